Background: an optimization exercise with open tools, aiming at small area and a short achievable clock period. Do not read the settings as production practice. Function was checked by simulation only, so behaviour that the tests miss may differ from the original. Runs are listed by start time; runs that overlapped did not see each other's results, and the first one shown may already differ from the original design. Not every run is shown, and edits may drop behaviour that the tests do not exercise.

$ cat flow/run.sh
#!/bin/bash
# synth_recipe.tcl (not shown) runs the flow's synth.tcl, then flattens the netlist and writes it again
# the make line also repeats each setting of config.mk as NAME=value (left out here)
make -C /OpenROAD-flow-scripts/flow DESIGN_CONFIG=/design/flow/config.mk WORK_HOME=/design/flow/orfs CLKGATE_MAP_FILE= SYNTH_SCRIPT=/design/flow/synth_recipe.tcl finish
$ cat flow/config.mk
export PLATFORM = sky130hd
export DESIGN_NAME = enigma_ir_top
export DESIGN_NICKNAME = enigma_ir_top
export VERILOG_FILES = /design/flow/design.v
export SDC_FILE = /design/flow/constraint.sdc
export NUM_CORES = 4
export LEC_CHECK = 0
export CAP_MARGIN = 20
export CORE_MARGIN = 2
export CORE_UTILIZATION = 40
export SLEW_MARGIN = 20
export SYNTH_MEMORY_MAX_BITS = 8192
$ cat flow/constraint.sdc
create_clock -name core_clock -period 27.0 [get_ports {clk_100_passthrough}]
set_input_delay 5.4000 -clock core_clock [delete_from_list [all_inputs] [get_ports {clk_100_passthrough}]]
set_output_delay 5.4000 -clock core_clock [all_outputs]
set_load 0.01 [all_outputs]
$ cat flow/design.v
`timescale 1ns/1ps
module ir_pulse_timer (
  input  logic        clk_100_passthrough,
  input  logic        rst_n,
  input  logic        ir_line,
  output logic        pulse_edge,
  output logic        pulse_level,
  output logic [11:0] pulse_width,
  output logic [11:0] idle_width
);
  logic        sync_1;
  logic        sync_2;
  logic        line_d;
  logic [11:0] cnt;
  always_ff @(posedge clk_100_passthrough or negedge rst_n) begin
    if (!rst_n) begin
      sync_1      <= 1'b0;
      sync_2      <= 1'b0;
      line_d      <= 1'b0;
      cnt         <= '0;
      pulse_edge  <= 1'b0;
      pulse_level <= 1'b0;
      pulse_width <= '0;
    end else begin
      sync_1     <= ir_line;
      sync_2     <= sync_1;
      line_d     <= sync_2;
      pulse_edge <= sync_2 ^ line_d;
      if (sync_2 != line_d) begin
        pulse_level <= line_d;
        pulse_width <= cnt;
        cnt         <= 12'd1;
      end else if (cnt != 12'hfff) begin
        cnt <= cnt + 12'd1;
      end
    end
  end
  assign idle_width = cnt;
endmodule
`timescale 1ns/1ps
module ir_frame_fsm (
  input  logic        clk_100_passthrough,
  input  logic        rst_n,
  input  logic        pulse_edge,
  input  logic        pulse_level,
  input  logic [11:0] pulse_width,
  input  logic [11:0] idle_width,
  output logic        letter_valid,
  output logic [4:0]  letter,
  output logic        err_valid,
  output logic [1:0]  err_code
);
  localparam logic [11:0] start_mark_min = 12'd120;
  localparam logic [11:0] space_one_min  = 12'd40;
  localparam logic [11:0] space_max      = 12'd100;
  localparam logic [11:0] timeout_cycles = 12'd320;
  localparam logic [1:0] err_none    = 2'd0;
  localparam logic [1:0] err_timing  = 2'd1;
  localparam logic [1:0] err_timeout = 2'd2;
  localparam logic [1:0] err_range   = 2'd3;
  localparam logic [2:0] st_idle        = 3'd0;
  localparam logic [2:0] st_start_mark  = 3'd1;
  localparam logic [2:0] st_start_space = 3'd2;
  localparam logic [2:0] st_bit_mark    = 3'd3;
  localparam logic [2:0] st_bit_space   = 3'd4;
  localparam logic [2:0] st_stop_mark   = 3'd5;
  logic [2:0] state;
  logic [2:0] state_d;
  logic [2:0] bit_cnt;
  logic [2:0] bit_cnt_d;
  logic [4:0] shreg;
  logic [4:0] shreg_d;
  logic [4:0] code_d;
  logic       space_bit;
  logic       in_sync;
  logic       in_sync_d;
  logic       fire_letter;
  logic       fire_err;
  logic [1:0] err_d;
  always_comb begin
    state_d     = state;
    bit_cnt_d   = bit_cnt;
    shreg_d     = shreg;
    in_sync_d   = in_sync;
    fire_letter = 1'b0;
    fire_err    = 1'b0;
    err_d       = err_none;
    space_bit   = (pulse_width >= space_one_min);
    code_d      = {shreg[3:0], space_bit};
    if (state != st_idle && !pulse_edge && idle_width >= timeout_cycles) begin
      fire_err = 1'b1;
      err_d    = err_timeout;
    end else if (pulse_edge) begin
      case (state)
        st_idle: begin
          if (!pulse_level && (in_sync || pulse_width > space_max)) begin
            state_d   = st_start_mark;
            in_sync_d = 1'b1;
          end
        end
        st_start_mark: begin
          if (pulse_width >= start_mark_min) begin
            state_d = st_start_space;
          end else begin
            fire_err = 1'b1;
            err_d    = err_timing;
          end
        end
        st_start_space: begin
          if (pulse_width >= space_one_min && pulse_width <= space_max) begin
            state_d   = st_bit_mark;
            bit_cnt_d = '0;
          end else begin
            fire_err = 1'b1;
            err_d    = err_timing;
          end
        end
        st_bit_mark: begin
          if (pulse_width < space_one_min) begin
            state_d = st_bit_space;
          end else begin
            fire_err = 1'b1;
            err_d    = err_timing;
          end
        end
        st_bit_space: begin
          if (pulse_width > space_max) begin
            fire_err = 1'b1;
            err_d    = err_timing;
          end else begin
            shreg_d = code_d;
            if (bit_cnt == 3'd4) begin
              if (code_d > 5'd25) begin
                fire_err = 1'b1;
                err_d    = err_range;
              end else begin
                fire_letter = 1'b1;
                state_d     = st_stop_mark;
              end
            end else begin
              bit_cnt_d = bit_cnt + 3'd1;
              state_d   = st_bit_mark;
            end
          end
        end
        st_stop_mark: begin
          if (pulse_width < space_one_min) begin
            state_d = st_idle;
          end else begin
            fire_err = 1'b1;
            err_d    = err_timing;
          end
        end
        default: state_d = st_idle;
      endcase
    end
    if (fire_err) begin
      state_d   = st_idle;
      in_sync_d = 1'b0;
    end
  end
  always_ff @(posedge clk_100_passthrough or negedge rst_n) begin
    if (!rst_n) begin
      state        <= st_idle;
      bit_cnt      <= '0;
      in_sync      <= 1'b1;
      letter_valid <= 1'b0;
      err_valid    <= 1'b0;
      err_code     <= err_none;
    end else begin
      state        <= state_d;
      bit_cnt      <= bit_cnt_d;
      in_sync      <= in_sync_d;
      letter_valid <= fire_letter;
      err_valid    <= fire_err;
      err_code     <= err_d;
    end
  end
  always_ff @(posedge clk_100_passthrough) begin
    shreg <= shreg_d;
    if (fire_letter) begin
      letter <= code_d;
    end
  end
endmodule
`timescale 1ns/1ps
module enigma_rotor_core (
  input  logic        clk_100_passthrough,
  input  logic        rst_n,
  input  logic        rotor_load,
  input  logic [14:0] rotor_start,
  input  logic        letter_valid,
  input  logic [4:0]  letter,
  output logic        cipher_valid,
  output logic [4:0]  cipher_letter
);
  logic [4:0] pos0, pos1, pos2;
  logic [4:0] step0, step1, step2;
  logic [4:0] load0, load1, load2;
  logic       s1_valid;
  logic [4:0] s1_letter;
  logic [4:0] path;
  function automatic logic [4:0] rotor1_fwd(input logic [4:0] k);
    case (k)
      5'd0: rotor1_fwd = 5'd4;
      5'd1: rotor1_fwd = 5'd10;
      5'd2: rotor1_fwd = 5'd12;
      5'd3: rotor1_fwd = 5'd5;
      5'd4: rotor1_fwd = 5'd11;
      5'd5: rotor1_fwd = 5'd6;
      5'd6: rotor1_fwd = 5'd3;
      5'd7: rotor1_fwd = 5'd16;
      5'd8: rotor1_fwd = 5'd21;
      5'd9: rotor1_fwd = 5'd25;
      5'd10: rotor1_fwd = 5'd13;
      5'd11: rotor1_fwd = 5'd19;
      5'd12: rotor1_fwd = 5'd14;
      5'd13: rotor1_fwd = 5'd22;
      5'd14: rotor1_fwd = 5'd24;
      5'd15: rotor1_fwd = 5'd7;
      5'd16: rotor1_fwd = 5'd23;
      5'd17: rotor1_fwd = 5'd20;
      5'd18: rotor1_fwd = 5'd18;
      5'd19: rotor1_fwd = 5'd15;
      5'd20: rotor1_fwd = 5'd0;
      5'd21: rotor1_fwd = 5'd8;
      5'd22: rotor1_fwd = 5'd1;
      5'd23: rotor1_fwd = 5'd17;
      5'd24: rotor1_fwd = 5'd2;
      5'd25: rotor1_fwd = 5'd9;
      default: rotor1_fwd = 5'd0;
    endcase
  endfunction
  function automatic logic [4:0] rotor2_fwd(input logic [4:0] k);
    case (k)
      5'd0: rotor2_fwd = 5'd0;
      5'd1: rotor2_fwd = 5'd9;
      5'd2: rotor2_fwd = 5'd3;
      5'd3: rotor2_fwd = 5'd10;
      5'd4: rotor2_fwd = 5'd18;
      5'd5: rotor2_fwd = 5'd8;
      5'd6: rotor2_fwd = 5'd17;
      5'd7: rotor2_fwd = 5'd20;
      5'd8: rotor2_fwd = 5'd23;
      5'd9: rotor2_fwd = 5'd1;
      5'd10: rotor2_fwd = 5'd11;
      5'd11: rotor2_fwd = 5'd7;
      5'd12: rotor2_fwd = 5'd22;
      5'd13: rotor2_fwd = 5'd19;
      5'd14: rotor2_fwd = 5'd12;
      5'd15: rotor2_fwd = 5'd2;
      5'd16: rotor2_fwd = 5'd16;
      5'd17: rotor2_fwd = 5'd6;
      5'd18: rotor2_fwd = 5'd25;
      5'd19: rotor2_fwd = 5'd13;
      5'd20: rotor2_fwd = 5'd15;
      5'd21: rotor2_fwd = 5'd24;
      5'd22: rotor2_fwd = 5'd5;
      5'd23: rotor2_fwd = 5'd21;
      5'd24: rotor2_fwd = 5'd14;
      5'd25: rotor2_fwd = 5'd4;
      default: rotor2_fwd = 5'd0;
    endcase
  endfunction
  function automatic logic [4:0] rotor3_fwd(input logic [4:0] k);
    case (k)
      5'd0: rotor3_fwd = 5'd1;
      5'd1: rotor3_fwd = 5'd3;
      5'd2: rotor3_fwd = 5'd5;
      5'd3: rotor3_fwd = 5'd7;
      5'd4: rotor3_fwd = 5'd9;
      5'd5: rotor3_fwd = 5'd11;
      5'd6: rotor3_fwd = 5'd2;
      5'd7: rotor3_fwd = 5'd15;
      5'd8: rotor3_fwd = 5'd17;
      5'd9: rotor3_fwd = 5'd19;
      5'd10: rotor3_fwd = 5'd23;
      5'd11: rotor3_fwd = 5'd21;
      5'd12: rotor3_fwd = 5'd25;
      5'd13: rotor3_fwd = 5'd13;
      5'd14: rotor3_fwd = 5'd24;
      5'd15: rotor3_fwd = 5'd4;
      5'd16: rotor3_fwd = 5'd8;
      5'd17: rotor3_fwd = 5'd22;
      5'd18: rotor3_fwd = 5'd6;
      5'd19: rotor3_fwd = 5'd0;
      5'd20: rotor3_fwd = 5'd10;
      5'd21: rotor3_fwd = 5'd12;
      5'd22: rotor3_fwd = 5'd20;
      5'd23: rotor3_fwd = 5'd18;
      5'd24: rotor3_fwd = 5'd16;
      5'd25: rotor3_fwd = 5'd14;
      default: rotor3_fwd = 5'd0;
    endcase
  endfunction
  function automatic logic [4:0] rotor1_inv(input logic [4:0] k);
    case (k)
      5'd0: rotor1_inv = 5'd20;
      5'd1: rotor1_inv = 5'd22;
      5'd2: rotor1_inv = 5'd24;
      5'd3: rotor1_inv = 5'd6;
      5'd4: rotor1_inv = 5'd0;
      5'd5: rotor1_inv = 5'd3;
      5'd6: rotor1_inv = 5'd5;
      5'd7: rotor1_inv = 5'd15;
      5'd8: rotor1_inv = 5'd21;
      5'd9: rotor1_inv = 5'd25;
      5'd10: rotor1_inv = 5'd1;
      5'd11: rotor1_inv = 5'd4;
      5'd12: rotor1_inv = 5'd2;
      5'd13: rotor1_inv = 5'd10;
      5'd14: rotor1_inv = 5'd12;
      5'd15: rotor1_inv = 5'd19;
      5'd16: rotor1_inv = 5'd7;
      5'd17: rotor1_inv = 5'd23;
      5'd18: rotor1_inv = 5'd18;
      5'd19: rotor1_inv = 5'd11;
      5'd20: rotor1_inv = 5'd17;
      5'd21: rotor1_inv = 5'd8;
      5'd22: rotor1_inv = 5'd13;
      5'd23: rotor1_inv = 5'd16;
      5'd24: rotor1_inv = 5'd14;
      5'd25: rotor1_inv = 5'd9;
      default: rotor1_inv = 5'd0;
    endcase
  endfunction
  function automatic logic [4:0] rotor2_inv(input logic [4:0] k);
    case (k)
      5'd0: rotor2_inv = 5'd0;
      5'd1: rotor2_inv = 5'd9;
      5'd2: rotor2_inv = 5'd15;
      5'd3: rotor2_inv = 5'd2;
      5'd4: rotor2_inv = 5'd25;
      5'd5: rotor2_inv = 5'd22;
      5'd6: rotor2_inv = 5'd17;
      5'd7: rotor2_inv = 5'd11;
      5'd8: rotor2_inv = 5'd5;
      5'd9: rotor2_inv = 5'd1;
      5'd10: rotor2_inv = 5'd3;
      5'd11: rotor2_inv = 5'd10;
      5'd12: rotor2_inv = 5'd14;
      5'd13: rotor2_inv = 5'd19;
      5'd14: rotor2_inv = 5'd24;
      5'd15: rotor2_inv = 5'd20;
      5'd16: rotor2_inv = 5'd16;
      5'd17: rotor2_inv = 5'd6;
      5'd18: rotor2_inv = 5'd4;
      5'd19: rotor2_inv = 5'd13;
      5'd20: rotor2_inv = 5'd7;
      5'd21: rotor2_inv = 5'd23;
      5'd22: rotor2_inv = 5'd12;
      5'd23: rotor2_inv = 5'd8;
      5'd24: rotor2_inv = 5'd21;
      5'd25: rotor2_inv = 5'd18;
      default: rotor2_inv = 5'd0;
    endcase
  endfunction
  function automatic logic [4:0] rotor3_inv(input logic [4:0] k);
    case (k)
      5'd0: rotor3_inv = 5'd19;
      5'd1: rotor3_inv = 5'd0;
      5'd2: rotor3_inv = 5'd6;
      5'd3: rotor3_inv = 5'd1;
      5'd4: rotor3_inv = 5'd15;
      5'd5: rotor3_inv = 5'd2;
      5'd6: rotor3_inv = 5'd18;
      5'd7: rotor3_inv = 5'd3;
      5'd8: rotor3_inv = 5'd16;
      5'd9: rotor3_inv = 5'd4;
      5'd10: rotor3_inv = 5'd20;
      5'd11: rotor3_inv = 5'd5;
      5'd12: rotor3_inv = 5'd21;
      5'd13: rotor3_inv = 5'd13;
      5'd14: rotor3_inv = 5'd25;
      5'd15: rotor3_inv = 5'd7;
      5'd16: rotor3_inv = 5'd24;
      5'd17: rotor3_inv = 5'd8;
      5'd18: rotor3_inv = 5'd23;
      5'd19: rotor3_inv = 5'd9;
      5'd20: rotor3_inv = 5'd22;
      5'd21: rotor3_inv = 5'd11;
      5'd22: rotor3_inv = 5'd17;
      5'd23: rotor3_inv = 5'd10;
      5'd24: rotor3_inv = 5'd14;
      5'd25: rotor3_inv = 5'd12;
      default: rotor3_inv = 5'd0;
    endcase
  endfunction
  function automatic logic [4:0] reflector_b(input logic [4:0] k);
    case (k)
      5'd0: reflector_b = 5'd24;
      5'd1: reflector_b = 5'd17;
      5'd2: reflector_b = 5'd20;
      5'd3: reflector_b = 5'd7;
      5'd4: reflector_b = 5'd16;
      5'd5: reflector_b = 5'd18;
      5'd6: reflector_b = 5'd11;
      5'd7: reflector_b = 5'd3;
      5'd8: reflector_b = 5'd15;
      5'd9: reflector_b = 5'd23;
      5'd10: reflector_b = 5'd13;
      5'd11: reflector_b = 5'd6;
      5'd12: reflector_b = 5'd14;
      5'd13: reflector_b = 5'd10;
      5'd14: reflector_b = 5'd12;
      5'd15: reflector_b = 5'd8;
      5'd16: reflector_b = 5'd4;
      5'd17: reflector_b = 5'd1;
      5'd18: reflector_b = 5'd5;
      5'd19: reflector_b = 5'd25;
      5'd20: reflector_b = 5'd2;
      5'd21: reflector_b = 5'd22;
      5'd22: reflector_b = 5'd21;
      5'd23: reflector_b = 5'd9;
      5'd24: reflector_b = 5'd0;
      5'd25: reflector_b = 5'd19;
      default: reflector_b = 5'd0;
    endcase
  endfunction
  function automatic logic [4:0] add26(input logic [4:0] a, input logic [4:0] b);
    logic [5:0] s;
    s = {1'b0, a} + {1'b0, b};
    if (s >= 6'd26) begin
      s = s - 6'd26;
    end
    add26 = s[4:0];
  endfunction
  function automatic logic [4:0] sub26(input logic [4:0] a, input logic [4:0] b);
    logic [5:0] d;
    if (a >= b) begin
      d = {1'b0, a} - {1'b0, b};
    end else begin
      d = {1'b0, a} + 6'd26 - {1'b0, b};
    end
    sub26 = d[4:0];
  endfunction
  always_comb begin
    step0 = add26(pos0, 5'd1);
    step1 = pos1;
    step2 = pos2;
    if (pos0 == 5'd21) begin
      step1 = add26(pos1, 5'd1);
      if (pos1 == 5'd4) begin
        step2 = add26(pos2, 5'd1);
      end
    end
  end
  always_comb begin
    load0 = (rotor_start[4:0]   > 5'd25) ? 5'd0 : rotor_start[4:0];
    load1 = (rotor_start[9:5]   > 5'd25) ? 5'd0 : rotor_start[9:5];
    load2 = (rotor_start[14:10] > 5'd25) ? 5'd0 : rotor_start[14:10];
  end
  always_comb begin
    path = s1_letter;
    path = sub26(rotor3_fwd(add26(path, pos0)), pos0);
    path = sub26(rotor2_fwd(add26(path, pos1)), pos1);
    path = sub26(rotor1_fwd(add26(path, pos2)), pos2);
    path = reflector_b(path);
    path = sub26(rotor1_inv(add26(path, pos2)), pos2);
    path = sub26(rotor2_inv(add26(path, pos1)), pos1);
    path = sub26(rotor3_inv(add26(path, pos0)), pos0);
  end
  always_ff @(posedge clk_100_passthrough or negedge rst_n) begin
    if (!rst_n) begin
      pos0         <= 5'd0;
      pos1         <= 5'd0;
      pos2         <= 5'd0;
      s1_valid     <= 1'b0;
      cipher_valid <= 1'b0;
    end else begin
      cipher_valid <= s1_valid;
      if (rotor_load) begin
        pos0     <= load0;
        pos1     <= load1;
        pos2     <= load2;
        s1_valid <= 1'b0;
      end else if (letter_valid) begin
        pos0     <= step0;
        pos1     <= step1;
        pos2     <= step2;
        s1_valid <= 1'b1;
      end else begin
        s1_valid <= 1'b0;
      end
    end
  end
  always_ff @(posedge clk_100_passthrough) begin
    if (letter_valid) begin
      s1_letter <= letter;
    end
    if (s1_valid) begin
      cipher_letter <= path;
    end
  end
endmodule
`timescale 1ns/1ps
module letter_buffer (
  input  logic        clk_100_passthrough,
  input  logic        rst_n,
  input  logic        cipher_valid,
  input  logic [4:0]  cipher_letter,
  input  logic [9:0]  rd_addr,
  output logic [4:0]  rd_data,
  output logic [10:0] letter_count
);
  logic [4:0] mem [0:255];
  logic [7:0] wr_addr;
  assign wr_addr = letter_count[7:0];
  always_ff @(posedge clk_100_passthrough) begin
    if (cipher_valid) begin
      mem[wr_addr] <= cipher_letter;
    end
    rd_data <= mem[rd_addr[7:0]];
  end
  always_ff @(posedge clk_100_passthrough or negedge rst_n) begin
    if (!rst_n) begin
      letter_count <= '0;
    end else if (cipher_valid) begin
      if (letter_count == 11'd255) begin
        letter_count <= '0;
      end else begin
        letter_count <= letter_count + 11'd1;
      end
    end
  end
endmodule
`timescale 1ns/1ps
module enigma_ir_top (
  input  logic        clk_100_passthrough,
  input  logic        rst_n,
  input  logic        ir_line,
  input  logic        rotor_load,
  input  logic [14:0] rotor_start,
  input  logic [9:0]  rd_addr,
  output logic        cipher_valid,
  output logic [4:0]  cipher_letter,
  output logic        err_valid,
  output logic [1:0]  err_code,
  output logic [10:0] letter_count,
  output logic [4:0]  rd_data
);
  logic        pulse_edge;
  logic        pulse_level;
  logic [11:0] pulse_width;
  logic [11:0] idle_width;
  logic        letter_valid;
  logic [4:0]  letter;
  ir_pulse_timer u_timer (
    .clk_100_passthrough (clk_100_passthrough),
    .rst_n               (rst_n),
    .ir_line             (ir_line),
    .pulse_edge          (pulse_edge),
    .pulse_level         (pulse_level),
    .pulse_width         (pulse_width),
    .idle_width          (idle_width)
  );
  ir_frame_fsm u_frame (
    .clk_100_passthrough (clk_100_passthrough),
    .rst_n               (rst_n),
    .pulse_edge          (pulse_edge),
    .pulse_level         (pulse_level),
    .pulse_width         (pulse_width),
    .idle_width          (idle_width),
    .letter_valid        (letter_valid),
    .letter              (letter),
    .err_valid           (err_valid),
    .err_code            (err_code)
  );
  enigma_rotor_core u_core (
    .clk_100_passthrough (clk_100_passthrough),
    .rst_n               (rst_n),
    .rotor_load          (rotor_load),
    .rotor_start         (rotor_start),
    .letter_valid        (letter_valid),
    .letter              (letter),
    .cipher_valid        (cipher_valid),
    .cipher_letter       (cipher_letter)
  );
  letter_buffer u_buffer (
    .clk_100_passthrough (clk_100_passthrough),
    .rst_n               (rst_n),
    .cipher_valid        (cipher_valid),
    .cipher_letter       (cipher_letter),
    .rd_addr             (rd_addr),
    .rd_data             (rd_data),
    .letter_count        (letter_count)
  );
endmodule
==> results of run 1 <==
area by class of cell:
cell class,instances,area share
multi-input combinational,1769,0.277
tap,2030,0.0371
inverter,119,0.00653
clock inverter,77,0.0105
timing repair buffer,152,0.0195
sequential,1372,0.597
clock buffer,169,0.0530
worst paths after layout:
kind	from	cells past startpoint	end	slack, ns
min	u_timer.sync_1	0	u_timer.sync_2	0.35
min reg2reg	u_timer.sync_1	0	u_timer.sync_2	0.35
max reg2reg	u_core.pos0[0]	126	u_core.cipher_letter[4]	1.93
max in group asynchronous	rst_n	2	u_buffer.letter_count[2]	21.40
max	u_core.pos0[0]	126	u_core.cipher_letter[4]	1.93
min in group asynchronous	rst_n	1	u_timer.sync_2	4.57
worst max-delay path: cells and delay by family (launching register included):
family	cells	cell delay [ns]
compound gates	47	8.25
xor+xnor	14	2.77
fa+ha+maj	22	6.67
buf+inv	16	1.76
flops	1	0.40
mux	9	1.97
simple gates	18	2.98
kinds of logic (layout without fill, tap and decap cells):
| kind of cell | count (synthesis) | in the layout | synth area share |
|---|---|---|---|
| xor+xnor | 88 | 88 | 0.0128 |
| simple gates | 615 | 615 | 0.0447 |
| mux | 494 | 494 | 0.165 |
| flops | 1372 | 1372 | 0.672 |
| compound gates | 380 | 380 | 0.0435 |
| buf+inv | 287 | 517 | 0.0199 |
| fa+ha+maj | 192 | 192 | 0.0425 |
stage by stage:
stage / util / TNS (ns)
3_5_place_dp: 0.421 / 0
2_1_floorplan: - / 0
6_report: 0.452 / 0
3_3_place_gp: 0.421 / 0
4_1_cts: 0.450 / 0
5_1_grt: 0.452 / -0.103
metal layers:
layer  vias to the layer above  GRT usage
met5                         -          0
met4                         6     0.0465
met3                       180     0.0316
met2                       867      0.284
met1                     16400      0.249
li1                      13900          -
state kept, by name, indices dropped and copies added (netlist names), 11 cells and up:
name                   cells
u_timer.pulse_width       12
u_timer.cnt               12
u_buffer.mem            1280
u_buffer.letter_count     11
timing repair:
item / 4_1_cts / 5_1_grt
resized for setup: 0 / 38
endpoints found under the setup margin: 0 / 5
setup buffers: 0 / 9
layout by cell type, fill, tap and decap left out, drive strengths merged, types with 12 or more instances in the layout:
cell type / instances
a22oi: 34
nand3: 51
inv: 128
nor2b: 20
and3: 14
nor2: 325
clkdlybuf4s50: 46
o21ai: 64
or3: 15
a221oi: 13
mux2i: 57
xor2: 34
dfrtp: 67
fa: 24
edfxtp: 1299
nand2: 101
a21o: 19
a21oi: 71
o211ai: 13
nor3: 26
clkbuf: 169
o22ai: 12
a22o: 15
a211oi: 16
xnor2: 54
o31ai: 13
mux4: 400
and2: 14
buf: 106
clkinv: 54
nand2b: 17
o21a: 17
ha: 168
mux2: 37
a31oi: 19
==> summary.txt, run 1 <==
Area contributors post-synth -> edfxtp_1, mux4_2, ha_1, dfrtp_1, nor2_1
Slew Limit Fails -> 0
Core area -> 0.151 mm2
Port Buffers -> 51
Die width -> 394 um
Share of post-route cells with drive strength above 1 -> 0.215
Most frequent cells after synthesis -> edfxtp_1, mux4_2, nor2_1
Final nets -> 3771
Filler cell count -> 13000
Mapped Area -> 0.0607 mm2
Placed wire-length estimate -> 86800 um
WL per Instance -> 24.2 um
Worst endpoint data arrival time -> 25.56 ns
DR pass1 iterations -> 6
Crit-path max FO -> 6
Clk_skew -> 0.0353 ns
Area share of the largest cell type after synthesis -> 0.642
Status -> complete, no violations
Fin area -> 0.0684 mm2
# diodes -> 0
First-pass GRT wire length -> 206000 um
Num ports -> 54
Largest net degree at the start of global routing -> 239
Final setup violation count -> 0
Fin crit share -> 0.929
Vias after detailed routing -> 31400
DRC viols -> 0
Die Y -> 394 um
Avg Vias per Cell -> 5.51
Worst hold path type -> reg -> reg
Final min period -> 25.07 ns
Critical Path Max Stage Delay -> 0.43 ns
DR WL met2 -> 66400 um
Sink Count -> 1372
Least-Margin Pin Slew -> 1.10 ns
Top-count cell post-synth -> edfxtp_1
H-tree lvl count -> 4
Layout Area Growth over Synthesis -> 12.6%
Worst path most repeated cell -> ha_1
Clock Path Buffers -> 3
Starting DRT DRC Count -> 3129
Initial Util -> 0.401
Worst setup margin -> 1.93 ns
Mapped Avg Cell Area -> 17.7 um2
Reg clk slew, reported paths -> 0.06 ns
Root cell of the clock tree -> clkbuf_16
Total CTS buffers -> 136
Max-cap violations -> 0
Ys async rst share -> 0.0496
Total GRT Usage -> 0.177
Placed inst area -> 0.0638 mm2
Die area -> 0.155 mm2
Library cells used by synthesis -> 78
Vias in the first global route -> 31800
Seq/Total Area, Yosys -> 0.672
Met1 WL -> 60100 um
Multi-input combinational cell area -> 0.0189 mm2
Non-Filler Instances -> 5688
RePlAce Congestion -> 0.802
YS warnings -> 4
#FFs+latches synth -> 1372
Final hold violation count -> 0
Ys flop type -> edfxtp_1
Worst slew margin -> 0.261
Row Count -> 143
Clock latency (worst-skew pair) -> 0.76 ns
Placed instance count -> 5432
DR WL met3 -> 8660 um
Fmax achieved -> 39.9 MHz
Critical path's slowest cell -> fa_1
Critical path type -> reg -> reg
WHS -> 0.355 ns
Req. time, crit path -> 27.49 ns
Worst setup EP type -> register
Hold buffer count at CTS -> 0
Synth area leader -> edfxtp_1
Crit path launch type -> register
Cell count after synthesis -> 3428
CTS tree -> done
Final wirelength -> 138000 um
Grt ovf -> 0
FF/Latch Area -> 0.0408 mm2
EDFF count, synth -> 1299
Final ANT Viol Nets -> 0
Pre-CTS setup slack -> 0.349 ns
Top routing layer in use -> met5
Number of antenna violations at the first check in global routing -> 5
Power of run 1 is not shown: default switching activity piles up to over one toggle a cycle in this logic, so the estimate is an artifact.
==> run 2: changes to the inputs <==
==> flow/design.v (replaced) <==
`timescale 1ns/1ps
module ir_pulse_timer (
  input  logic       clk_100_passthrough,
  input  logic       rst_n,
  input  logic       ir_line,
  output logic       pulse_edge,
  output logic       pulse_level,
  output logic       pw_ge40,
  output logic       pw_gt100,
  output logic       pw_ge120,
  output logic       idle_ge320
);
  logic       sync_1;
  logic       sync_2;
  logic       line_d;
  logic [8:0] cnt;
  always_ff @(posedge clk_100_passthrough or negedge rst_n) begin
    if (!rst_n) begin
      sync_1      <= 1'b0;
      sync_2      <= 1'b0;
      line_d      <= 1'b0;
      cnt         <= '0;
      pulse_edge  <= 1'b0;
      pulse_level <= 1'b0;
      pw_ge40     <= 1'b0;
      pw_gt100    <= 1'b0;
      pw_ge120    <= 1'b0;
    end else begin
      sync_1     <= ir_line;
      sync_2     <= sync_1;
      line_d     <= sync_2;
      pulse_edge <= sync_2 ^ line_d;
      if (sync_2 != line_d) begin
        pulse_level <= line_d;
        pw_ge40     <= (cnt >= 9'd40);
        pw_gt100    <= (cnt > 9'd100);
        pw_ge120    <= (cnt >= 9'd120);
        cnt         <= 9'd1;
      end else if (cnt != 9'h1ff) begin
        cnt <= cnt + 9'd1;
      end
    end
  end
  assign idle_ge320 = (cnt >= 9'd320);
endmodule
`timescale 1ns/1ps
module ir_frame_fsm (
  input  logic       clk_100_passthrough,
  input  logic       rst_n,
  input  logic       pulse_edge,
  input  logic       pulse_level,
  input  logic       pw_ge40,
  input  logic       pw_gt100,
  input  logic       pw_ge120,
  input  logic       idle_ge320,
  output logic       letter_valid,
  output logic [4:0] letter,
  output logic       err_valid,
  output logic [1:0] err_code
);
  localparam logic [1:0] err_none    = 2'd0;
  localparam logic [1:0] err_timing  = 2'd1;
  localparam logic [1:0] err_timeout = 2'd2;
  localparam logic [1:0] err_range   = 2'd3;
  localparam logic [2:0] st_idle        = 3'd0;
  localparam logic [2:0] st_start_mark  = 3'd1;
  localparam logic [2:0] st_start_space = 3'd2;
  localparam logic [2:0] st_bit_mark    = 3'd3;
  localparam logic [2:0] st_bit_space   = 3'd4;
  localparam logic [2:0] st_stop_mark   = 3'd5;
  logic [2:0] state;
  logic [2:0] state_d;
  logic [2:0] bit_cnt;
  logic [2:0] bit_cnt_d;
  logic [4:0] shreg;
  logic       shreg_en;
  logic [4:0] code_d;
  logic       in_sync;
  logic       in_sync_d;
  logic       fire_letter;
  logic       fire_err;
  logic [1:0] err_d;
  always_comb begin
    state_d     = state;
    bit_cnt_d   = bit_cnt;
    shreg_en    = 1'b0;
    in_sync_d   = in_sync;
    fire_letter = 1'b0;
    fire_err    = 1'b0;
    err_d       = err_none;
    code_d      = {shreg[3:0], pw_ge40};
    if (state != st_idle && !pulse_edge && idle_ge320) begin
      fire_err = 1'b1;
      err_d    = err_timeout;
    end else if (pulse_edge) begin
      case (state)
        st_idle: begin
          if (!pulse_level && (in_sync || pw_gt100)) begin
            state_d   = st_start_mark;
            in_sync_d = 1'b1;
          end
        end
        st_start_mark: begin
          if (pw_ge120) begin
            state_d = st_start_space;
          end else begin
            fire_err = 1'b1;
            err_d    = err_timing;
          end
        end
        st_start_space: begin
          if (pw_ge40 && !pw_gt100) begin
            state_d   = st_bit_mark;
            bit_cnt_d = '0;
          end else begin
            fire_err = 1'b1;
            err_d    = err_timing;
          end
        end
        st_bit_mark: begin
          if (!pw_ge40) begin
            state_d = st_bit_space;
          end else begin
            fire_err = 1'b1;
            err_d    = err_timing;
          end
        end
        st_bit_space: begin
          if (pw_gt100) begin
            fire_err = 1'b1;
            err_d    = err_timing;
          end else begin
            shreg_en = 1'b1;
            if (bit_cnt == 3'd4) begin
              if (code_d > 5'd25) begin
                fire_err = 1'b1;
                err_d    = err_range;
              end else begin
                fire_letter = 1'b1;
                state_d     = st_stop_mark;
              end
            end else begin
              bit_cnt_d = bit_cnt + 3'd1;
              state_d   = st_bit_mark;
            end
          end
        end
        st_stop_mark: begin
          if (!pw_ge40) begin
            state_d = st_idle;
          end else begin
            fire_err = 1'b1;
            err_d    = err_timing;
          end
        end
        default: state_d = st_idle;
      endcase
    end
    if (fire_err) begin
      state_d   = st_idle;
      in_sync_d = 1'b0;
    end
  end
  always_ff @(posedge clk_100_passthrough or negedge rst_n) begin
    if (!rst_n) begin
      state        <= st_idle;
      bit_cnt      <= '0;
      in_sync      <= 1'b1;
      letter_valid <= 1'b0;
      err_valid    <= 1'b0;
      err_code     <= err_none;
    end else begin
      state        <= state_d;
      bit_cnt      <= bit_cnt_d;
      in_sync      <= in_sync_d;
      letter_valid <= fire_letter;
      err_valid    <= fire_err;
      err_code     <= err_d;
    end
  end
  always_ff @(posedge clk_100_passthrough) begin
    if (shreg_en) begin
      shreg <= code_d;
    end
  end
  assign letter = shreg;
endmodule
`timescale 1ns/1ps
module enigma_rotor_core (
  input  logic        clk_100_passthrough,
  input  logic        rst_n,
  input  logic        rotor_load,
  input  logic [14:0] rotor_start,
  input  logic        letter_valid,
  input  logic [4:0]  letter,
  output logic        cipher_valid,
  output logic [4:0]  cipher_letter
);
  logic [4:0] q0, q1, q2;
  logic [4:0] p0, p1, p2;
  logic [4:0] nq0, nq1, nq2;
  logic [4:0] c0, c1, c2;
  logic [4:0] lq0, lq1, lq2;
  logic [4:0] mid;
  logic [4:0] mid_d;
  logic [4:0] out_d;
  logic       s1_valid;
  function automatic logic [4:0] r3_fwd(input logic [5:0] s);
    case (s)
      6'd0: r3_fwd = 5'd1;
      6'd1: r3_fwd = 5'd3;
      6'd2: r3_fwd = 5'd5;
      6'd3: r3_fwd = 5'd7;
      6'd4: r3_fwd = 5'd9;
      6'd5: r3_fwd = 5'd11;
      6'd6: r3_fwd = 5'd2;
      6'd7: r3_fwd = 5'd15;
      6'd8: r3_fwd = 5'd17;
      6'd9: r3_fwd = 5'd19;
      6'd10: r3_fwd = 5'd23;
      6'd11: r3_fwd = 5'd21;
      6'd12: r3_fwd = 5'd25;
      6'd13: r3_fwd = 5'd13;
      6'd14: r3_fwd = 5'd24;
      6'd15: r3_fwd = 5'd4;
      6'd16: r3_fwd = 5'd8;
      6'd17: r3_fwd = 5'd22;
      6'd18: r3_fwd = 5'd6;
      6'd19: r3_fwd = 5'd0;
      6'd20: r3_fwd = 5'd10;
      6'd21: r3_fwd = 5'd12;
      6'd22: r3_fwd = 5'd20;
      6'd23: r3_fwd = 5'd18;
      6'd24: r3_fwd = 5'd16;
      6'd25: r3_fwd = 5'd14;
      6'd26: r3_fwd = 5'd1;
      6'd27: r3_fwd = 5'd3;
      6'd28: r3_fwd = 5'd5;
      6'd29: r3_fwd = 5'd7;
      6'd30: r3_fwd = 5'd9;
      6'd31: r3_fwd = 5'd11;
      6'd32: r3_fwd = 5'd2;
      6'd33: r3_fwd = 5'd15;
      6'd34: r3_fwd = 5'd17;
      6'd35: r3_fwd = 5'd19;
      6'd36: r3_fwd = 5'd23;
      6'd37: r3_fwd = 5'd21;
      6'd38: r3_fwd = 5'd25;
      6'd39: r3_fwd = 5'd13;
      6'd40: r3_fwd = 5'd24;
      6'd41: r3_fwd = 5'd4;
      6'd42: r3_fwd = 5'd8;
      6'd43: r3_fwd = 5'd22;
      6'd44: r3_fwd = 5'd6;
      6'd45: r3_fwd = 5'd0;
      6'd46: r3_fwd = 5'd10;
      6'd47: r3_fwd = 5'd12;
      6'd48: r3_fwd = 5'd20;
      6'd49: r3_fwd = 5'd18;
      6'd50: r3_fwd = 5'd16;
      6'd51: r3_fwd = 5'd14;
      6'd52: r3_fwd = 5'd1;
      6'd53: r3_fwd = 5'd3;
      6'd54: r3_fwd = 5'd5;
      6'd55: r3_fwd = 5'd7;
      6'd56: r3_fwd = 5'd9;
      6'd57: r3_fwd = 5'd11;
      6'd58: r3_fwd = 5'd2;
      6'd59: r3_fwd = 5'd15;
      6'd60: r3_fwd = 5'd17;
      6'd61: r3_fwd = 5'd19;
      6'd62: r3_fwd = 5'd23;
      6'd63: r3_fwd = 5'd21;
      default: r3_fwd = 5'd0;
    endcase
  endfunction
  function automatic logic [4:0] r2_fwd(input logic [5:0] s);
    case (s)
      6'd0: r2_fwd = 5'd0;
      6'd1: r2_fwd = 5'd9;
      6'd2: r2_fwd = 5'd3;
      6'd3: r2_fwd = 5'd10;
      6'd4: r2_fwd = 5'd18;
      6'd5: r2_fwd = 5'd8;
      6'd6: r2_fwd = 5'd17;
      6'd7: r2_fwd = 5'd20;
      6'd8: r2_fwd = 5'd23;
      6'd9: r2_fwd = 5'd1;
      6'd10: r2_fwd = 5'd11;
      6'd11: r2_fwd = 5'd7;
      6'd12: r2_fwd = 5'd22;
      6'd13: r2_fwd = 5'd19;
      6'd14: r2_fwd = 5'd12;
      6'd15: r2_fwd = 5'd2;
      6'd16: r2_fwd = 5'd16;
      6'd17: r2_fwd = 5'd6;
      6'd18: r2_fwd = 5'd25;
      6'd19: r2_fwd = 5'd13;
      6'd20: r2_fwd = 5'd15;
      6'd21: r2_fwd = 5'd24;
      6'd22: r2_fwd = 5'd5;
      6'd23: r2_fwd = 5'd21;
      6'd24: r2_fwd = 5'd14;
      6'd25: r2_fwd = 5'd4;
      6'd26: r2_fwd = 5'd0;
      6'd27: r2_fwd = 5'd9;
      6'd28: r2_fwd = 5'd3;
      6'd29: r2_fwd = 5'd10;
      6'd30: r2_fwd = 5'd18;
      6'd31: r2_fwd = 5'd8;
      6'd32: r2_fwd = 5'd17;
      6'd33: r2_fwd = 5'd20;
      6'd34: r2_fwd = 5'd23;
      6'd35: r2_fwd = 5'd1;
      6'd36: r2_fwd = 5'd11;
      6'd37: r2_fwd = 5'd7;
      6'd38: r2_fwd = 5'd22;
      6'd39: r2_fwd = 5'd19;
      6'd40: r2_fwd = 5'd12;
      6'd41: r2_fwd = 5'd2;
      6'd42: r2_fwd = 5'd16;
      6'd43: r2_fwd = 5'd6;
      6'd44: r2_fwd = 5'd25;
      6'd45: r2_fwd = 5'd13;
      6'd46: r2_fwd = 5'd15;
      6'd47: r2_fwd = 5'd24;
      6'd48: r2_fwd = 5'd5;
      6'd49: r2_fwd = 5'd21;
      6'd50: r2_fwd = 5'd14;
      6'd51: r2_fwd = 5'd4;
      6'd52: r2_fwd = 5'd0;
      6'd53: r2_fwd = 5'd9;
      6'd54: r2_fwd = 5'd3;
      6'd55: r2_fwd = 5'd10;
      6'd56: r2_fwd = 5'd18;
      6'd57: r2_fwd = 5'd8;
      6'd58: r2_fwd = 5'd17;
      6'd59: r2_fwd = 5'd20;
      6'd60: r2_fwd = 5'd23;
      6'd61: r2_fwd = 5'd1;
      6'd62: r2_fwd = 5'd11;
      6'd63: r2_fwd = 5'd7;
      default: r2_fwd = 5'd0;
    endcase
  endfunction
  function automatic logic [4:0] r1_fwd(input logic [5:0] s);
    case (s)
      6'd0: r1_fwd = 5'd4;
      6'd1: r1_fwd = 5'd10;
      6'd2: r1_fwd = 5'd12;
      6'd3: r1_fwd = 5'd5;
      6'd4: r1_fwd = 5'd11;
      6'd5: r1_fwd = 5'd6;
      6'd6: r1_fwd = 5'd3;
      6'd7: r1_fwd = 5'd16;
      6'd8: r1_fwd = 5'd21;
      6'd9: r1_fwd = 5'd25;
      6'd10: r1_fwd = 5'd13;
      6'd11: r1_fwd = 5'd19;
      6'd12: r1_fwd = 5'd14;
      6'd13: r1_fwd = 5'd22;
      6'd14: r1_fwd = 5'd24;
      6'd15: r1_fwd = 5'd7;
      6'd16: r1_fwd = 5'd23;
      6'd17: r1_fwd = 5'd20;
      6'd18: r1_fwd = 5'd18;
      6'd19: r1_fwd = 5'd15;
      6'd20: r1_fwd = 5'd0;
      6'd21: r1_fwd = 5'd8;
      6'd22: r1_fwd = 5'd1;
      6'd23: r1_fwd = 5'd17;
      6'd24: r1_fwd = 5'd2;
      6'd25: r1_fwd = 5'd9;
      6'd26: r1_fwd = 5'd4;
      6'd27: r1_fwd = 5'd10;
      6'd28: r1_fwd = 5'd12;
      6'd29: r1_fwd = 5'd5;
      6'd30: r1_fwd = 5'd11;
      6'd31: r1_fwd = 5'd6;
      6'd32: r1_fwd = 5'd3;
      6'd33: r1_fwd = 5'd16;
      6'd34: r1_fwd = 5'd21;
      6'd35: r1_fwd = 5'd25;
      6'd36: r1_fwd = 5'd13;
      6'd37: r1_fwd = 5'd19;
      6'd38: r1_fwd = 5'd14;
      6'd39: r1_fwd = 5'd22;
      6'd40: r1_fwd = 5'd24;
      6'd41: r1_fwd = 5'd7;
      6'd42: r1_fwd = 5'd23;
      6'd43: r1_fwd = 5'd20;
      6'd44: r1_fwd = 5'd18;
      6'd45: r1_fwd = 5'd15;
      6'd46: r1_fwd = 5'd0;
      6'd47: r1_fwd = 5'd8;
      6'd48: r1_fwd = 5'd1;
      6'd49: r1_fwd = 5'd17;
      6'd50: r1_fwd = 5'd2;
      6'd51: r1_fwd = 5'd9;
      6'd52: r1_fwd = 5'd4;
      6'd53: r1_fwd = 5'd10;
      6'd54: r1_fwd = 5'd12;
      6'd55: r1_fwd = 5'd5;
      6'd56: r1_fwd = 5'd11;
      6'd57: r1_fwd = 5'd6;
      6'd58: r1_fwd = 5'd3;
      6'd59: r1_fwd = 5'd16;
      6'd60: r1_fwd = 5'd21;
      6'd61: r1_fwd = 5'd25;
      6'd62: r1_fwd = 5'd13;
      6'd63: r1_fwd = 5'd19;
      default: r1_fwd = 5'd0;
    endcase
  endfunction
  function automatic logic [4:0] refl(input logic [5:0] s);
    case (s)
      6'd0: refl = 5'd24;
      6'd1: refl = 5'd17;
      6'd2: refl = 5'd20;
      6'd3: refl = 5'd7;
      6'd4: refl = 5'd16;
      6'd5: refl = 5'd18;
      6'd6: refl = 5'd11;
      6'd7: refl = 5'd3;
      6'd8: refl = 5'd15;
      6'd9: refl = 5'd23;
      6'd10: refl = 5'd13;
      6'd11: refl = 5'd6;
      6'd12: refl = 5'd14;
      6'd13: refl = 5'd10;
      6'd14: refl = 5'd12;
      6'd15: refl = 5'd8;
      6'd16: refl = 5'd4;
      6'd17: refl = 5'd1;
      6'd18: refl = 5'd5;
      6'd19: refl = 5'd25;
      6'd20: refl = 5'd2;
      6'd21: refl = 5'd22;
      6'd22: refl = 5'd21;
      6'd23: refl = 5'd9;
      6'd24: refl = 5'd0;
      6'd25: refl = 5'd19;
      6'd26: refl = 5'd24;
      6'd27: refl = 5'd17;
      6'd28: refl = 5'd20;
      6'd29: refl = 5'd7;
      6'd30: refl = 5'd16;
      6'd31: refl = 5'd18;
      6'd32: refl = 5'd11;
      6'd33: refl = 5'd3;
      6'd34: refl = 5'd15;
      6'd35: refl = 5'd23;
      6'd36: refl = 5'd13;
      6'd37: refl = 5'd6;
      6'd38: refl = 5'd14;
      6'd39: refl = 5'd10;
      6'd40: refl = 5'd12;
      6'd41: refl = 5'd8;
      6'd42: refl = 5'd4;
      6'd43: refl = 5'd1;
      6'd44: refl = 5'd5;
      6'd45: refl = 5'd25;
      6'd46: refl = 5'd2;
      6'd47: refl = 5'd22;
      6'd48: refl = 5'd21;
      6'd49: refl = 5'd9;
      6'd50: refl = 5'd0;
      6'd51: refl = 5'd19;
      6'd52: refl = 5'd24;
      6'd53: refl = 5'd17;
      6'd54: refl = 5'd20;
      6'd55: refl = 5'd7;
      6'd56: refl = 5'd16;
      6'd57: refl = 5'd18;
      6'd58: refl = 5'd11;
      6'd59: refl = 5'd3;
      6'd60: refl = 5'd15;
      6'd61: refl = 5'd23;
      6'd62: refl = 5'd13;
      6'd63: refl = 5'd6;
      default: refl = 5'd0;
    endcase
  endfunction
  function automatic logic [4:0] r1_inv(input logic [5:0] s);
    case (s)
      6'd0: r1_inv = 5'd20;
      6'd1: r1_inv = 5'd22;
      6'd2: r1_inv = 5'd24;
      6'd3: r1_inv = 5'd6;
      6'd4: r1_inv = 5'd0;
      6'd5: r1_inv = 5'd3;
      6'd6: r1_inv = 5'd5;
      6'd7: r1_inv = 5'd15;
      6'd8: r1_inv = 5'd21;
      6'd9: r1_inv = 5'd25;
      6'd10: r1_inv = 5'd1;
      6'd11: r1_inv = 5'd4;
      6'd12: r1_inv = 5'd2;
      6'd13: r1_inv = 5'd10;
      6'd14: r1_inv = 5'd12;
      6'd15: r1_inv = 5'd19;
      6'd16: r1_inv = 5'd7;
      6'd17: r1_inv = 5'd23;
      6'd18: r1_inv = 5'd18;
      6'd19: r1_inv = 5'd11;
      6'd20: r1_inv = 5'd17;
      6'd21: r1_inv = 5'd8;
      6'd22: r1_inv = 5'd13;
      6'd23: r1_inv = 5'd16;
      6'd24: r1_inv = 5'd14;
      6'd25: r1_inv = 5'd9;
      6'd26: r1_inv = 5'd20;
      6'd27: r1_inv = 5'd22;
      6'd28: r1_inv = 5'd24;
      6'd29: r1_inv = 5'd6;
      6'd30: r1_inv = 5'd0;
      6'd31: r1_inv = 5'd3;
      6'd32: r1_inv = 5'd5;
      6'd33: r1_inv = 5'd15;
      6'd34: r1_inv = 5'd21;
      6'd35: r1_inv = 5'd25;
      6'd36: r1_inv = 5'd1;
      6'd37: r1_inv = 5'd4;
      6'd38: r1_inv = 5'd2;
      6'd39: r1_inv = 5'd10;
      6'd40: r1_inv = 5'd12;
      6'd41: r1_inv = 5'd19;
      6'd42: r1_inv = 5'd7;
      6'd43: r1_inv = 5'd23;
      6'd44: r1_inv = 5'd18;
      6'd45: r1_inv = 5'd11;
      6'd46: r1_inv = 5'd17;
      6'd47: r1_inv = 5'd8;
      6'd48: r1_inv = 5'd13;
      6'd49: r1_inv = 5'd16;
      6'd50: r1_inv = 5'd14;
      6'd51: r1_inv = 5'd9;
      6'd52: r1_inv = 5'd20;
      6'd53: r1_inv = 5'd22;
      6'd54: r1_inv = 5'd24;
      6'd55: r1_inv = 5'd6;
      6'd56: r1_inv = 5'd0;
      6'd57: r1_inv = 5'd3;
      6'd58: r1_inv = 5'd5;
      6'd59: r1_inv = 5'd15;
      6'd60: r1_inv = 5'd21;
      6'd61: r1_inv = 5'd25;
      6'd62: r1_inv = 5'd1;
      6'd63: r1_inv = 5'd4;
      default: r1_inv = 5'd0;
    endcase
  endfunction
  function automatic logic [4:0] r2_inv(input logic [5:0] s);
    case (s)
      6'd0: r2_inv = 5'd0;
      6'd1: r2_inv = 5'd9;
      6'd2: r2_inv = 5'd15;
      6'd3: r2_inv = 5'd2;
      6'd4: r2_inv = 5'd25;
      6'd5: r2_inv = 5'd22;
      6'd6: r2_inv = 5'd17;
      6'd7: r2_inv = 5'd11;
      6'd8: r2_inv = 5'd5;
      6'd9: r2_inv = 5'd1;
      6'd10: r2_inv = 5'd3;
      6'd11: r2_inv = 5'd10;
      6'd12: r2_inv = 5'd14;
      6'd13: r2_inv = 5'd19;
      6'd14: r2_inv = 5'd24;
      6'd15: r2_inv = 5'd20;
      6'd16: r2_inv = 5'd16;
      6'd17: r2_inv = 5'd6;
      6'd18: r2_inv = 5'd4;
      6'd19: r2_inv = 5'd13;
      6'd20: r2_inv = 5'd7;
      6'd21: r2_inv = 5'd23;
      6'd22: r2_inv = 5'd12;
      6'd23: r2_inv = 5'd8;
      6'd24: r2_inv = 5'd21;
      6'd25: r2_inv = 5'd18;
      6'd26: r2_inv = 5'd0;
      6'd27: r2_inv = 5'd9;
      6'd28: r2_inv = 5'd15;
      6'd29: r2_inv = 5'd2;
      6'd30: r2_inv = 5'd25;
      6'd31: r2_inv = 5'd22;
      6'd32: r2_inv = 5'd17;
      6'd33: r2_inv = 5'd11;
      6'd34: r2_inv = 5'd5;
      6'd35: r2_inv = 5'd1;
      6'd36: r2_inv = 5'd3;
      6'd37: r2_inv = 5'd10;
      6'd38: r2_inv = 5'd14;
      6'd39: r2_inv = 5'd19;
      6'd40: r2_inv = 5'd24;
      6'd41: r2_inv = 5'd20;
      6'd42: r2_inv = 5'd16;
      6'd43: r2_inv = 5'd6;
      6'd44: r2_inv = 5'd4;
      6'd45: r2_inv = 5'd13;
      6'd46: r2_inv = 5'd7;
      6'd47: r2_inv = 5'd23;
      6'd48: r2_inv = 5'd12;
      6'd49: r2_inv = 5'd8;
      6'd50: r2_inv = 5'd21;
      6'd51: r2_inv = 5'd18;
      6'd52: r2_inv = 5'd0;
      6'd53: r2_inv = 5'd9;
      6'd54: r2_inv = 5'd15;
      6'd55: r2_inv = 5'd2;
      6'd56: r2_inv = 5'd25;
      6'd57: r2_inv = 5'd22;
      6'd58: r2_inv = 5'd17;
      6'd59: r2_inv = 5'd11;
      6'd60: r2_inv = 5'd5;
      6'd61: r2_inv = 5'd1;
      6'd62: r2_inv = 5'd3;
      6'd63: r2_inv = 5'd10;
      default: r2_inv = 5'd0;
    endcase
  endfunction
  function automatic logic [4:0] r3_inv(input logic [5:0] s);
    case (s)
      6'd0: r3_inv = 5'd19;
      6'd1: r3_inv = 5'd0;
      6'd2: r3_inv = 5'd6;
      6'd3: r3_inv = 5'd1;
      6'd4: r3_inv = 5'd15;
      6'd5: r3_inv = 5'd2;
      6'd6: r3_inv = 5'd18;
      6'd7: r3_inv = 5'd3;
      6'd8: r3_inv = 5'd16;
      6'd9: r3_inv = 5'd4;
      6'd10: r3_inv = 5'd20;
      6'd11: r3_inv = 5'd5;
      6'd12: r3_inv = 5'd21;
      6'd13: r3_inv = 5'd13;
      6'd14: r3_inv = 5'd25;
      6'd15: r3_inv = 5'd7;
      6'd16: r3_inv = 5'd24;
      6'd17: r3_inv = 5'd8;
      6'd18: r3_inv = 5'd23;
      6'd19: r3_inv = 5'd9;
      6'd20: r3_inv = 5'd22;
      6'd21: r3_inv = 5'd11;
      6'd22: r3_inv = 5'd17;
      6'd23: r3_inv = 5'd10;
      6'd24: r3_inv = 5'd14;
      6'd25: r3_inv = 5'd12;
      6'd26: r3_inv = 5'd19;
      6'd27: r3_inv = 5'd0;
      6'd28: r3_inv = 5'd6;
      6'd29: r3_inv = 5'd1;
      6'd30: r3_inv = 5'd15;
      6'd31: r3_inv = 5'd2;
      6'd32: r3_inv = 5'd18;
      6'd33: r3_inv = 5'd3;
      6'd34: r3_inv = 5'd16;
      6'd35: r3_inv = 5'd4;
      6'd36: r3_inv = 5'd20;
      6'd37: r3_inv = 5'd5;
      6'd38: r3_inv = 5'd21;
      6'd39: r3_inv = 5'd13;
      6'd40: r3_inv = 5'd25;
      6'd41: r3_inv = 5'd7;
      6'd42: r3_inv = 5'd24;
      6'd43: r3_inv = 5'd8;
      6'd44: r3_inv = 5'd23;
      6'd45: r3_inv = 5'd9;
      6'd46: r3_inv = 5'd22;
      6'd47: r3_inv = 5'd11;
      6'd48: r3_inv = 5'd17;
      6'd49: r3_inv = 5'd10;
      6'd50: r3_inv = 5'd14;
      6'd51: r3_inv = 5'd12;
      6'd52: r3_inv = 5'd19;
      6'd53: r3_inv = 5'd0;
      6'd54: r3_inv = 5'd6;
      6'd55: r3_inv = 5'd1;
      6'd56: r3_inv = 5'd15;
      6'd57: r3_inv = 5'd2;
      6'd58: r3_inv = 5'd18;
      6'd59: r3_inv = 5'd3;
      6'd60: r3_inv = 5'd16;
      6'd61: r3_inv = 5'd4;
      6'd62: r3_inv = 5'd20;
      6'd63: r3_inv = 5'd5;
      default: r3_inv = 5'd0;
    endcase
  endfunction
  function automatic logic [4:0] sub26(input logic [4:0] a, input logic [4:0] b);
    logic [5:0] d;
    d = {1'b0, a} - {1'b0, b};
    if (d[5]) begin
      d = d + 6'd26;
    end
    sub26 = d[4:0];
  endfunction
  function automatic logic [4:0] inc26(input logic [4:0] a);
    inc26 = (a == 5'd25) ? 5'd0 : a + 5'd1;
  endfunction
  always_comb begin
    nq0 = inc26(q0);
    nq1 = (q0 == 5'd21) ? inc26(q1) : q1;
    nq2 = (q0 == 5'd21 && q1 == 5'd4) ? inc26(q2) : q2;
  end
  always_comb begin
    c0  = (rotor_start[4:0]   > 5'd25) ? 5'd0 : rotor_start[4:0];
    c1  = (rotor_start[9:5]   > 5'd25) ? 5'd0 : rotor_start[9:5];
    c2  = (rotor_start[14:10] > 5'd25) ? 5'd0 : rotor_start[14:10];
    lq0 = inc26(c0);
    lq1 = (c0 == 5'd21) ? inc26(c1) : c1;
    lq2 = (c0 == 5'd21 && c1 == 5'd4) ? inc26(c2) : c2;
  end
  always_comb begin
    logic [4:0] y;
    y     = r3_fwd({1'b0, letter} + {1'b0, q0});
    y     = r2_fwd({1'b0, y} + {1'b0, sub26(q1, q0)});
    y     = r1_fwd({1'b0, y} + {1'b0, sub26(q2, q1)});
    mid_d = refl({1'b0, y} + {1'b0, sub26(5'd0, q2)});
  end
  always_comb begin
    logic [4:0] y;
    y     = r1_inv({1'b0, mid} + {1'b0, p2});
    y     = r2_inv({1'b0, y} + {1'b0, sub26(p1, p2)});
    y     = r3_inv({1'b0, y} + {1'b0, sub26(p0, p1)});
    out_d = sub26(y, p0);
  end
  always_ff @(posedge clk_100_passthrough or negedge rst_n) begin
    if (!rst_n) begin
      q0           <= 5'd1;
      q1           <= 5'd0;
      q2           <= 5'd0;
      s1_valid     <= 1'b0;
      cipher_valid <= 1'b0;
    end else begin
      cipher_valid <= s1_valid;
      if (rotor_load) begin
        q0       <= lq0;
        q1       <= lq1;
        q2       <= lq2;
        s1_valid <= 1'b0;
      end else if (letter_valid) begin
        q0       <= nq0;
        q1       <= nq1;
        q2       <= nq2;
        s1_valid <= 1'b1;
      end else begin
        s1_valid <= 1'b0;
      end
    end
  end
  always_ff @(posedge clk_100_passthrough) begin
    p0            <= q0;
    p1            <= q1;
    p2            <= q2;
    mid           <= mid_d;
    cipher_letter <= out_d;
  end
endmodule
`timescale 1ns/1ps
module letter_buffer (
  input  logic        clk_100_passthrough,
  input  logic        rst_n,
  input  logic        cipher_valid,
  input  logic [4:0]  cipher_letter,
  input  logic [9:0]  rd_addr,
  output logic [4:0]  rd_data,
  output logic [10:0] letter_count
);
  logic [4:0] mem [0:255];
  logic [7:0] wr_addr;
  always_ff @(posedge clk_100_passthrough) begin
    if (cipher_valid) begin
      mem[wr_addr] <= cipher_letter;
    end
    rd_data <= mem[rd_addr[7:0]];
  end
  always_ff @(posedge clk_100_passthrough or negedge rst_n) begin
    if (!rst_n) begin
      wr_addr <= '0;
    end else if (cipher_valid) begin
      wr_addr <= wr_addr + 8'd1;
    end
  end
  assign letter_count = {3'b000, wr_addr};
endmodule
`timescale 1ns/1ps
module enigma_ir_top (
  input  logic        clk_100_passthrough,
  input  logic        rst_n,
  input  logic        ir_line,
  input  logic        rotor_load,
  input  logic [14:0] rotor_start,
  input  logic [9:0]  rd_addr,
  output logic        cipher_valid,
  output logic [4:0]  cipher_letter,
  output logic        err_valid,
  output logic [1:0]  err_code,
  output logic [10:0] letter_count,
  output logic [4:0]  rd_data
);
  logic        pulse_edge;
  logic        pulse_level;
  logic        pw_ge40;
  logic        pw_gt100;
  logic        pw_ge120;
  logic        idle_ge320;
  logic        letter_valid;
  logic [4:0]  letter;
  ir_pulse_timer u_timer (
    .clk_100_passthrough (clk_100_passthrough),
    .rst_n               (rst_n),
    .ir_line             (ir_line),
    .pulse_edge          (pulse_edge),
    .pulse_level         (pulse_level),
    .pw_ge40             (pw_ge40),
    .pw_gt100            (pw_gt100),
    .pw_ge120            (pw_ge120),
    .idle_ge320          (idle_ge320)
  );
  ir_frame_fsm u_frame (
    .clk_100_passthrough (clk_100_passthrough),
    .rst_n               (rst_n),
    .pulse_edge          (pulse_edge),
    .pulse_level         (pulse_level),
    .pw_ge40             (pw_ge40),
    .pw_gt100            (pw_gt100),
    .pw_ge120            (pw_ge120),
    .idle_ge320          (idle_ge320),
    .letter_valid        (letter_valid),
    .letter              (letter),
    .err_valid           (err_valid),
    .err_code            (err_code)
  );
  enigma_rotor_core u_core (
    .clk_100_passthrough (clk_100_passthrough),
    .rst_n               (rst_n),
    .rotor_load          (rotor_load),
    .rotor_start         (rotor_start),
    .letter_valid        (letter_valid),
    .letter              (letter),
    .cipher_valid        (cipher_valid),
    .cipher_letter       (cipher_letter)
  );
  letter_buffer u_buffer (
    .clk_100_passthrough (clk_100_passthrough),
    .rst_n               (rst_n),
    .cipher_valid        (cipher_valid),
    .cipher_letter       (cipher_letter),
    .rd_addr             (rd_addr),
    .rd_data             (rd_data),
    .letter_count        (letter_count)
  );
endmodule
==> run 2 against run 1 <==
Design area barely moved. Synthesized area rose by 0.62%. Setup slack improved by 15 ns. Clock skew rose by 0.0077 ns. Sequential share of layout area fell by 0.46 points. Critical path type unchanged. Non-clock buffer count fell by 34. Fmax rose by 150%. Still clean on timing, DRC and antenna.
==> summary.txt, run 2 <==
Initial Util -> 0.402
Hold buffer count at CTS -> 0
Die Y -> 395 um
Vias after detailed routing -> 35200
Num ports -> 54
Reg with most FFs -> u_buffer.mem
Simple-gate share of the synthesized area -> 0.0657
Critical path's slowest cell -> fa_1
Root cell of the clock tree -> clkbuf_16
Area share of the largest cell type after synthesis -> 0.631
Post-synthesis xor/xnor area fraction -> 0.0126
Worst slew margin -> 0.202
Compound-Gate Fraction of Synth Area -> 0.0760
Final setup violation count -> 0
Ys async rst share -> 0.0387
Clock Path Buffers -> 3
Status -> complete, no violations
Library cells used by synthesis -> 78
Grt peak-use layer -> met2
Die width -> 395 um
First-pass GRT wire length -> 223000 um
Worst hold path type -> reg -> reg
Largest regs -> u_buffer.mem (1280), u_timer.cnt (9), u_buffer.wr_addr (8)
Sink Count -> 1368
Least-Margin Pin Slew -> 1.20 ns
Req. time, crit path -> 27.64 ns
Post-synthesis adder-cell area fraction -> 0.0323
WL per Instance -> 24.2 um
Vias in the first global route -> 34700
Total setup buffers inserted after CTS -> 0
Mux cell area share after synthesis -> 0.127
Die area -> 0.156 mm2
Max reg flops -> 1280
Mapped Avg Cell Area -> 15.5 um2
Ys flop type -> edfxtp_1
Met1 usage in global routing -> 0.274
Area contributors post-synth -> edfxtp_1, mux4_2, ha_1, nor2_1, dfrtp_1
DRC viols -> 0
RePlAce Congestion -> 0.851
Final ANT Viol Nets -> 0
Post_cts resized -> 0
Crit-path max FO -> 13
WHS -> 0.376 ns
Non-Filler Instances -> 6130
Cell count after synthesis -> 3942
Mapped Area -> 0.0611 mm2
Pre-CTS setup slack -> 16.69 ns
Top-count cell post-synth -> edfxtp_1
Max-cap violations -> 0
DR pass1 iterations -> 6
EDFF count, synth -> 1285
Final wirelength -> 149000 um
Placed instance count -> 5863
Main combinational cell family by area after synthesis -> multiplexers
Clock latency (worst-skew pair) -> 0.80 ns
Critical path type -> reg -> reg
Met3 Track Usage GR -> 0.0281
Fmax achieved -> 99.0 MHz
CTS tree -> done
Met2 Usage GRT -> 0.301
Fin crit share -> 0.374
Post-route setup TNS -> 0 ns
Share of post-route cells with drive strength above 1 -> 0.148
Number of antenna violations at the first check in global routing -> 6
Largest net degree at the start of global routing -> 209
Synth area leader -> edfxtp_1
Crit path launch type -> register
Starting DRT DRC Count -> 3462
Critical Path Max Stage Delay -> 0.84 ns
Filler cell count -> 13100
Reg clk slew, reported paths -> 0.06 ns
Commonest non-fill, non-tap cell in the layout -> edfxtp_1
Core area -> 0.152 mm2
YS warnings -> 4
Avg Vias per Cell -> 5.74
Worst setup EP type -> register
Grt ovf -> 0
Seq/Total Area, Yosys -> 0.663
Total CTS buffers -> 145
Worst endpoint data arrival time -> 10.74 ns
Slew Limit Fails -> 0
Placed wire-length estimate -> 90600 um
Total GRT Usage -> 0.189
Final min period -> 10.10 ns
H-tree lvl count -> 4
Most frequent cells after synthesis -> edfxtp_1, nor2_1, mux4_2
Row Count -> 143
Final hold violation count -> 0
Final nets -> 4161
#FFs+latches synth -> 1368
Clk_skew -> 0.0431 ns
Port Buffers -> 48
RSZ-0062 raised after global routing -> no
Commonest cells after routing, fill and taps aside -> edfxtp_1, nor2_1, mux4_2
Worst path most repeated cell -> ha_1
Layout Area Growth over Synthesis -> 12.0%
Worst setup margin -> 16.90 ns
## run 2: changes by cell type after synthesis, sizes merged, moves of 31 or more
cell,delta
o21ai,+60
a211oi,+31
mux4,-117
nor2,+77
nand2,+102
clkbuf,+45
a22oi,+38
a21oi,+66
mux2i,+64
## run 2: cell families (layout without fill, tap and decap cells)
group,Yosys count,after routing
adder cells (fa/ha/maj),151,151
other,1,4
flip-flops,1368,1368
AO/OA/AOI/OAI,691,691
XOR/XNOR,88,88
multiplexers,422,422
buffers and inverters,319,474
AND/OR/NAND/NOR,902,902
## run 2: final cells by class
cell class,count,area [um2],area share
clock buffers,176,3770,0.0552
inverters,92,345,0.00505
multi-input cells,2257,19300,0.281
well taps,2030,2540,0.0371
diodes,1,2.50,0.0000366
repair buffers,118,1040,0.0152
clock inverters,88,957,0.0140
flip-flops and latches,1368,40500,0.592
## run 2: per-stage QoR
step | cell area, um2 | util
final | 68400 | 0.451
after global routing | 68400 | 0.451
after global placement | 63700 | 0.419
after floorplan | 61100 | -
after detailed placement | 63700 | 0.419
after CTS | 68400 | 0.450
## run 2: final timing paths
path                       depth (start not counted)  slack [ns]              from                   to
setup / recovery                                  32       16.90  u_frame.shreg[0]        u_core.mid[3]
hold reg to reg                                    0        0.38    u_timer.sync_1       u_timer.sync_2
min in group asynchronous                          2        4.74             rst_n  u_buffer.wr_addr[0]
max in group asynchronous                          2       21.66             rst_n         u_core.q1[2]
setup reg to reg                                  32       16.90  u_frame.shreg[0]        u_core.mid[3]
hold / removal                                     0        0.38    u_timer.sync_1       u_timer.sync_2
## run 2: routing by layer
layer  vias to the layer above  part of all wire
met5                         -                 0
met4                         0             0.018
met3                       180             0.063
met2                      1232              0.48
met1                     18100              0.44
li1                      15700                 -
## run 2: critical path: cells and delay by family, from the launching register on
kind	cells	cell delay, ns
compound gates	11	1.89
xor+xnor	1	0.81
fa+ha+maj	11	4.87
buf+inv	3	0.64
flops	1	0.43
mux	1	0.48
simple gates	5	0.84
Power of run 2 is left out for the same reason.
==> run 3: changes to the inputs <==
--- a/flow/design.v
+++ b/flow/design.v
@@ -197,7 +197,7 @@
   output logic [4:0]  cipher_letter
 );
   logic [4:0] q0, q1, q2;
-  logic [4:0] p0, p1, p2;
+  logic [4:0] d10, d21;
   logic [4:0] nq0, nq1, nq2;
   logic [4:0] c0, c1, c2;
   logic [4:0] lq0, lq1, lq2;
@@ -258,19 +258,19 @@
       6'd48: r3_fwd = 5'd20;
       6'd49: r3_fwd = 5'd18;
       6'd50: r3_fwd = 5'd16;
-      6'd51: r3_fwd = 5'd14;
-      6'd52: r3_fwd = 5'd1;
-      6'd53: r3_fwd = 5'd3;
-      6'd54: r3_fwd = 5'd5;
-      6'd55: r3_fwd = 5'd7;
-      6'd56: r3_fwd = 5'd9;
-      6'd57: r3_fwd = 5'd11;
-      6'd58: r3_fwd = 5'd2;
-      6'd59: r3_fwd = 5'd15;
-      6'd60: r3_fwd = 5'd17;
-      6'd61: r3_fwd = 5'd19;
-      6'd62: r3_fwd = 5'd23;
-      6'd63: r3_fwd = 5'd21;
+      6'd51: r3_fwd = 5'd16;
+      6'd52: r3_fwd = 5'd20;
+      6'd53: r3_fwd = 5'd18;
+      6'd54: r3_fwd = 5'd16;
+      6'd55: r3_fwd = 5'd16;
+      6'd56: r3_fwd = 5'd20;
+      6'd57: r3_fwd = 5'd18;
+      6'd58: r3_fwd = 5'd16;
+      6'd59: r3_fwd = 5'd16;
+      6'd60: r3_fwd = 5'd20;
+      6'd61: r3_fwd = 5'd18;
+      6'd62: r3_fwd = 5'd16;
+      6'd63: r3_fwd = 5'd16;
       default: r3_fwd = 5'd0;
     endcase
   endfunction
@@ -327,19 +327,19 @@
       6'd48: r2_fwd = 5'd5;
       6'd49: r2_fwd = 5'd21;
       6'd50: r2_fwd = 5'd14;
-      6'd51: r2_fwd = 5'd4;
-      6'd52: r2_fwd = 5'd0;
-      6'd53: r2_fwd = 5'd9;
-      6'd54: r2_fwd = 5'd3;
-      6'd55: r2_fwd = 5'd10;
-      6'd56: r2_fwd = 5'd18;
-      6'd57: r2_fwd = 5'd8;
-      6'd58: r2_fwd = 5'd17;
-      6'd59: r2_fwd = 5'd20;
-      6'd60: r2_fwd = 5'd23;
-      6'd61: r2_fwd = 5'd1;
-      6'd62: r2_fwd = 5'd11;
-      6'd63: r2_fwd = 5'd7;
+      6'd51: r2_fwd = 5'd14;
+      6'd52: r2_fwd = 5'd5;
+      6'd53: r2_fwd = 5'd21;
+      6'd54: r2_fwd = 5'd14;
+      6'd55: r2_fwd = 5'd14;
+      6'd56: r2_fwd = 5'd5;
+      6'd57: r2_fwd = 5'd21;
+      6'd58: r2_fwd = 5'd14;
+      6'd59: r2_fwd = 5'd14;
+      6'd60: r2_fwd = 5'd5;
+      6'd61: r2_fwd = 5'd21;
+      6'd62: r2_fwd = 5'd14;
+      6'd63: r2_fwd = 5'd14;
       default: r2_fwd = 5'd0;
     endcase
   endfunction
@@ -396,19 +396,19 @@
       6'd48: r1_fwd = 5'd1;
       6'd49: r1_fwd = 5'd17;
       6'd50: r1_fwd = 5'd2;
-      6'd51: r1_fwd = 5'd9;
-      6'd52: r1_fwd = 5'd4;
-      6'd53: r1_fwd = 5'd10;
-      6'd54: r1_fwd = 5'd12;
-      6'd55: r1_fwd = 5'd5;
-      6'd56: r1_fwd = 5'd11;
-      6'd57: r1_fwd = 5'd6;
-      6'd58: r1_fwd = 5'd3;
-      6'd59: r1_fwd = 5'd16;
-      6'd60: r1_fwd = 5'd21;
-      6'd61: r1_fwd = 5'd25;
-      6'd62: r1_fwd = 5'd13;
-      6'd63: r1_fwd = 5'd19;
+      6'd51: r1_fwd = 5'd2;
+      6'd52: r1_fwd = 5'd1;
+      6'd53: r1_fwd = 5'd17;
+      6'd54: r1_fwd = 5'd2;
+      6'd55: r1_fwd = 5'd2;
+      6'd56: r1_fwd = 5'd1;
+      6'd57: r1_fwd = 5'd17;
+      6'd58: r1_fwd = 5'd2;
+      6'd59: r1_fwd = 5'd2;
+      6'd60: r1_fwd = 5'd1;
+      6'd61: r1_fwd = 5'd17;
+      6'd62: r1_fwd = 5'd2;
+      6'd63: r1_fwd = 5'd2;
       default: r1_fwd = 5'd0;
     endcase
   endfunction
@@ -440,44 +440,44 @@
       6'd23: refl = 5'd9;
       6'd24: refl = 5'd0;
       6'd25: refl = 5'd19;
-      6'd26: refl = 5'd24;
-      6'd27: refl = 5'd17;
-      6'd28: refl = 5'd20;
-      6'd29: refl = 5'd7;
-      6'd30: refl = 5'd16;
-      6'd31: refl = 5'd18;
-      6'd32: refl = 5'd11;
-      6'd33: refl = 5'd3;
-      6'd34: refl = 5'd15;
-      6'd35: refl = 5'd23;
-      6'd36: refl = 5'd13;
-      6'd37: refl = 5'd6;
-      6'd38: refl = 5'd14;
-      6'd39: refl = 5'd10;
-      6'd40: refl = 5'd12;
-      6'd41: refl = 5'd8;
-      6'd42: refl = 5'd4;
-      6'd43: refl = 5'd1;
-      6'd44: refl = 5'd5;
-      6'd45: refl = 5'd25;
-      6'd46: refl = 5'd2;
-      6'd47: refl = 5'd22;
-      6'd48: refl = 5'd21;
-      6'd49: refl = 5'd9;
-      6'd50: refl = 5'd0;
-      6'd51: refl = 5'd19;
-      6'd52: refl = 5'd24;
-      6'd53: refl = 5'd17;
-      6'd54: refl = 5'd20;
-      6'd55: refl = 5'd7;
-      6'd56: refl = 5'd16;
-      6'd57: refl = 5'd18;
-      6'd58: refl = 5'd11;
-      6'd59: refl = 5'd3;
-      6'd60: refl = 5'd15;
-      6'd61: refl = 5'd23;
-      6'd62: refl = 5'd13;
-      6'd63: refl = 5'd6;
+      6'd26: refl = 5'd0;
+      6'd27: refl = 5'd19;
+      6'd28: refl = 5'd0;
+      6'd29: refl = 5'd19;
+      6'd30: refl = 5'd0;
+      6'd31: refl = 5'd19;
+      6'd32: refl = 5'd17;
+      6'd33: refl = 5'd17;
+      6'd34: refl = 5'd17;
+      6'd35: refl = 5'd17;
+      6'd36: refl = 5'd17;
+      6'd37: refl = 5'd17;
+      6'd38: refl = 5'd17;
+      6'd39: refl = 5'd17;
+      6'd40: refl = 5'd20;
+      6'd41: refl = 5'd7;
+      6'd42: refl = 5'd16;
+      6'd43: refl = 5'd18;
+      6'd44: refl = 5'd11;
+      6'd45: refl = 5'd3;
+      6'd46: refl = 5'd15;
+      6'd47: refl = 5'd23;
+      6'd48: refl = 5'd13;
+      6'd49: refl = 5'd6;
+      6'd50: refl = 5'd14;
+      6'd51: refl = 5'd10;
+      6'd52: refl = 5'd12;
+      6'd53: refl = 5'd8;
+      6'd54: refl = 5'd4;
+      6'd55: refl = 5'd1;
+      6'd56: refl = 5'd5;
+      6'd57: refl = 5'd25;
+      6'd58: refl = 5'd2;
+      6'd59: refl = 5'd22;
+      6'd60: refl = 5'd21;
+      6'd61: refl = 5'd9;
+      6'd62: refl = 5'd0;
+      6'd63: refl = 5'd19;
       default: refl = 5'd0;
     endcase
   endfunction
@@ -534,19 +534,19 @@
       6'd48: r1_inv = 5'd13;
       6'd49: r1_inv = 5'd16;
       6'd50: r1_inv = 5'd14;
-      6'd51: r1_inv = 5'd9;
-      6'd52: r1_inv = 5'd20;
-      6'd53: r1_inv = 5'd22;
-      6'd54: r1_inv = 5'd24;
-      6'd55: r1_inv = 5'd6;
-      6'd56: r1_inv = 5'd0;
-      6'd57: r1_inv = 5'd3;
-      6'd58: r1_inv = 5'd5;
-      6'd59: r1_inv = 5'd15;
-      6'd60: r1_inv = 5'd21;
-      6'd61: r1_inv = 5'd25;
-      6'd62: r1_inv = 5'd1;
-      6'd63: r1_inv = 5'd4;
+      6'd51: r1_inv = 5'd14;
+      6'd52: r1_inv = 5'd13;
+      6'd53: r1_inv = 5'd16;
+      6'd54: r1_inv = 5'd14;
+      6'd55: r1_inv = 5'd14;
+      6'd56: r1_inv = 5'd13;
+      6'd57: r1_inv = 5'd16;
+      6'd58: r1_inv = 5'd14;
+      6'd59: r1_inv = 5'd14;
+      6'd60: r1_inv = 5'd13;
+      6'd61: r1_inv = 5'd16;
+      6'd62: r1_inv = 5'd14;
+      6'd63: r1_inv = 5'd14;
       default: r1_inv = 5'd0;
     endcase
   endfunction
@@ -578,44 +578,44 @@
       6'd23: r2_inv = 5'd8;
       6'd24: r2_inv = 5'd21;
       6'd25: r2_inv = 5'd18;
-      6'd26: r2_inv = 5'd0;
-      6'd27: r2_inv = 5'd9;
-      6'd28: r2_inv = 5'd15;
-      6'd29: r2_inv = 5'd2;
-      6'd30: r2_inv = 5'd25;
-      6'd31: r2_inv = 5'd22;
-      6'd32: r2_inv = 5'd17;
-      6'd33: r2_inv = 5'd11;
-      6'd34: r2_inv = 5'd5;
-      6'd35: r2_inv = 5'd1;
-      6'd36: r2_inv = 5'd3;
-      6'd37: r2_inv = 5'd10;
-      6'd38: r2_inv = 5'd14;
-      6'd39: r2_inv = 5'd19;
-      6'd40: r2_inv = 5'd24;
-      6'd41: r2_inv = 5'd20;
-      6'd42: r2_inv = 5'd16;
-      6'd43: r2_inv = 5'd6;
-      6'd44: r2_inv = 5'd4;
-      6'd45: r2_inv = 5'd13;
-      6'd46: r2_inv = 5'd7;
-      6'd47: r2_inv = 5'd23;
-      6'd48: r2_inv = 5'd12;
-      6'd49: r2_inv = 5'd8;
-      6'd50: r2_inv = 5'd21;
-      6'd51: r2_inv = 5'd18;
-      6'd52: r2_inv = 5'd0;
-      6'd53: r2_inv = 5'd9;
-      6'd54: r2_inv = 5'd15;
-      6'd55: r2_inv = 5'd2;
-      6'd56: r2_inv = 5'd25;
-      6'd57: r2_inv = 5'd22;
-      6'd58: r2_inv = 5'd17;
-      6'd59: r2_inv = 5'd11;
-      6'd60: r2_inv = 5'd5;
-      6'd61: r2_inv = 5'd1;
-      6'd62: r2_inv = 5'd3;
-      6'd63: r2_inv = 5'd10;
+      6'd26: r2_inv = 5'd21;
+      6'd27: r2_inv = 5'd18;
+      6'd28: r2_inv = 5'd21;
+      6'd29: r2_inv = 5'd18;
+      6'd30: r2_inv = 5'd21;
+      6'd31: r2_inv = 5'd18;
+      6'd32: r2_inv = 5'd9;
+      6'd33: r2_inv = 5'd9;
+      6'd34: r2_inv = 5'd9;
+      6'd35: r2_inv = 5'd9;
+      6'd36: r2_inv = 5'd9;
+      6'd37: r2_inv = 5'd9;
+      6'd38: r2_inv = 5'd9;
+      6'd39: r2_inv = 5'd9;
+      6'd40: r2_inv = 5'd15;
+      6'd41: r2_inv = 5'd2;
+      6'd42: r2_inv = 5'd25;
+      6'd43: r2_inv = 5'd22;
+      6'd44: r2_inv = 5'd17;
+      6'd45: r2_inv = 5'd11;
+      6'd46: r2_inv = 5'd5;
+      6'd47: r2_inv = 5'd1;
+      6'd48: r2_inv = 5'd3;
+      6'd49: r2_inv = 5'd10;
+      6'd50: r2_inv = 5'd14;
+      6'd51: r2_inv = 5'd19;
+      6'd52: r2_inv = 5'd24;
+      6'd53: r2_inv = 5'd20;
+      6'd54: r2_inv = 5'd16;
+      6'd55: r2_inv = 5'd6;
+      6'd56: r2_inv = 5'd4;
+      6'd57: r2_inv = 5'd13;
+      6'd58: r2_inv = 5'd7;
+      6'd59: r2_inv = 5'd23;
+      6'd60: r2_inv = 5'd12;
+      6'd61: r2_inv = 5'd8;
+      6'd62: r2_inv = 5'd21;
+      6'd63: r2_inv = 5'd18;
       default: r2_inv = 5'd0;
     endcase
   endfunction
@@ -647,44 +647,44 @@
       6'd23: r3_inv = 5'd10;
       6'd24: r3_inv = 5'd14;
       6'd25: r3_inv = 5'd12;
-      6'd26: r3_inv = 5'd19;
-      6'd27: r3_inv = 5'd0;
-      6'd28: r3_inv = 5'd6;
-      6'd29: r3_inv = 5'd1;
-      6'd30: r3_inv = 5'd15;
-      6'd31: r3_inv = 5'd2;
-      6'd32: r3_inv = 5'd18;
-      6'd33: r3_inv = 5'd3;
-      6'd34: r3_inv = 5'd16;
-      6'd35: r3_inv = 5'd4;
-      6'd36: r3_inv = 5'd20;
-      6'd37: r3_inv = 5'd5;
-      6'd38: r3_inv = 5'd21;
-      6'd39: r3_inv = 5'd13;
-      6'd40: r3_inv = 5'd25;
-      6'd41: r3_inv = 5'd7;
-      6'd42: r3_inv = 5'd24;
-      6'd43: r3_inv = 5'd8;
-      6'd44: r3_inv = 5'd23;
-      6'd45: r3_inv = 5'd9;
-      6'd46: r3_inv = 5'd22;
-      6'd47: r3_inv = 5'd11;
-      6'd48: r3_inv = 5'd17;
-      6'd49: r3_inv = 5'd10;
-      6'd50: r3_inv = 5'd14;
-      6'd51: r3_inv = 5'd12;
-      6'd52: r3_inv = 5'd19;
-      6'd53: r3_inv = 5'd0;
-      6'd54: r3_inv = 5'd6;
-      6'd55: r3_inv = 5'd1;
-      6'd56: r3_inv = 5'd15;
-      6'd57: r3_inv = 5'd2;
-      6'd58: r3_inv = 5'd18;
-      6'd59: r3_inv = 5'd3;
-      6'd60: r3_inv = 5'd16;
-      6'd61: r3_inv = 5'd4;
-      6'd62: r3_inv = 5'd20;
-      6'd63: r3_inv = 5'd5;
+      6'd26: r3_inv = 5'd14;
+      6'd27: r3_inv = 5'd12;
+      6'd28: r3_inv = 5'd14;
+      6'd29: r3_inv = 5'd12;
+      6'd30: r3_inv = 5'd14;
+      6'd31: r3_inv = 5'd12;
+      6'd32: r3_inv = 5'd0;
+      6'd33: r3_inv = 5'd0;
+      6'd34: r3_inv = 5'd0;
+      6'd35: r3_inv = 5'd0;
+      6'd36: r3_inv = 5'd0;
+      6'd37: r3_inv = 5'd0;
+      6'd38: r3_inv = 5'd0;
+      6'd39: r3_inv = 5'd0;
+      6'd40: r3_inv = 5'd6;
+      6'd41: r3_inv = 5'd1;
+      6'd42: r3_inv = 5'd15;
+      6'd43: r3_inv = 5'd2;
+      6'd44: r3_inv = 5'd18;
+      6'd45: r3_inv = 5'd3;
+      6'd46: r3_inv = 5'd16;
+      6'd47: r3_inv = 5'd4;
+      6'd48: r3_inv = 5'd20;
+      6'd49: r3_inv = 5'd5;
+      6'd50: r3_inv = 5'd21;
+      6'd51: r3_inv = 5'd13;
+      6'd52: r3_inv = 5'd25;
+      6'd53: r3_inv = 5'd7;
+      6'd54: r3_inv = 5'd24;
+      6'd55: r3_inv = 5'd8;
+      6'd56: r3_inv = 5'd23;
+      6'd57: r3_inv = 5'd9;
+      6'd58: r3_inv = 5'd22;
+      6'd59: r3_inv = 5'd11;
+      6'd60: r3_inv = 5'd17;
+      6'd61: r3_inv = 5'd10;
+      6'd62: r3_inv = 5'd14;
+      6'd63: r3_inv = 5'd12;
       default: r3_inv = 5'd0;
     endcase
   endfunction
@@ -713,18 +713,22 @@
     lq2 = (c0 == 5'd21 && c1 == 5'd4) ? inc26(c2) : c2;
   end
   always_comb begin
+    d10 = sub26(q1, q0);
+    d21 = sub26(q2, q1);
+  end
+  always_comb begin
     logic [4:0] y;
     y     = r3_fwd({1'b0, letter} + {1'b0, q0});
-    y     = r2_fwd({1'b0, y} + {1'b0, sub26(q1, q0)});
-    y     = r1_fwd({1'b0, y} + {1'b0, sub26(q2, q1)});
-    mid_d = refl({1'b0, y} + {1'b0, sub26(5'd0, q2)});
+    y     = r2_fwd({1'b0, y} + {1'b0, d10});
+    y     = r1_fwd({1'b0, y} + {1'b0, d21});
+    mid_d = refl({1'b0, y} - {1'b0, q2});
   end
   always_comb begin
     logic [4:0] y;
-    y     = r1_inv({1'b0, mid} + {1'b0, p2});
-    y     = r2_inv({1'b0, y} + {1'b0, sub26(p1, p2)});
-    y     = r3_inv({1'b0, y} + {1'b0, sub26(p0, p1)});
-    out_d = sub26(y, p0);
+    y     = r1_inv({1'b0, mid} + {1'b0, q2});
+    y     = r2_inv({1'b0, y} - {1'b0, d21});
+    y     = r3_inv({1'b0, y} - {1'b0, d10});
+    out_d = sub26(y, q0);
   end
   always_ff @(posedge clk_100_passthrough or negedge rst_n) begin
     if (!rst_n) begin
@@ -735,25 +739,19 @@
       cipher_valid <= 1'b0;
     end else begin
       cipher_valid <= s1_valid;
+      s1_valid <= letter_valid && !rotor_load;
       if (rotor_load) begin
-        q0       <= lq0;
-        q1       <= lq1;
-        q2       <= lq2;
-        s1_valid <= 1'b0;
-      end else if (letter_valid) begin
-        q0       <= nq0;
-        q1       <= nq1;
-        q2       <= nq2;
-        s1_valid <= 1'b1;
-      end else begin
-        s1_valid <= 1'b0;
+        q0 <= lq0;
+        q1 <= lq1;
+        q2 <= lq2;
+      end else if (s1_valid) begin
+        q0 <= nq0;
+        q1 <= nq1;
+        q2 <= nq2;
       end
     end
   end
   always_ff @(posedge clk_100_passthrough) begin
-    p0            <= q0;
-    p1            <= q1;
-    p2            <= q2;
     mid           <= mid_d;
     cipher_letter <= out_d;
   end
@@ -770,11 +768,24 @@
 );
   logic [4:0] mem [0:255];
   logic [7:0] wr_addr;
+  logic [15:0] ra_lo;
+  logic [15:0] ra_hi;
+  logic [4:0]  rd_d;
+  always_comb begin
+    for (int i = 0; i < 16; i++) begin
+      ra_lo[i] = (rd_addr[3:0] == 4'(i));
+      ra_hi[i] = (rd_addr[7:4] == 4'(i));
+    end
+    rd_d = '0;
+    for (int i = 0; i < 256; i++) begin
+      rd_d = rd_d | ({5{ra_hi[i / 16] & ra_lo[i % 16]}} & mem[i]);
+    end
+  end
   always_ff @(posedge clk_100_passthrough) begin
     if (cipher_valid) begin
       mem[wr_addr] <= cipher_letter;
     end
-    rd_data <= mem[rd_addr[7:0]];
+    rd_data <= rd_d;
   end
   always_ff @(posedge clk_100_passthrough or negedge rst_n) begin
     if (!rst_n) begin
==> flow/flow/run.sh (new file) <==
#!/bin/bash
# The standard layout (standard.sh: ORFS with the standard synthesis),
# with the design's SDC unchanged. Only the repair steps aim further: the
# setup margin makes repair_timing keep improving the slowest paths until
# they have this much slack at the design's clock period.
set -euo pipefail
MARGIN=19
bash standard.sh SETUP_SLACK_MARGIN=$MARGIN finish > standard_finish.log 2>&1
test -f out/final.def
==> flow/standard.sh (new file) <==
#!/bin/bash
# synth_recipe.tcl (not shown) runs the flow's synth.tcl, then flattens the netlist and writes it again
# the make line also repeats each setting of config.mk as NAME=value (left out here)
make -C /OpenROAD-flow-scripts/flow DESIGN_CONFIG=/design/flow/config.mk WORK_HOME=/design/flow/orfs CLKGATE_MAP_FILE= SYNTH_SCRIPT=/design/flow/synth_recipe.tcl "${@:-finish}"
removed: flow/run.sh
==> run 3 against run 2 <==
Synthesized area down 4.1%. Setup slack improved by 1.8 ns. Flip-flop and latch count decreased by 15. Utilization grew 3.8 points. Cell count grew 8.7%. Worst hold slack got worse by 0.027 ns. Critical path depth fell by 22. Via count is 36% higher. Design area grew 3.8%. Clock skew increased by 0.0061 ns. Sequential share of layout area down 2.6 points. Fmax up 21%. Critical endpoint is now u_buffer.rd_data[1].
==> summary.txt, run 3 <==
Status -> complete, no violations
Library cells used by synthesis -> 86
Worst endpoint data arrival time -> 8.90 ns
Layout Area Growth over Synthesis -> 21.3%
Vias after detailed routing -> 48000
Root cell of the clock tree -> clkbuf_16
DR pass1 iterations -> 13
#FFs+latches synth -> 1353
Crit-path max FO -> 29
Critical path type -> in -> reg
First-pass GRT wire length -> 376000 um
Commonest cells after routing, fill and taps aside -> edfxtp_1, nand3_1, nor2_1
Reg with most FFs -> u_buffer.mem
RePlAce Congestion -> 1.12
Seq/Total Area, Yosys -> 0.686
Die Y -> 387 um
Mapped Area -> 0.0586 mm2
Num ports -> 54
Ys flop type -> edfxtp_1
Hold buffer count at CTS -> 0
Fin crit share -> 0.309
Least-Margin Pin Slew -> 1.38 ns
Commonest non-fill, non-tap cell in the layout -> edfxtp_1
Avg Vias per Cell -> 7.20
Port Buffers -> 48
Final ANT Viol Nets -> 0
Final nets -> 4779
Top-count cell post-synth -> edfxtp_1
Final wirelength -> 291000 um
Row Count -> 140
Req. time, crit path -> 27.56 ns
Worst hold path type -> reg -> reg
Mapped Avg Cell Area -> 13.4 um2
Crit path launch type -> input port
Starting DRT DRC Count -> 9571
Die area -> 0.150 mm2
Max reg flops -> 1280
CTS tree -> done
Area share of the largest cell type after synthesis -> 0.659
Most frequent cells after synthesis -> edfxtp_1, nand3_1, nor2_1
YS warnings -> 4
Placed wire-length estimate -> 182000 um
Synth area leader -> edfxtp_1
Final core occ -> 0.488
Total CTS buffers -> 142
Reg clk slew, reported paths -> 0.06 ns
Sink Count -> 1353
Clock latency (worst-skew pair) -> 0.82 ns
Top routing layer in use -> met5
Met1 WL -> 97500 um
Grt ovf -> 0
Die width -> 387 um
DRC viols -> 0
Cell count after synthesis -> 4357
DR WL met3 -> 54600 um
Worst slew margin -> 0.0764
Worst reg2reg setup slack -> 19.02 ns
Fmax achieved -> 120 MHz
Slew Limit Fails -> 0
Share of post-route cells with drive strength above 1 -> 0.199
DR WL met2 -> 112000 um
Core area -> 0.146 mm2
Worst setup EP type -> register
Number of antenna violations at the first check in global routing -> 26
Max-cap violations -> 0
Post-route setup TNS -> 0 ns
Final hold violation count -> 0
Initial Util -> 0.403
Fin area -> 0.0711 mm2
Area contributors post-synth -> edfxtp_1, nand3_1, a22oi_1, ha_1, nor2_1
Largest regs -> u_buffer.mem (1280), u_timer.cnt (9), u_buffer.wr_addr (8)
RSZ-0062 raised after global routing -> yes
WL per Instance -> 43.7 um
Placed inst area -> 0.0622 mm2
Final min period -> 8.34 ns
Clock Path Buffers -> 3
Ys async rst share -> 0.0392
H-tree lvl count -> 4
Largest net degree at the start of global routing -> 200
Vias in the first global route -> 42000
Clk_skew -> 0.0492 ns
EDFF count, synth -> 1285
Final setup violation count -> 0
Total GRT Usage -> 0.371
## run 3: cell types whose count changed in the layout (fill, tap and decap cells not counted), moves of 85 or more
cell,before,now
a22oi_1,72,264
mux2i_1,121,16
o22ai_1,32,117
nand4_1,20,117
buf_4,65,285
nand3_1,79,443
mux4_2,283,8
## run 3: layer usage
metal | track usage | vias to the layer above
li1 | - | 17900
met1 | 0.451 | 23700
met2 | 0.490 | 5058
met3 | 0.211 | 1297
met4 | 0.262 | 34
met5 | 0.0118 | -
## run 3: path summary, 6_finish.rpt
check | startpoint | end | cells after the start
max | rd_addr[2] | u_buffer.rd_data[1] | 10
min | u_timer.sync_1 | u_timer.sync_2 | 0
max reg2reg | u_core.q2[0] | u_core.cipher_letter[2] | 33
min reg2reg | u_timer.sync_1 | u_timer.sync_2 | 0
max in group asynchronous | rst_n | u_core.q2[1] | 2
min in group asynchronous | rst_n | u_frame.bit_cnt[0] | 2
## run 3: area by class of cell
| class | count | area [um2] |
|---|---|---|
| Clock buffer | 180 | 3740 |
| Antenna cell | 17 | 42.5 |
| Multi-Input combinational cell | 2621 | 19100 |
| Fill cell | 12500 | 74500 |
| Clock inverter | 80 | 898 |
| Timing Repair inverter | 1 | 5.00 |
| Inverter | 72 | 292 |
| Timing Repair Buffer | 425 | 4380 |
| Sequential cell | 1353 | 40200 |
| Tap cell | 1917 | 2400 |
## run 3: logic make-up after synthesis
| family | Yosys count | synth area share |
|---|---|---|
| flops | 1353 | 0.686 |
| simple gates | 1381 | 0.118 |
| compound gates | 990 | 0.120 |
| other cells | 1 | 0.0000640 |
| xor+xnor | 74 | 0.0111 |
| buf+inv | 389 | 0.0265 |
| fa+ha+maj | 135 | 0.0301 |
| mux | 34 | 0.00769 |
## run 3: per-stage QoR
| step | setup slack (ns) | hold WS [ns] | instances |
|---|---|---|---|
| after floorplan | 19.02 | 0.331 | 4359 |
| after global placement | 16.66 | 0.339 | 6191 |
| after detailed placement | 16.63 | 0.342 | 6195 |
| after CTS | 18.98 | 0.354 | 6544 |
| after global routing | 18.75 | 0.356 | 6651 |
| final | 18.66 | 0.349 | 6666 |
## run 3: critical path, cell delays in order
cell and delay [ns]:
buf_6 0.12, clkbuf_16 0.15, buf_4 0.14, and4b_4 0.32, buf_4 0.36, a22oi_1 0.45
o22ai_1 0.31, nor4_2 0.80, and4_1 0.43, nand4_1 0.35
## run 3: repair_timing
action,in CTS,in global routing
resized for setup,290,203
gates cloned,11,13
pin swaps,54,95
setup endpoints to repair,15,14
setup buffers,78,88
Power of run 3 is left out for the same reason.
==> run 4: changes to the inputs <==
==> flow/run.sh (new file) <==
#!/bin/bash
# synth_recipe.tcl (not shown) runs the flow's synth.tcl, then flattens the netlist and writes it again
# the make line also repeats each setting of config.mk as NAME=value (left out here)
make -C /OpenROAD-flow-scripts/flow DESIGN_CONFIG=/design/flow/config.mk WORK_HOME=/design/flow/orfs CLKGATE_MAP_FILE= SYNTH_SCRIPT=/design/flow/synth_recipe.tcl finish
removed: flow/flow/run.sh
removed: flow/standard.sh
==> run 4 against run 3 <==
Sequential share of layout area rose by 3.2 points. Global-route usage shrank 1.1 points. Setup slack got worse by 2.8 ns. Utilization shrank 2.6 points. Worst hold slack lost 0.0025 ns. First-iteration DRC count up 6.0%. Synthesized cell count unchanged. Flip-flop and latch count unchanged. Cell count fell by 2.6%. Non-clock buffer count down 173. Wire length fell by 5.2%.
==> summary.txt, run 4 <==
Status -> complete, no violations
RSZ-0062 raised after global routing -> no
Area share of the largest cell type after synthesis -> 0.659
Mapped Area -> 0.0586 mm2
Filler cell count -> 12800
Post_cts resized -> 0
Seq/Total Area, Yosys -> 0.686
Die width -> 387 um
Worst path most repeated cell -> ha_1
CTS tree -> done
Share of post-route cells with drive strength above 1 -> 0.118
Port Buffers -> 48
Initial Util -> 0.403
Reg clk slew, reported paths -> 0.06 ns
Sink Count -> 1353
Root cell of the clock tree -> clkbuf_16
Vias in the first global route -> 41000
DRC viols -> 0
Avg Vias per Cell -> 7.15
Mapped Avg Cell Area -> 13.4 um2
Grt ovf -> 0
Vias after detailed routing -> 46400
#FFs+latches synth -> 1353
Worst hold path type -> reg -> reg
Top-count cell post-synth -> edfxtp_1
Final ANT Viol Nets -> 0
Die Y -> 387 um
Total GRT Usage -> 0.360
Row Count -> 140
Layout Area Growth over Synthesis -> 14.8%
EDFF count, synth -> 1285
Worst endpoint data arrival time -> 11.78 ns
Fin crit share -> 0.411
Clock Path Buffers -> 3
Hold buffer count at CTS -> 0
Crit Reg-Reg Startpoint -> u_core.q0[0]
Hold Startpoint -> u_timer.sync_1
Core area -> 0.146 mm2
Final hold violation count -> 0
Commonest non-fill, non-tap cell in the layout -> edfxtp_1
Post-route setup TNS -> 0 ns
Final nets -> 4602
Most frequent cells after synthesis -> edfxtp_1, nand3_1, nor2_1
Slew Limit Fails -> 0
Least-Margin Pin Slew -> 1.41 ns
Clk_skew -> 0.0696 ns
Max-cap violations -> 0
Critical Path Max Stage Delay -> 0.84 ns
Crit path launch type -> register
Ys async rst share -> 0.0392
WL per Instance -> 42.5 um
Cell count after synthesis -> 4357
Library cells used by synthesis -> 86
Worst setup EP type -> register
DR pass1 iterations -> 9
Worst slew margin -> 0.0613
Total setup buffers inserted after CTS -> 0
Critical path's slowest cell -> xor2_1
Clock latency (worst-skew pair) -> 0.84 ns
Reg with most FFs -> u_buffer.mem
Total CTS buffers -> 143
Placed wire-length estimate -> 179000 um
RePlAce Congestion -> 1.11
Commonest cells after routing, fill and taps aside -> edfxtp_1, nand3_1, nor2_1
Critical Path Source -> u_core.q0[0]
Synth area leader -> edfxtp_1
Number of antenna violations at the first check in global routing -> 22
Final setup violation count -> 0
Crit-path max FO -> 17
YS warnings -> 4
Final min period -> 11.09 ns
Largest net degree at the start of global routing -> 182
Fmax achieved -> 90.2 MHz
Critical path type -> reg -> reg
H-tree lvl count -> 4
Req. time, crit path -> 27.69 ns
Largest regs -> u_buffer.mem (1280), u_timer.cnt (9), u_buffer.wr_addr (8)
Area contributors post-synth -> edfxtp_1, nand3_1, a22oi_1, ha_1, nor2_1
Max reg flops -> 1280
Die area -> 0.150 mm2
Ys flop type -> edfxtp_1
Num ports -> 54
First-pass GRT wire length -> 365000 um
Final wirelength -> 276000 um
Starting DRT DRC Count -> 10100
run 4: routing by layer:
| metal | track usage | vias to the layer above | wire, um |
|---|---|---|---|
| met5 | 0.00957 | - | 382 |
| met4 | 0.259 | 14 | 25300 |
| met3 | 0.208 | 1145 | 50600 |
| met2 | 0.463 | 4806 | 106000 |
| met1 | 0.442 | 23000 | 94200 |
| li1 | - | 17500 | - |
run 4: worst paths after layout:
check	endpoint	cells past startpoint	slack, ns
worst max-delay path	u_core.mid[2]	30	15.91
worst min-delay path	u_timer.sync_2	0	0.35
worst max register to register	u_core.mid[2]	30	15.91
worst min register to register	u_timer.sync_2	0	0.35
max in group asynchronous	u_core.q2[3]	2	21.79
min in group asynchronous	u_core.q0[4]	2	4.73
run 4: final cells by class:
cell class / count / area, um2 / area share
flip-flops and latches: 1353 / 40200 / 0.598
multi-input cells: 2617 / 17300 / 0.258
clock buffers: 174 / 3790 / 0.0563
well taps: 1917 / 2400 / 0.0357
repair buffers: 252 / 2140 / 0.0319
clock inverters: 81 / 1000 / 0.0149
inverters: 72 / 270 / 0.00402
diodes: 30 / 75.1 / 0.00112
run 4: through the flow:
stage / cell area (um2) / util / setup WS, ns / std cells / hold WS, ns
floorplan: 58600 / - / 18.15 / 4359 / 0.331
global placement: 62100 / 0.427 / 15.99 / 6198 / 0.339
detailed placement: 62200 / 0.427 / 16.09 / 6203 / 0.337
CTS: 67000 / 0.460 / 16.01 / 6458 / 0.350
global route: 67200 / 0.462 / 14.99 / 6472 / 0.354
finish: 67300 / 0.462 / 15.91 / 6496 / 0.347
run 4: cells by family after synthesis:
group                    synth area share
AND/OR/NAND/NOR                     0.118
buffers and inverters              0.0265
flip-flops                          0.686
multiplexers                      0.00769
XOR/XNOR                           0.0111
AO/OA/AOI/OAI                       0.120
adder cells (fa/ha/maj)            0.0301
other                           0.0000640
run 4: critical path: cells and delay by family, from the launching register on:
kind	cells	cell delay (ns)
AOI/OAI and AO/OA	12	3.40
xor gates and xnor gates	3	2.17
adders and majority gates	7	1.97
buffers and inverters	1	0.71
DFF	1	0.66
muxes	2	0.68
and+or+nand+nor	5	1.37
Power of run 4 is left out for the same reason.
==> run 5: changes to the inputs <==
==> flow/flow/run.sh (new file) <==
#!/bin/bash
# The standard layout (standard.sh: ORFS with the standard synthesis
# and the design's SDC unchanged), except that repair_timing keeps
# improving the slowest paths until they have SETUP_SLACK_MARGIN of slack at
# the design's clock period. make's own output goes to
# standard_finish.log; each ORFS step logs to orfs/logs/.
set -euo pipefail
MARGIN=18.6
bash standard.sh SETUP_SLACK_MARGIN=$MARGIN finish > standard_finish.log 2>&1
test -f out/final.def
==> flow/standard.sh (new file) <==
#!/bin/bash
# synth_recipe.tcl (not shown) runs the flow's synth.tcl, then flattens the netlist and writes it again
# the make line also repeats each setting of config.mk as NAME=value (left out here)
make -C /OpenROAD-flow-scripts/flow DESIGN_CONFIG=/design/flow/config.mk WORK_HOME=/design/flow/orfs CLKGATE_MAP_FILE= SYNTH_SCRIPT=/design/flow/synth_recipe.tcl "${@:-finish}"
removed: flow/run.sh
==> run 5 against run 4 <==
Still clean. Count of clock-buffer cells in the layout is 10 higher. Sequential share of layout area is 1.2 points lower. Clock skew about the same. Utilization grew 0.93 points. Fmax is 28% higher. Wire length grew 3.6%. Via count fell by 0.16%. Non-clock buffer count rose by 44. Register-to-register slack improved by 3.0 ns. First-iteration DRC count down 7.6%. Synthesized cell count is the same. Highest routed layer unchanged.
==> summary.txt, run 5 <==
DRC viols -> 0
Root cell of the clock tree -> clkbuf_16
Clock latency (worst-skew pair) -> 0.84 ns
Total CTS buffers -> 141
Non-Filler Instances -> 6526
Layout Area Growth over Synthesis -> 17.1%
Status -> complete, no violations
Grt ovf -> 0
Vias in the first global route -> 41400
Fin crit share -> 0.320
Post-synthesis xor/xnor area fraction -> 0.0111
Crit-path max FO -> 36
Critical Path Source -> rd_addr[1]
Largest regs -> u_buffer.mem (1280), u_timer.cnt (9), u_buffer.wr_addr (8)
Compound-Gate Fraction of Synth Area -> 0.120
RePlAce Congestion -> 1.06
Mux cell area share after synthesis -> 0.00769
Clk_skew -> 0.0700 ns
Worst setup margin -> 18.35 ns
Critical path type -> in -> reg
DR pass1 iterations -> 6
Mapped Avg Cell Area -> 13.4 um2
Vias after detailed routing -> 46300
Main combinational cell family by area after synthesis -> compound AO/OA/AOI/OAI gates
Max reg flops -> 1280
Register-to-Register Path Depth -> 34
Final hold violation count -> 0
Worst reg2reg setup slack -> 18.90 ns
CTS tree -> done
Share of post-route cells with drive strength above 1 -> 0.159
Commonest non-fill, non-tap cell in the layout -> edfxtp_1
Row Count -> 140
Avg Vias per Cell -> 7.10
Largest net degree at the start of global routing -> 196
Simple-gate share of the synthesized area -> 0.118
Area contributors post-synth -> edfxtp_1, nand3_1, a22oi_1, ha_1, nor2_1
Commonest cells after routing, fill and taps aside -> edfxtp_1, nand3_1, nor2_1
Final nets -> 4646
H-tree lvl count -> 4
Area share of the largest cell type after synthesis -> 0.659
Num ports -> 54
Hold depth -> 0
Ys flop type -> edfxtp_1
YS warnings -> 4
Hold buffer count at CTS -> 0
Synth area leader -> edfxtp_1
RSZ-0062 raised after global routing -> yes
Stages on the worst setup path -> 9
Final setup violation count -> 0
Clock Path Buffers -> 3
Total GRT Usage -> 0.369
Crit path capture -> u_buffer.rd_data[3]
Die width -> 387 um
First-pass GRT wire length -> 373000 um
Initial Util -> 0.403
Placed wire-length estimate -> 186000 um
Max-cap violations -> 0
Mapped Area -> 0.0586 mm2
Slew Limit Fails -> 0
Crit path max-delay family -> simple AND/OR/NAND/NOR gates
Least-Margin Pin Slew -> 1.43 ns
Placed instance count -> 6207
Fmax achieved -> 116 MHz
Die area -> 0.150 mm2
Critical path's slowest cell -> or4bb_1
Crit path launch type -> input port
WP buf/inv -> 2
Final min period -> 8.65 ns
Worst endpoint data arrival time -> 9.33 ns
EDFF count, synth -> 1285
Worst slew margin -> 0.0489
Pre-CTS setup slack -> 16.66 ns
Critical Path Max Stage Delay -> 0.93 ns
Worst hold path type -> reg -> reg
Library cells used by synthesis -> 86
Reg clk slew, reported paths -> 0.06 ns
Most frequent cells after synthesis -> edfxtp_1, nand3_1, nor2_1
Ys async rst share -> 0.0392
Reg with most FFs -> u_buffer.mem
WL per Instance -> 43.8 um
#FFs+latches synth -> 1353
Top-count cell post-synth -> edfxtp_1
Sink Count -> 1353
Number of antenna violations at the first check in global routing -> 37
Post-synthesis adder-cell area fraction -> 0.0301
Worst path most repeated cell -> nand4_1
Final wirelength -> 286000 um
R2R Path End -> u_core.cipher_letter[2]
Crit-path cells -> buf_2 -> buf_4 -> or4bb_1 -> nor2_1 -> a32oi_1 -> nand4_1 -> nor4_1 -> nand4_1 -> or3_4
Starting DRT DRC Count -> 9366
Die Y -> 387 um
Final ANT Viol Nets -> 0
Seq/Total Area, Yosys -> 0.686
Core area -> 0.146 mm2
Port Buffers -> 48
Post-route setup TNS -> 0 ns
Cell count after synthesis -> 4357
Crit Reg-Reg Startpoint -> u_core.q2[0]
Worst setup EP type -> register
Req. time, crit path -> 27.69 ns
WHS -> 0.360 ns
[run 5: cell counts after synthesis]
Identical to the previous run, type by type.
[run 5: logic make-up after synthesis]
| group | after synthesis |
|---|---|
| adders and majority gates | 135 |
| other | 1 |
| buffers and inverters | 389 |
| xor gates and xnor gates | 74 |
| DFF | 1353 |
| AOI/OAI and AO/OA | 990 |
| muxes | 34 |
| and+or+nand+nor | 1381 |
[run 5: metrics by stage]
step                      utilization  instance area, um2
after global routing            0.471               68600
after detailed placement        0.427               62200
final                           0.471               68600
after CTS                       0.465               67800
after floorplan                     -               58600
after global placement          0.427               62200
[run 5: routing by layer]
layer	vias to the layer above	global-route usage	wire length [um]
met5	-	0.0163	489
met1	23200	0.456	98000
li1	17600	-	-
met2	4437	0.488	111000
met3	1084	0.182	49600
met4	30	0.282	26900
[run 5: worst min-delay path by stage]
stage / start / slack, ns / end
2_1_floorplan: u_timer.sync_1 / 0.33 / u_timer.sync_2
3_3_place_gp: u_timer.sync_1 / 0.34 / u_timer.sync_2
3_5_place_dp: u_timer.sync_1 / 0.35 / u_timer.sync_2
4_1_cts: u_timer.sync_1 / 0.36 / u_timer.sync_2
5_1_grt: u_timer.sync_1 / 0.39 / u_timer.sync_2
6_report: u_timer.sync_1 / 0.36 / u_timer.sync_2
[run 5: final cells by class]
class	instances	area, um2
Clock inverter	69	846
Tap cell	1917	2400
Antenna cell	16	40.0
Fill cell	12800	77000
Multi-Input combinational cell	2619	18300
Timing Repair Buffer	296	2700
Clock buffer	184	3780
Inverter	72	284
Sequential cell	1353	40200
[run 5: timing repair]
| item | 4_1_cts | 5_1_grt |
|---|---|---|
| setup buffers | 21 | 20 |
| endpoints found under the hold margin | 0 | 0 |
| endpoints found under the setup margin | 15 | 14 |
| gates resized for setup | 154 | 113 |
| cloned | 0 | 6 |
| pin swaps | 21 | 34 |
Power of run 5 is left out for the same reason.
==> run 6: changes to the inputs <==
==> flow/flow/run.sh (replaced) <==
#!/bin/bash
# The standard layout (standard.sh: ORFS with the standard synthesis
# and the design's SDC unchanged), with two changes to how it is built:
# - repair_timing keeps improving the slowest paths until they have
#   SETUP_SLACK_MARGIN of slack at the design's clock period;
# - clock tree synthesis clusters the flip-flops into groups of up to 10
#   within 50 um, each driven by a clkbuf_8, under a clkbuf_16 tree.
# make's own output goes to standard_finish.log; each ORFS step logs to
# orfs/logs/.
set -euo pipefail
MARGIN=18.6
CTS="-sink_clustering_enable -repair_clock_nets"
CTS="$CTS -sink_clustering_buffer sky130_fd_sc_hd__clkbuf_8"
CTS="$CTS -sink_clustering_size 10 -sink_clustering_max_diameter 50"
CTS="$CTS -tree_buf sky130_fd_sc_hd__clkbuf_16 -root_buf sky130_fd_sc_hd__clkbuf_16"
bash standard.sh SETUP_SLACK_MARGIN=$MARGIN "CTS_ARGS=$CTS" finish > standard_finish.log 2>&1
test -f out/final.def
==> run 6 against run 5 <==
Synthesized area did not move. Fmax rose by 0.73%. Setup slack improved by 0.063 ns. Count of clock-buffer cells in the layout rose by 31. Register-to-register slack barely moved. Clock skew fell by 0.031 ns. Critical path depth rose by 2. Die area did not move. Sequential share of layout area rose by 1.4 points. Utilization fell by 1.1 points. Global-route usage barely moved. Highest routed layer unchanged.
==> summary.txt, run 6 <==
RSZ-0062 raised after global routing -> no
Ys flop type -> edfxtp_1
Post-route setup TNS -> 0 ns
Largest regs -> u_buffer.mem (1280), u_timer.cnt (9), u_buffer.wr_addr (8)
Die area -> 0.150 mm2
Placed instance count -> 6207
Top-count cell post-synth -> edfxtp_1
Row Count -> 140
Core area -> 0.146 mm2
Clock Path Buffers -> 3
FF/Latch Area -> 0.0402 mm2
Synth area leader -> edfxtp_1
Mapped Avg Cell Area -> 13.4 um2
Crit path launch type -> input port
Hold buffer count at CTS -> 0
Least-Margin Pin Slew -> 1.35 ns
Crit-path cells -> clkdlybuf4s50_1 -> buf_12 -> nor4bb_4 -> buf_4 -> buf_6 -> a22oi_2 -> o211ai_1 -> or4_4 -> nor4_4 -> nand4_1 -> or3_4
Fin crit share -> 0.318
Multi-input combinational cell area -> 0.0183 mm2
Ys async rst share -> 0.0392
WP buf/inv -> 4
RePlAce Congestion -> 1.06
Seq/Total Area, Yosys -> 0.686
EDFF count, synth -> 1285
Total GRT Usage -> 0.369
Commonest non-fill, non-tap cell in the layout -> edfxtp_1
Root cell of the clock tree -> clkbuf_16
Starting DRT DRC Count -> 9243
WL per Instance -> 43.7 um
Worst hold path type -> reg -> reg
Total CTS buffers -> 162
Port Buffers -> 48
Die Y -> 387 um
Pre-CTS setup slack -> 16.66 ns
Reg with most FFs -> u_buffer.mem
Crit-path max FO -> 30
Max reg flops -> 1280
Critical path type -> in -> reg
Crit path max-delay family -> simple AND/OR/NAND/NOR gates
Final nets -> 4667
Area share of the largest cell type after synthesis -> 0.659
Cell count after synthesis -> 4357
Clock latency (worst-skew pair) -> 0.80 ns
Filler cell count -> 13000
#FFs+latches synth -> 1353
Worst slew margin -> 0.0989
Final setup violation count -> 0
Grt ovf -> 0
H-tree lvl count -> 4
Reg clk slew, reported paths -> 0.07 ns
Avg Vias per Cell -> 7.06
Vias after detailed routing -> 46000
Largest net degree at the start of global routing -> 196
Critical Path Max Stage Delay -> 0.65 ns
DR pass1 iterations -> 8
Layout Area Growth over Synthesis -> 14.3%
CTS tree -> done
DRC viols -> 0
Number of antenna violations at the first check in global routing -> 26
Library cells used by synthesis -> 86
Vias in the first global route -> 41600
Fmax achieved -> 116 MHz
Clk_skew -> 0.0386 ns
Sink Count -> 1353
Commonest cells after routing, fill and taps aside -> edfxtp_1, nand3_1, nor2_1
Final hold violation count -> 0
Area contributors post-synth -> edfxtp_1, nand3_1, a22oi_1, ha_1, nor2_1
Share of post-route cells with drive strength above 1 -> 0.157
Final min period -> 8.58 ns
Slew Limit Fails -> 0
Num ports -> 54
First-pass GRT wire length -> 373000 um
Critical path's slowest cell -> or4_4
Die width -> 387 um
Non-Filler Instances -> 6515
Placed wire-length estimate -> 186000 um
Max-cap violations -> 0
Final wirelength -> 285000 um
Initial Util -> 0.403
Final ANT Viol Nets -> 0
Req. time, crit path -> 27.67 ns
Status -> complete, no violations
Worst setup margin -> 18.42 ns
Worst endpoint data arrival time -> 9.25 ns
Most frequent cells after synthesis -> edfxtp_1, nand3_1, nor2_1
WHS -> 0.362 ns
Worst setup EP type -> register
YS warnings -> 4
Mapped Area -> 0.0586 mm2
-- run 6: cell counts after synthesis --
Identical to the previous run, type by type.
-- run 6: path summary, 6_finish.rpt --
kind,startpoint,end,slack [ns],cells after the start
min in group asynchronous,rst_n,u_frame.letter_valid,4.75,2
hold / removal,u_timer.sync_1,u_timer.sync_2,0.36,0
setup / recovery,rd_addr[6],u_buffer.rd_data[3],18.42,11
hold reg to reg,u_timer.sync_1,u_timer.sync_2,0.36,0
max in group asynchronous,rst_n,u_core.q0[1],21.72,2
setup reg to reg,u_frame.shreg[0],u_core.mid[4],18.90,32
-- run 6: kinds of logic (layout without fill, tap and decap cells) --
family	Yosys count	after routing	synth area share
fa+ha+maj	135	135	0.0301
compound gates	990	990	0.120
mux	34	34	0.00769
xor+xnor	74	74	0.0111
buf+inv	389	619	0.0265
other cells	1	11	0.0000640
simple gates	1381	1382	0.118
flops	1353	1353	0.686
-- run 6: repair_timing --
item	CTS	global route
setup buffers	21	20
pin swaps	23	34
gates resized for setup	164	102
endpoints found under the setup margin	15	14
cloned	0	6
-- run 6: cell type report --
class / count / area share
Clock inverter: 35 / 0.00581
Inverter: 72 / 0.00424
Antenna cell: 8 / 0.000299
Multi-Input combinational cell: 2618 / 0.273
Timing Repair Buffer: 297 / 0.0406
Tap cell: 1917 / 0.0358
Clock buffer: 215 / 0.0394
Sequential cell: 1353 / 0.601
-- run 6: worst reg2reg max path, delay by kind of cell (launching register included) --
kind / cells / cell delay [ns]
simple gates: 3 / 0.42
compound gates: 11 / 2.04
flops: 1 / 0.42
mux: 2 / 0.75
fa+ha+maj: 9 / 3.46
xor+xnor: 1 / 0.10
buf+inv: 6 / 0.78
-- run 6: per-stage QoR --
step,instance area [um2],util
5_1_grt,67000,0.460
3_3_place_gp,62200,0.427
6_report,67000,0.460
3_5_place_dp,62200,0.427
4_1_cts,66200,0.455
2_1_floorplan,58600,-
-- run 6: metal layers --
metal  part of all wire  global-route usage
met5             0.0018              0.0150
met4              0.092               0.272
met3               0.17               0.174
met2               0.39               0.493
met1               0.35               0.461
Power of run 6 is left out for the same reason.
==> run 7: changes to the inputs <==
--- a/flow/config.mk
+++ b/flow/config.mk
@@ -10,3 +10,4 @@
 export CORE_UTILIZATION = 40
 export SLEW_MARGIN = 20
 export SYNTH_MEMORY_MAX_BITS = 8192
+export TNS_END_PERCENT = 20
==> run 7 against run 6 <==
Still clean. Utilization is 0.064 points higher. Setup slack got worse by 0.12 ns. Design area grew 0.14%. Synthesized area unchanged. Synthesized cell count did not move. Cell count up 0.41%. Non-clock buffer count increased by 23. First-iteration DRC count rose by 8.1%. Global-route usage down 0.52 points. Via count increased by 1.1%. Critical path depth decreased by 2. Largest cell class unchanged.
==> summary.txt, run 7 <==
Status -> complete, no violations
Mapped Avg Cell Area -> 13.4 um2
Worst endpoint data arrival time -> 9.31 ns
RePlAce Congestion -> 1.09
Clk_skew -> 0.0526 ns
Layout Area Growth over Synthesis -> 14.5%
Largest net degree at the start of global routing -> 98
Largest regs -> u_buffer.mem (1280), u_timer.cnt (9), u_buffer.wr_addr (8)
DR pass1 iterations -> 10
Ys async rst share -> 0.0392
Row Count -> 140
Worst hold path type -> reg -> reg
Num ports -> 54
Grt ovf -> 0
Synth area leader -> edfxtp_1
Critical Path Max Stage Delay -> 0.77 ns
Cell count after synthesis -> 4357
Final wirelength -> 281000 um
#FFs+latches synth -> 1353
Port Buffers -> 48
Worst slew margin -> 0.0659
Post-route setup TNS -> 0 ns
EDFF count, synth -> 1285
Critical path's slowest cell -> a32oi_1
Fmax achieved -> 115 MHz
Max-cap violations -> 0
Die area -> 0.150 mm2
Crit path launch type -> input port
Final ANT Viol Nets -> 0
Crit-path cells -> clkdlybuf4s15_2 -> bufbuf_16 -> and4_2 -> buf_4 -> a32oi_1 -> nand3_1 -> nor4_2 -> nand4_1 -> or4_1
Placed wire-length estimate -> 181000 um
Area share of the largest cell type after synthesis -> 0.659
Slew Limit Fails -> 0
Non-Filler Instances -> 6542
Die width -> 387 um
Mapped Area -> 0.0586 mm2
H-tree lvl count -> 4
Sink Count -> 1353
Final min period -> 8.70 ns
Starting DRT DRC Count -> 9996
Final nets -> 4693
Fin crit share -> 0.322
Commonest cells after routing, fill and taps aside -> edfxtp_1, nand3_1, nor2_1
Final hold violation count -> 0
Total GRT Usage -> 0.364
Library cells used by synthesis -> 86
Req. time, crit path -> 27.61 ns
Ys flop type -> edfxtp_1
Top-count cell post-synth -> edfxtp_1
Reg clk slew, reported paths -> 0.07 ns
DRC viols -> 0
WHS -> 0.339 ns
RSZ-0062 raised after global routing -> yes
Initial Util -> 0.403
Core area -> 0.146 mm2
Placed instance count -> 6217
Reg with most FFs -> u_buffer.mem
First-pass GRT wire length -> 368000 um
Least-Margin Pin Slew -> 1.40 ns
Max reg flops -> 1280
Total CTS buffers -> 165
Most frequent cells after synthesis -> edfxtp_1, nand3_1, nor2_1
WP buf/inv -> 3
Root cell of the clock tree -> clkbuf_16
Worst setup EP type -> register
Avg Vias per Cell -> 7.11
Share of post-route cells with drive strength above 1 -> 0.157
Crit-path max FO -> 29
Number of antenna violations at the first check in global routing -> 21
WL per Instance -> 42.9 um
Seq/Total Area, Yosys -> 0.686
Vias in the first global route -> 41600
YS warnings -> 4
Clock Path Buffers -> 3
Filler cell count -> 12900
CTS tree -> done
Crit path max-delay family -> simple AND/OR/NAND/NOR gates
Area contributors post-synth -> edfxtp_1, nand3_1, a22oi_1, ha_1, nor2_1
Critical path type -> in -> reg
Hold buffer count at CTS -> 0
Die Y -> 387 um
Vias after detailed routing -> 46500
Commonest non-fill, non-tap cell in the layout -> edfxtp_1
Clock latency (worst-skew pair) -> 0.82 ns
Final setup violation count -> 0
-- run 7: cell counts after synthesis --
No cell type changed its count.
-- run 7: cells by family (layout without fill, tap and decap cells) --
family / after synthesis / after routing / synth area share
AOI/OAI and AO/OA: 990 / 990 / 0.120
muxes: 34 / 34 / 0.00769
and+or+nand+nor: 1381 / 1382 / 0.118
buffers and inverters: 389 / 642 / 0.0265
DFF: 1353 / 1353 / 0.686
other: 1 / 15 / 0.0000640
xor gates and xnor gates: 74 / 74 / 0.0111
adders and majority gates: 135 / 135 / 0.0301
-- run 7: metal layers --
metal | up-vias | global-route usage | part of all wire
li1 | 17600 | - | -
met1 | 23000 | 0.444 | 0.34
met2 | 4776 | 0.481 | 0.39
met3 | 1117 | 0.206 | 0.18
met4 | 28 | 0.250 | 0.090
met5 | - | 0.00829 | 0.0013
-- run 7: area by class of cell --
type / count / area, um2 / share of cell area
sequential: 1353 / 40200 / 0.600
multi-input combinational: 2618 / 18200 / 0.272
timing repair buffer: 320 / 2800 / 0.0417
clock buffer: 212 / 2700 / 0.0403
tap: 1917 / 2400 / 0.0358
clock inverter: 38 / 418 / 0.00623
inverter: 72 / 283 / 0.00421
antenna: 12 / 30.0 / 0.000448
-- run 7: final timing paths --
check	from	endpoint	slack [ns]	cells after the start
max	rd_addr[6]	u_buffer.rd_data[2]	18.30	9
min	u_timer.sync_1	u_timer.sync_2	0.34	0
max reg2reg	u_frame.shreg[0]	u_core.mid[4]	18.83	32
min reg2reg	u_timer.sync_1	u_timer.sync_2	0.34	0
max in group asynchronous	rst_n	u_core.q2[0]	21.72	2
min in group asynchronous	rst_n	u_frame.bit_cnt[0]	4.77	2
-- run 7: repair_timing --
item / 4_1_cts / 5_1_grt
pin swaps: 22 / 36
endpoints found under the setup margin: 15 / 14
gates resized for setup: 142 / 73
setup buffers: 22 / 33
cloned: 2 / 3
-- run 7: worst reg2reg max path: cells and delay by family, from the launching register on --
| family | cells | cell delay (ns) |
|---|---|---|
| multiplexers | 2 | 0.72 |
| buffers and inverters | 3 | 0.46 |
| XOR/XNOR | 1 | 0.18 |
| flip-flops | 1 | 0.39 |
| adder cells (fa/ha/maj) | 11 | 3.87 |
| AO/OA/AOI/OAI | 10 | 1.80 |
| AND/OR/NAND/NOR | 5 | 0.61 |
-- run 7: metrics by stage --
step | setup slack, ns | utilization | area [um2]
2_1_floorplan | 18.15 | - | 58600
3_3_place_gp | 16.03 | 0.427 | 62200
3_5_place_dp | 16.01 | 0.427 | 62200
4_1_cts | 18.53 | 0.455 | 66200
5_1_grt | 18.49 | 0.461 | 67100
6_report | 18.30 | 0.461 | 67100
Power of run 7 is left out for the same reason.
==> run 8: changes to the inputs <==
--- a/flow/flow/run.sh
+++ b/flow/flow/run.sh
@@ -8,7 +8,7 @@
 # make's own output goes to standard_finish.log; each ORFS step logs to
 # orfs/logs/.
 set -euo pipefail
-MARGIN=18.6
+MARGIN=19
 CTS="-sink_clustering_enable -repair_clock_nets"
 CTS="$CTS -sink_clustering_buffer sky130_fd_sc_hd__clkbuf_8"
 CTS="$CTS -sink_clustering_size 10 -sink_clustering_max_diameter 50"
--- a/flow/config.mk
+++ b/flow/config.mk
@@ -10,4 +10,3 @@
 export CORE_UTILIZATION = 40
 export SLEW_MARGIN = 20
 export SYNTH_MEMORY_MAX_BITS = 8192
-export TNS_END_PERCENT = 20
==> run 8 against run 7 <==
Synthesized cell count is the same. Via count increased by 3.0%. Cell count grew 1.3%. Utilization up 1.3 points. Global-route usage increased by 0.86 points. Wire length grew 3.0%. Critical path type unchanged. Flip-flop and latch count stayed put. Worst hold slack gained 0.012 ns.
==> summary.txt, run 8 <==
Status -> complete, no violations
Critical Path Max Stage Delay -> 1.22 ns
Fmax achieved -> 119 MHz
Mapped Avg Cell Area -> 13.4 um2
Max reg flops -> 1280
Root cell of the clock tree -> clkbuf_16
Die Y -> 387 um
Vias in the first global route -> 42100
Grt ovf -> 0
Clk_skew -> 0.0384 ns
Max-cap violations -> 0
Ys async rst share -> 0.0392
DRC viols -> 0
Clock Path Buffers -> 3
H-tree lvl count -> 4
RSZ-0062 raised after global routing -> yes
Critical path type -> in -> reg
Filler cell count -> 12700
YS warnings -> 4
Req. time, crit path -> 27.55 ns
Seq/Total Area, Yosys -> 0.686
Worst slew margin -> 0.0107
Post-route setup TNS -> 0 ns
Crit path launch type -> input port
Final min period -> 8.41 ns
Mapped Area -> 0.0586 mm2
Share of post-route cells with drive strength above 1 -> 0.190
Commonest non-fill, non-tap cell in the layout -> edfxtp_1
Ys flop type -> edfxtp_1
Core area -> 0.146 mm2
Commonest cells after routing, fill and taps aside -> edfxtp_1, nand3_1, nor2_1
Library cells used by synthesis -> 86
#FFs+latches synth -> 1353
Die width -> 387 um
Placed wire-length estimate -> 182000 um
Largest regs -> u_buffer.mem (1280), u_timer.cnt (9), u_buffer.wr_addr (8)
WL per Instance -> 43.6 um
CTS tree -> done
Avg Vias per Cell -> 7.23
Worst hold path type -> reg -> reg
Final nets -> 4766
Vias after detailed routing -> 47900
Least-Margin Pin Slew -> 1.48 ns
Total GRT Usage -> 0.372
WHS -> 0.351 ns
EDFF count, synth -> 1285
Largest net degree at the start of global routing -> 200
Port Buffers -> 48
Num ports -> 54
Reg clk slew, reported paths -> 0.07 ns
Layout Area Growth over Synthesis -> 17.8%
Die area -> 0.150 mm2
Clock latency (worst-skew pair) -> 0.80 ns
Worst setup EP type -> register
Initial Util -> 0.403
Final ANT Viol Nets -> 0
Crit path max-delay family -> simple AND/OR/NAND/NOR gates
Top-count cell post-synth -> edfxtp_1
Crit-path cells -> buf_2 -> buf_12 -> and4b_4 -> buf_12 -> a222oi_1 -> o22ai_1 -> or4_4 -> nor4_4 -> nand4_1
RePlAce Congestion -> 1.12
Critical path's slowest cell -> a222oi_1
Row Count -> 140
DR pass1 iterations -> 9
Starting DRT DRC Count -> 9910
Final hold violation count -> 0
Number of antenna violations at the first check in global routing -> 23
Cell count after synthesis -> 4357
Reg with most FFs -> u_buffer.mem
Final setup violation count -> 0
Total CTS buffers -> 163
Hold buffer count at CTS -> 0
Crit-path max FO -> 33
WP buf/inv -> 3
First-pass GRT wire length -> 376000 um
Final core occ -> 0.474
Area contributors post-synth -> edfxtp_1, nand3_1, a22oi_1, ha_1, nor2_1
Fin crit share -> 0.311
Worst endpoint data arrival time -> 8.96 ns
Final wirelength -> 289000 um
Area share of the largest cell type after synthesis -> 0.659
Synth area leader -> edfxtp_1
Placed instance count -> 6195
Most frequent cells after synthesis -> edfxtp_1, nand3_1, nor2_1
Worst path most repeated cell -> buf_12
Slew Limit Fails -> 0
Sink Count -> 1353
Non-Filler Instances -> 6626
==> run 8: timing repair <==
| action | CTS | global route |
|---|---|---|
| setup buffers | 74 | 64 |
| pin swaps | 59 | 71 |
| gates cloned | 13 | 4 |
| setup endpoints to repair | 15 | 14 |
| resized for setup | 318 | 130 |
==> run 8: layout make-up <==
cell class	count	area, um2	area share
timing repair buffer	394	4100	0.0594
clock buffer	213	2650	0.0384
sequential	1353	40200	0.583
tap	1917	2400	0.0347
clock inverter	39	432	0.00625
inverter	72	294	0.00426
multi-input combinational	2619	18900	0.273
antenna	19	47.5	0.000689
==> run 8: layer usage <==
| metal | vias to the layer above | GRT usage | part of all wire |
|---|---|---|---|
| met2 | 5126 | 0.490 | 0.38 |
| met4 | 42 | 0.257 | 0.091 |
| met3 | 1264 | 0.215 | 0.19 |
| met5 | - | 0.0211 | 0.0031 |
| met1 | 23700 | 0.452 | 0.33 |
| li1 | 17800 | - | - |
==> run 8: kinds of logic after synthesis <==
group | count (synthesis) | synth area share
buffers and inverters | 389 | 0.0265
muxes | 34 | 0.00769
other | 1 | 0.0000640
DFF | 1353 | 0.686
AOI/OAI and AO/OA | 990 | 0.120
adders and majority gates | 135 | 0.0301
and+or+nand+nor | 1381 | 0.118
xor gates and xnor gates | 74 | 0.0111
==> run 8: metrics by stage <==
stage	worst slack [ns]	cell area, um2
floorplan	19.02	58700
global placement	16.66	62100
detailed placement	16.63	62200
CTS	19.00	67800
global route	18.73	69000
finish	18.59	69000
==> run 8: path summary, 6_finish.rpt <==
| path | start | cells after the start | endpoint | slack (ns) |
|---|---|---|---|---|
| max | rd_addr[5] | 9 | u_buffer.rd_data[1] | 18.59 |
| min | u_timer.sync_1 | 0 | u_timer.sync_2 | 0.35 |
| max reg2reg | u_core.q2[0] | 33 | u_core.cipher_letter[2] | 19.02 |
| min reg2reg | u_timer.sync_1 | 0 | u_timer.sync_2 | 0.35 |
| max in group asynchronous | rst_n | 2 | u_core.q2[1] | 21.74 |
| min in group asynchronous | rst_n | 2 | u_frame.bit_cnt[0] | 4.74 |
Power of run 8 is left out for the same reason.
==> run 9: changes to the inputs <==
--- a/flow/flow/run.sh
+++ b/flow/flow/run.sh
@@ -8,7 +8,7 @@
 # make's own output goes to standard_finish.log; each ORFS step logs to
 # orfs/logs/.
 set -euo pipefail
-MARGIN=19
+MARGIN=19.3
 CTS="-sink_clustering_enable -repair_clock_nets"
 CTS="$CTS -sink_clustering_buffer sky130_fd_sc_hd__clkbuf_8"
 CTS="$CTS -sink_clustering_size 10 -sink_clustering_max_diameter 50"
==> run 9 against run 8 <==
Count of clock-buffer cells in the layout down 6. Critical path depth increased by 4. Sequential share of layout area down 1.4 points. Flip-flop and latch count unchanged. Fmax up 2.2%. Synthesized cell count unchanged. Clock skew down 0.0019 ns. Register-to-register slack gained 0.18 ns. Via count rose by 1.7%.
==> summary.txt, run 9 <==
DRC viols -> 0
Vias in the first global route -> 42600
Cell count after synthesis -> 4357
Worst setup EP type -> register
Placed inst area -> 0.0621 mm2
R2R Path End -> u_core.mid[4]
Area share of the largest cell type after synthesis -> 0.659
Vias after detailed routing -> 48700
Avg Vias per Cell -> 7.30
Final min period -> 8.23 ns
Crit Reg-Reg Startpoint -> u_frame.shreg[0]
Least-Margin Pin Slew -> 1.38 ns
Filler cell count -> 12500
Number of antenna violations at the first check in global routing -> 27
RePlAce Congestion -> 1.10
Ys flop type -> edfxtp_1
Worst slew margin -> 0.0762
Largest net degree at the start of global routing -> 204
Largest regs -> u_buffer.mem (1280), u_timer.cnt (9), u_buffer.wr_addr (8)
Reg with most FFs -> u_buffer.mem
Die Y -> 387 um
Root cell of the clock tree -> clkbuf_16
Synth area leader -> edfxtp_1
Crit path launch type -> input port
Total GRT Usage -> 0.376
#FFs+latches synth -> 1353
Fin crit share -> 0.305
Most frequent cells after synthesis -> edfxtp_1, nand3_1, nor2_1
Placed wire-length estimate -> 178000 um
Register-to-Register Path Depth -> 32
Final ANT Viol Nets -> 0
WL per Instance -> 44.3 um
Top-count cell post-synth -> edfxtp_1
Area contributors post-synth -> edfxtp_1, nand3_1, a22oi_1, ha_1, nor2_1
Non-Filler Instances -> 6672
First-pass GRT wire length -> 380000 um
Initial Util -> 0.403
Hold depth -> 0
Final nets -> 4824
Layout Area Growth over Synthesis -> 20.8%
Port Buffers -> 48
Clock Path Buffers -> 3
Clock latency (worst-skew pair) -> 0.81 ns
Starting DRT DRC Count -> 10800
Die area -> 0.150 mm2
Status -> complete, no violations
Row Count -> 140
Final hold violation count -> 0
RSZ-0062 raised after global routing -> yes
CTS tree -> done
Worst reg2reg setup slack -> 19.20 ns
Slew Limit Fails -> 0
Ys async rst share -> 0.0392
FF/Latch Area -> 0.0402 mm2
Hold Startpoint -> u_timer.sync_1
Fin area -> 0.0708 mm2
Worst hold path type -> reg -> reg
Crit-path max FO -> 26
Total CTS buffers -> 163
Max reg flops -> 1280
Multi-input combinational cell area -> 0.0197 mm2
EDFF count, synth -> 1285
Mapped Area -> 0.0586 mm2
Grt ovf -> 0
Commonest non-fill, non-tap cell in the layout -> edfxtp_1
Seq/Total Area, Yosys -> 0.686
Mapped Avg Cell Area -> 13.4 um2
Sink Count -> 1353
Reg clk slew, reported paths -> 0.07 ns
Critical path type -> in -> reg
Worst endpoint data arrival time -> 8.89 ns
Final setup violation count -> 0
H-tree lvl count -> 4
Placed instance count -> 6181
Commonest cells after routing, fill and taps aside -> edfxtp_1, nand3_1, nor2_1
Die width -> 387 um
DR pass1 iterations -> 10
Library cells used by synthesis -> 86
Max-cap violations -> 0
YS warnings -> 4
Share of post-route cells with drive strength above 1 -> 0.218
Clk_skew -> 0.0365 ns
Core area -> 0.146 mm2
Num ports -> 54
Post-route setup TNS -> 0 ns
WHS Endpoint -> u_timer.sync_2
Fmax achieved -> 121 MHz
Req. time, crit path -> 27.66 ns
Final wirelength -> 295000 um
-- run 9: changes by cell type in the layout (fill, tap and decap cells not counted), sizes merged, moves of 2 or more --
cell | previous run | this run
xnor2 | 46 | 48
bufinv | 3 | 1
buf | 339 | 390
clkinv | 18 | 14
-- run 9: layout make-up --
type                       count  area share
tap                         1917      0.0339
timing repair buffer         451      0.0719
antenna                       20    0.000707
clock buffer                 207      0.0386
multi-input combinational   2620       0.278
sequential                  1353       0.569
inverter                      72     0.00419
clock inverter                32     0.00382
-- run 9: logic make-up after synthesis --
family / share of synthesized area
mux: 0.00769
buf+inv: 0.0265
xor+xnor: 0.0111
flops: 0.686
compound gates: 0.120
other cells: 0.0000640
simple gates: 0.118
fa+ha+maj: 0.0301
-- run 9: per-stage QoR --
stage / hold slack [ns] / util / setup slack [ns]
4_1_cts: 0.350 / 0.472 / 19.18
3_3_place_gp: 0.333 / 0.427 / 16.67
3_5_place_dp: 0.335 / 0.427 / 16.66
2_1_floorplan: 0.331 / - / 19.26
6_report: 0.349 / 0.486 / 18.77
5_1_grt: 0.361 / 0.486 / 18.94
-- run 9: repair_timing --
item / CTS / global route
gates resized for setup: 435 / 180
gates cloned: 13 / 15
pin swaps: 111 / 129
setup endpoints to repair: 19 / 14
hold buffers: 0 / 0
setup buffers: 122 / 70
-- run 9: worst max-delay path: stages --
cell	delay, ns
buf_12	0.10
buf_12	0.12
buf_4	0.15
buf_12	0.11
nor4b_4	0.04
buf_6	0.18
buf_12	0.20
nand3_1	0.11
nand4_1	0.37
or4_4	0.65
nor4_4	0.20
nand4_1	0.58
or3_4	0.64
-- run 9: worst max-delay path by stage --
stage                     start                   to  slack [ns]  cells past startpoint
2_1_floorplan  u_frame.shreg[0]        u_core.mid[0]       19.26                     32
3_3_place_gp       u_core.q0[1]        u_core.mid[4]       16.67                     30
3_5_place_dp       u_core.q0[1]        u_core.mid[4]       16.66                     30
4_1_cts              rd_addr[6]  u_buffer.rd_data[3]       19.18                     12
5_1_grt        u_frame.shreg[0]        u_core.mid[4]       18.94                     34
6_report             rd_addr[6]  u_buffer.rd_data[3]       18.77                     13
-- run 9: metal layers --
| layer | GRT usage | part of all wire | wire [um] |
|---|---|---|---|
| met5 | 0.0389 | 0.0044 | 1310 |
| met3 | 0.216 | 0.19 | 54800 |
| met2 | 0.499 | 0.38 | 113000 |
| met4 | 0.277 | 0.10 | 30100 |
| met1 | 0.445 | 0.32 | 95900 |
Power of run 9 is left out for the same reason.

## static timing again, ports no longer ideal
In the flow no input, the clock included, has a driving cell. The finished layouts below were timed again as built, in two steps. Step 1: set_driving_cell puts a clkbuf_16 on clk_100_passthrough and a buf_2 on each other input, an assumption about the parent block. Step 2 also shifts input and output timing later by t, the mid clock arrival at the registers, as if the neighbouring blocks saw the same clock. Slacks: ideal ports / drivers / drivers and shift; pairs: ideal ports / drivers.
run | t, ns | slack for setup (ns) | clock arrival spread, ns | cell pins on the clock port's net
run 1 | 0.812 | 1.930 / 1.930 / 1.930 | 0.038 / 0.038 | 1
run 2 | 0.861 | 16.898 / 16.898 / 16.876 | 0.045 / 0.045 | 1
run 3 | 0.886 | 18.658 / 18.718 / 17.832 | 0.053 / 0.052 | 1
run 4 | 0.884 | 15.907 / 15.907 / 15.907 | 0.081 / 0.080 | 1
run 5 | 0.894 | 18.353 / 18.392 / 17.498 | 0.070 / 0.070 | 1
run 6 | 0.871 | 18.416 / 18.471 / 17.601 | 0.054 / 0.053 | 1
run 7 | 0.870 | 18.299 / 18.364 / 17.494 | 0.071 / 0.072 | 1
run 8 | 0.883 | 18.590 / 18.657 / 17.773 | 0.057 / 0.057 | 1
run 9 | 0.877 | 18.769 / 18.758 / 17.881 | 0.046 / 0.045 | 1
After both steps every run listed still meets setup and hold. The setup slack of run 9, which loses most, moves by -0.011 ns with the drivers and by -0.888 ns with both steps.
